This is an optimization exercise on Yosys and OpenROAD, whose aim is small area, a short achievable clock period and few clock cycles, not a production implementation. Where RTL was checked, it was by simulation tests only, not by an equivalence proof against the original. The runs stand in the order in which they began. Some may have run side by side, so a run need not build on the results above it, and the first need not be the original design. Some runs may be left out. An edit can pass the tests and still lose a function that they never use. The RTL of runs 3 to 12 was laid out without a check of its function.

`design/flow/design.v`:
```
`timescale 1ns / 1ps
module ir_text_tokenizer (
    input  logic         aclk,
    input  logic         aresetn,
    input  logic         s_tvalid,
    output logic         s_tready,
    input  logic [7:0]   s_tdata,    
    input  logic         s_tuser,    
    output logic         m_tvalid,
    input  logic         m_tready,
    output logic [175:0] m_tdata,
    output logic [4:0]   m_tuser,    
    output logic         m_tlast     
);
    localparam int LINE_BITS   = 16;    
    localparam int OFFSET_BITS = 16;    
    localparam int VALUE_BITS  = 64;
    localparam int TOK_BITS    = 5 + 2*LINE_BITS + 2*OFFSET_BITS + VALUE_BITS;
    localparam int QDEPTH      = 4;
    localparam logic [LINE_BITS-1:0]  LINE_MAX = {LINE_BITS{1'b1}};
    localparam logic [VALUE_BITS-1:0] CAP_MAG  = {1'b1, {(VALUE_BITS-1){1'b0}}};
    localparam logic [3:0] M_IDLE    = 4'd0;
    localparam logic [3:0] M_COMMENT = 4'd1;
    localparam logic [3:0] M_SEMI2   = 4'd2;
    localparam logic [3:0] M_ARROW2  = 4'd3;
    localparam logic [3:0] M_DIR     = 4'd4;
    localparam logic [3:0] M_VAL     = 4'd5;
    localparam logic [3:0] M_LAB     = 4'd6;
    localparam logic [3:0] M_IDENT   = 4'd7;
    localparam logic [3:0] M_ZERO    = 4'd8;
    localparam logic [3:0] M_DEC     = 4'd9;
    localparam logic [3:0] M_HEX     = 4'd10;
    localparam logic [4:0] K_END    = 5'd0;
    localparam logic [4:0] K_SEMI   = 5'd1;
    localparam logic [4:0] K_SEMI2  = 5'd2;
    localparam logic [4:0] K_ARROW  = 5'd3;
    localparam logic [4:0] K_COLON  = 5'd4;
    localparam logic [4:0] K_COMMA  = 5'd5;
    localparam logic [4:0] K_EQUAL  = 5'd6;
    localparam logic [4:0] K_LPAREN = 5'd7;
    localparam logic [4:0] K_RPAREN = 5'd8;
    localparam logic [4:0] K_LBRACK = 5'd9;
    localparam logic [4:0] K_RBRACK = 5'd10;
    localparam logic [4:0] K_LBRACE = 5'd11;
    localparam logic [4:0] K_RBRACE = 5'd12;
    localparam logic [4:0] K_DIR    = 5'd13;
    localparam logic [4:0] K_VAL    = 5'd14;
    localparam logic [4:0] K_LAB    = 5'd15;
    localparam logic [4:0] K_INT    = 5'd16;
    localparam logic [4:0] K_FLOAT  = 5'd17;
    localparam logic [4:0] K_IDENT  = 5'd18;
    localparam logic [4:0] K_UNEXP  = 5'd19;
    function automatic logic is_digit(input logic [7:0] c);
        is_digit = (c >= 8'h30) && (c <= 8'h39);
    endfunction
    function automatic logic is_start(input logic [7:0] c);
        is_start = ((c >= 8'h61) && (c <= 8'h7A)) || ((c >= 8'h41) && (c <= 8'h5A)) ||
                   (c == 8'h5F);
    endfunction
    function automatic logic is_body(input logic [7:0] c);
        is_body = is_start(c) || is_digit(c) || (c == 8'h2E);
    endfunction
    function automatic logic is_hex(input logic [7:0] c);
        is_hex = is_digit(c) || ((c >= 8'h61) && (c <= 8'h66)) ||
                 ((c >= 8'h41) && (c <= 8'h46));
    endfunction
    function automatic logic [3:0] hex_val(input logic [7:0] c);
        logic [7:0] d;
        if (is_digit(c)) d = c - 8'h30;
        else if ((c >= 8'h61) && (c <= 8'h66)) d = c - 8'h57;
        else d = c - 8'h37;
        hex_val = d[3:0];
    endfunction
    function automatic logic [4:0] single_kind(input logic [7:0] c);
        case (c)
            8'h3A:   single_kind = K_COLON;
            8'h2C:   single_kind = K_COMMA;
            8'h3D:   single_kind = K_EQUAL;
            8'h28:   single_kind = K_LPAREN;
            8'h29:   single_kind = K_RPAREN;
            8'h5B:   single_kind = K_LBRACK;
            8'h5D:   single_kind = K_RBRACK;
            8'h7B:   single_kind = K_LBRACE;
            8'h7D:   single_kind = K_RBRACE;
            default: single_kind = K_END;
        endcase
    endfunction
    logic [3:0]             mode_reg;
    logic                   neg_reg, hexf_reg, point_reg, ovf_reg;
    logic [LINE_BITS-1:0]   line_reg, col_reg, tline_reg, tcol_reg;
    logic [OFFSET_BITS-1:0] off_reg, toff_reg;
    logic [VALUE_BITS-1:0]  acc_reg;
    logic [7:0]             held_reg;
    logic                   held_valid_reg;
    logic [TOK_BITS:0]      queue_reg [QDEPTH];
    logic [1:0]             wr_ptr_reg, rd_ptr_reg;
    logic [2:0]             count_reg, count_next;
    logic                   s_accept, m_accept;
    logic [3:0]             m;
    logic                   fneg, fhex, fpoint, fovf;
    logic [LINE_BITS-1:0]   ln, cl, tl, tc;
    logic [OFFSET_BITS-1:0] of, to;
    logic [VALUE_BITS-1:0]  acc;
    logic [7:0]             c, nx;
    logic                   nxv, done;
    logic [4:0]             sk;
    logic [VALUE_BITS+3:0]  p;
    logic [3:0]             dig;
    logic                   dig_hex, do_acc;
    logic                   ev [4];
    logic [TOK_BITS-1:0]    et [4];
    logic [TOK_BITS-1:0]    tk [3];
    logic [2:0]             cnt;
    logic [1:0]             tcount;
    function automatic logic [VALUE_BITS-1:0] int_result(
        input logic neg, input logic ovf, input logic [VALUE_BITS-1:0] a);
        if (neg) begin
            if (ovf || (a > CAP_MAG)) int_result = CAP_MAG;
            else int_result = '0 - a;
        end else begin
            if (ovf || (a > CAP_MAG - 1'b1)) int_result = CAP_MAG - 1'b1;
            else int_result = a;
        end
    endfunction
    function automatic logic [4:0] open_kind(input logic [3:0] md, input logic pt);
        case (md)
            M_DIR:   open_kind = K_DIR;
            M_VAL:   open_kind = K_VAL;
            M_LAB:   open_kind = K_LAB;
            M_IDENT: open_kind = K_IDENT;
            M_ZERO, M_DEC, M_HEX: open_kind = pt ? K_FLOAT : K_INT;
            default: open_kind = K_END;
        endcase
    endfunction
    function automatic logic [TOK_BITS-1:0] mk_tok(
        input logic [4:0] kind, input logic [LINE_BITS-1:0] tline,
        input logic [LINE_BITS-1:0] tcol, input logic [OFFSET_BITS-1:0] toff,
        input logic [OFFSET_BITS-1:0] len, input logic [VALUE_BITS-1:0] val);
        mk_tok = {kind, val, len, toff, tcol, tline};
    endfunction
    always_comb begin
        m      = mode_reg;
        fneg   = neg_reg;
        fhex   = hexf_reg;
        fpoint = point_reg;
        fovf   = ovf_reg;
        ln     = line_reg;
        cl     = col_reg;
        tl     = tline_reg;
        tc     = tcol_reg;
        of     = off_reg;
        to     = toff_reg;
        acc    = acc_reg;
        c      = held_reg;
        nx     = s_tdata;
        nxv    = !s_tuser;
        done   = 1'b0;
        sk     = single_kind(held_reg);
        dig    = 4'd0;
        dig_hex = 1'b0;
        do_acc = 1'b0;
        p      = '0;
        for (int i = 0; i < 4; i++) begin
            ev[i] = 1'b0;
            et[i] = '0;
        end
        if (held_valid_reg) begin
            if (m == M_COMMENT) begin
                if (c != 8'h0A) done = 1'b1;
                else m = M_IDLE;
            end else if (m == M_SEMI2) begin
                ev[0] = 1'b1;
                et[0] = mk_tok(K_SEMI2, tl, tc, to, OFFSET_BITS'(2), '0);
                m = M_IDLE;
                done = 1'b1;
            end else if (m == M_ARROW2) begin
                ev[0] = 1'b1;
                et[0] = mk_tok(K_ARROW, tl, tc, to, OFFSET_BITS'(2), '0);
                m = M_IDLE;
                done = 1'b1;
            end else if ((m == M_DIR) || (m == M_VAL) || (m == M_LAB) || (m == M_IDENT)) begin
                if (is_body(c)) begin
                    done = 1'b1;
                end else begin
                    ev[0] = 1'b1;
                    et[0] = mk_tok(open_kind(m, fpoint), tl, tc, to, of - to, '0);
                    m = M_IDLE;
                    acc = '0;
                    {fneg, fhex, fpoint, fovf} = 4'b0000;
                end
            end else if (m == M_ZERO) begin
                if ((c == 8'h78) || (c == 8'h58)) begin
                    fhex = 1'b1;
                    m = M_HEX;
                    done = 1'b1;
                end else begin
                    m = M_DEC;
                end
            end
            if (!done && (m == M_DEC)) begin
                if (is_digit(c)) begin
                    if (!fpoint) begin
                        do_acc = 1'b1;
                        dig = hex_val(c);
                    end
                    done = 1'b1;
                end else if ((c == 8'h2E) && !fpoint && nxv && is_digit(nx)) begin
                    fpoint = 1'b1;
                    done = 1'b1;
                end else begin
                    ev[0] = 1'b1;
                    et[0] = mk_tok(fpoint ? K_FLOAT : K_INT, tl, tc, to, of - to,
                                   fpoint ? '0 : int_result(fneg, fovf, acc));
                    m = M_IDLE;
                    acc = '0;
                    {fneg, fhex, fpoint, fovf} = 4'b0000;
                end
            end else if (!done && (m == M_HEX)) begin
                if (is_hex(c)) begin
                    do_acc = 1'b1;
                    dig = hex_val(c);
                    dig_hex = 1'b1;
                    done = 1'b1;
                end else begin
                    ev[0] = 1'b1;
                    et[0] = mk_tok(fpoint ? K_FLOAT : K_INT, tl, tc, to, of - to,
                                   fpoint ? '0 : int_result(fneg, fovf, acc));
                    m = M_IDLE;
                    acc = '0;
                    {fneg, fhex, fpoint, fovf} = 4'b0000;
                end
            end
            if (!done) begin
                m = M_IDLE;
                if ((c == 8'h20) || (c == 8'h09) || (c == 8'h0D) || (c == 8'h0A)) begin
                end else if ((c == 8'h2F) && nxv && (nx == 8'h2F)) begin
                    m = M_COMMENT;
                end else if (c == 8'h3B) begin
                    tl = ln; tc = cl; to = of;
                    if (nxv && (nx == 8'h3B)) begin
                        m = M_SEMI2;
                    end else begin
                        ev[1] = 1'b1;
                        et[1] = mk_tok(K_SEMI, ln, cl, of, OFFSET_BITS'(1), '0);
                    end
                end else if ((c == 8'h2D) && nxv && (nx == 8'h3E)) begin
                    tl = ln; tc = cl; to = of;
                    m = M_ARROW2;
                end else if (sk != K_END) begin
                    tl = ln; tc = cl; to = of;
                    ev[1] = 1'b1;
                    et[1] = mk_tok(sk, ln, cl, of, OFFSET_BITS'(1), '0);
                end else if ((c == 8'h40) || (c == 8'h25) || (c == 8'h2E)) begin
                    tl = ln; tc = cl; to = of + 1'b1;
                    m = (c == 8'h40) ? M_DIR : (c == 8'h25) ? M_VAL : M_LAB;
                end else if (is_digit(c) || ((c == 8'h2D) && nxv && is_digit(nx))) begin
                    tl = ln; tc = cl; to = of;
                    acc = '0;
                    {fneg, fhex, fpoint, fovf} = 4'b0000;
                    fneg = (c == 8'h2D);
                    if (is_digit(c)) begin
                        do_acc = 1'b1;
                        dig = hex_val(c);
                    end
                    m = (c == 8'h30) ? M_ZERO : M_DEC;
                end else if (is_start(c)) begin
                    tl = ln; tc = cl; to = of;
                    m = M_IDENT;
                end else begin
                    tl = ln; tc = cl; to = of;
                    ev[1] = 1'b1;
                    et[1] = mk_tok(K_UNEXP, ln, cl, of, OFFSET_BITS'(1), '0);
                end
            end
            if (do_acc) begin
                if (dig_hex) p = {acc, 4'd0} + (VALUE_BITS+4)'(dig);
                else p = {3'd0, acc, 1'b0} + {1'b0, acc, 3'd0} + (VALUE_BITS+4)'(dig);
                if (!fovf) begin
                    if (p > (VALUE_BITS+4)'(CAP_MAG)) fovf = 1'b1;
                    else acc = p[VALUE_BITS-1:0];
                end
            end
            if (c == 8'h0A) begin
                if (ln != LINE_MAX) ln = ln + 1'b1;
                cl = LINE_BITS'(1);
            end else if (cl != LINE_MAX) begin
                cl = cl + 1'b1;
            end
            of = of + 1'b1;
        end
        if (s_tuser) begin
            if (open_kind(m, fpoint) != K_END) begin
                ev[2] = 1'b1;
                et[2] = mk_tok(open_kind(m, fpoint), tl, tc, to, of - to,
                               (fpoint || (m == M_DIR) || (m == M_VAL) || (m == M_LAB) ||
                                (m == M_IDENT)) ? '0 : int_result(fneg, fovf, acc));
            end
            m = M_IDLE;
            acc = '0;
            {fneg, fhex, fpoint, fovf} = 4'b0000;
            tl = ln; tc = cl; to = of;
            ev[3] = 1'b1;
            et[3] = mk_tok(K_END, ln, cl, of, '0, '0);
        end
        cnt = 3'd0;
        for (int i = 0; i < 3; i++) tk[i] = '0;
        for (int i = 0; i < 4; i++) begin
            if (ev[i]) begin
                if (cnt == 3'd0) tk[0] = et[i];
                if (cnt == 3'd1) tk[1] = et[i];
                if (cnt == 3'd2) tk[2] = et[i];
                if (cnt != 3'd3) cnt = cnt + 1'b1;
            end
        end
        tcount = cnt[1:0];
    end
    assign s_tready = (count_reg <= 3'd1);
    assign s_accept = s_tvalid && s_tready;
    assign m_tvalid = (count_reg != 3'd0);
    assign m_accept = m_tvalid && m_tready;
    always_comb begin
        count_next = count_reg;
        if (s_accept) count_next = count_next + {1'b0, tcount};
        if (m_accept) count_next = count_next - 1'b1;
    end
    always_ff @(posedge aclk) begin
        if (!aresetn) begin
            mode_reg       <= M_IDLE;
            neg_reg        <= 1'b0;
            hexf_reg       <= 1'b0;
            point_reg      <= 1'b0;
            ovf_reg        <= 1'b0;
            line_reg       <= LINE_BITS'(1);
            col_reg        <= LINE_BITS'(1);
            tline_reg      <= LINE_BITS'(1);
            tcol_reg       <= LINE_BITS'(1);
            off_reg        <= '0;
            toff_reg       <= '0;
            acc_reg        <= '0;
            held_reg       <= 8'd0;
            held_valid_reg <= 1'b0;
            wr_ptr_reg     <= 2'd0;
            rd_ptr_reg     <= 2'd0;
            count_reg      <= 3'd0;
        end else begin
            if (s_accept) begin
                mode_reg       <= m;
                neg_reg        <= fneg;
                hexf_reg       <= fhex;
                point_reg      <= fpoint;
                ovf_reg        <= fovf;
                line_reg       <= ln;
                col_reg        <= cl;
                tline_reg      <= tl;
                tcol_reg       <= tc;
                off_reg        <= of;
                toff_reg       <= to;
                acc_reg        <= acc;
                held_reg       <= s_tuser ? 8'd0 : s_tdata;
                held_valid_reg <= !s_tuser;
                wr_ptr_reg     <= wr_ptr_reg + tcount;
            end
            if (m_accept) rd_ptr_reg <= rd_ptr_reg + 1'b1;
            count_reg <= count_next;
        end
    end
    always_ff @(posedge aclk) begin
        if (s_accept) begin
            if (tcount >= 2'd1) queue_reg[wr_ptr_reg]        <= {(tcount == 2'd1), tk[0]};
            if (tcount >= 2'd2) queue_reg[wr_ptr_reg + 2'd1] <= {(tcount == 2'd2), tk[1]};
            if (tcount == 2'd3) queue_reg[wr_ptr_reg + 2'd2] <= {1'b1, tk[2]};
        end
    end
    logic [TOK_BITS:0] head;
    assign head    = queue_reg[rd_ptr_reg];
    assign m_tlast = head[TOK_BITS];
    assign m_tuser = head[TOK_BITS-1 -: 5];
    assign m_tdata = {head[TOK_BITS-6 -: VALUE_BITS],
                      {(32-OFFSET_BITS){1'b0}}, head[LINE_BITS*2+OFFSET_BITS*2-1 -: OFFSET_BITS],
                      {(32-OFFSET_BITS){1'b0}}, head[LINE_BITS*2+OFFSET_BITS-1 -: OFFSET_BITS],
                      {(24-LINE_BITS){1'b0}}, head[LINE_BITS*2-1 -: LINE_BITS],
                      {(24-LINE_BITS){1'b0}}, head[LINE_BITS-1:0]};
endmodule
```
`design/flow/run.sh`:
```
#!/bin/bash
# synth_recipe.tcl (not shown) runs the flow's synth.tcl, then flattens the netlist and writes it again
# the make line also repeats each setting of config.mk as NAME=value (left out here)
make -C /OpenROAD-flow-scripts/flow DESIGN_CONFIG=/design/flow/config.mk WORK_HOME=/design/flow/orfs CLKGATE_MAP_FILE= SYNTH_SCRIPT=/design/flow/synth_recipe.tcl finish
```
`design/flow/config.mk`:
```
export PLATFORM = sky130hd
export DESIGN_NAME = ir_text_tokenizer
export DESIGN_NICKNAME = ir_text_tokenizer
export VERILOG_FILES = /design/flow/design.v
export SDC_FILE = /design/flow/constraint.sdc
export NUM_CORES = 4
export LEC_CHECK = 0
export CAP_MARGIN = 20
export CORE_MARGIN = 2
export CORE_UTILIZATION = 40
export SLEW_MARGIN = 20
```
`design/flow/constraint.sdc`:
```
create_clock -name core_clock -period 14.0 [get_ports {aclk}]
set_input_delay 2.8000 -clock core_clock [delete_from_list [all_inputs] [get_ports {aclk}]]
set_output_delay 2.8000 -clock core_clock [all_outputs]
set_load 0.01 [all_outputs]
```
==> run summary, run 1 <==
outcome timing/DRC/antenna clean; buffers added on ports 148; max reg flops 536; Hold WC Path Type flop to flop; routed wire length per instance 27.1 microns; I/O pin total 197; period utilization 92.6%; cell area after synthesis 55300 sq um; Post-Route WL 229000 microns; Worst EP arrival 13360 ps; CP max FO 36; max-cap violations 0; Crit Path Category input port to flop; Mapped Cells 6644; First DRT Iteration DRCs 8688; Final Max Tran Viols 0; clk sinks 721; CP endpoint kind flop; EDFF count, synth 532; # setup viols final 0; hold_buf cts 0; vias in the first global route 51276; Yosys cell types 117; Tmin final 12960 ps; most used cell, CP buf_4; CP Capture Point queue_reg[0][97]; Ys Warns 4; crit start category input port; Setup Fix Bufs, Post-CTS 0; setup TNS 0 ps; Clk Latency, worst-skew pair 710 ps; nets@finish 6798; largest net degree at the start of global routing 134; CTS Buf Count 82; Area Overhead vs Synth 12.3%; vias per inst 6.57; Initial Util 40.2%; Rel. slew slack 21.8%; die span in x 376 microns; Site Rows 136; Clock Path Buffers 3; DR vias 55608; Worst path slowest cell o41a_2; # fillers 13305; Main synth FF type edfxtp_1; RR Startpoint held_reg[1]; sequential area share after synthesis 35.7%; PostCTS Resize Cnt 0; Worst Reg2Reg Path Length in Cells 41; DIE HEIGHT 376 microns; Req. time, crit path 14390 ps; hpwl dp 156000 microns; core area 137000 sq um; die footprint 141000 sq um; drc violations 0; post-route ant nets 0; clock slew at reported path FFs 60 ps; share of layout cells above drive strength 1 10.9%; highest clock rate 0.0772 GHz; RR Endpoint queue_reg[0][97]; Async SR Flop Fraction 0%; FF-to-FF setup slack 2030 ps; gr usage total 31.4%; DRT Pass-1 Iters 6; Placer Congestion 0.977; initial antenna violation count 9; Mean Syn Cell Area 8.32 sq um; CTS tree built; Final Hold Vio Count 0; crit path from s_tdata[5]; first-pass GRT wire length 337000 microns; slowest stage delay, CP 700 ps; Seq cells post-synth 721; root buf cell clkbuf_16; RSZ-0062 raised after global routing false; Clock Skew 26.6 ps; H-tree levels 3; total global routing overflow 0; Worst-Margin Slew 1170 ps
## Yosys cell counts (14+ instances only)
library cell / n / area share, %
a211oi_1: 165 / 2.2
a21boi_0: 15 / 0.20
a21o_1: 59 / 0.80
a21oi_1: 665 / 6.0
a221oi_1: 33 / 0.52
a22o_1: 62 / 0.98
a22oi_1: 76 / 1.0
a31oi_1: 101 / 1.1
and2_1: 97 / 1.1
and3_1: 52 / 0.59
buf_1: 75 / 0.51
buf_2: 27 / 0.24
buf_4: 51 / 0.69
clkbuf_1: 470 / 3.2
dfxtp_1: 189 / 6.8
edfxtp_1: 532 / 29
ha_1: 177 / 4.0
inv_1: 101 / 0.69
mux2i_1: 71 / 1.3
mux4_2: 134 / 5.5
nand2_1: 830 / 5.6
nand2b_1: 37 / 0.42
nand3_1: 114 / 1.0
nand3b_1: 14 / 0.19
nand4_1: 59 / 0.67
nor2_1: 888 / 6.0
nor2b_1: 25 / 0.28
nor3_1: 93 / 0.84
nor3b_1: 20 / 0.27
nor4_1: 34 / 0.38
o211ai_1: 93 / 1.3
o21a_1: 44 / 0.60
o21ai_0: 410 / 3.7
o21ai_1: 29 / 0.26
o21bai_1: 19 / 0.26
o221ai_1: 33 / 0.52
o22a_1: 25 / 0.40
o22ai_1: 209 / 2.4
o31ai_1: 25 / 0.34
o32ai_1: 17 / 0.27
or2_2: 17 / 0.19
or3_1: 42 / 0.48
xnor2_1: 90 / 1.4
xor2_1: 68 / 1.1
## worst max-delay path, delay by kind of cell
kind	cells	cell delay, ps
compound gates	14	4200
xor+xnor	1	190
fa+ha+maj	3	840
buf+inv	7	1560
simple gates	12	3690
## metrics by stage
stage          hold WS (ps)  util, %  area [sq um]  worst slack, ps  std cells
3_5_place_dp            459     43.2         59300              615       8314
4_1_cts                 467     45.2         62100             1300       8468
2_1_floorplan           445        -         55400             1400       6691
6_report                470     45.2         62100             1040       8469
5_1_grt                 486     45.2         62100              451       8468
3_3_place_gp            453     43.2         59300              688       8314
## cell type report
class	instances	area, sq um	share of cell area, %
inverters	103	392	0.631
diodes	1	2.50	0.00403
well taps	1794	2240	3.62
clock buffers	109	2330	3.75
flip-flops and latches	721	19800	31.8
repair buffers	456	3930	6.33
multi-input cells	5240	33000	53.1
clock inverters	45	429	0.691
## cells in the final DEF (no fill, tap or decap), drive strengths merged, types with 33 or more instances in the layout
cell type / synthesis / layout
a211oi: 167 / 167
a21o: 59 / 59
a21oi: 666 / 666
a221oi: 34 / 34
a22o: 62 / 62
a22oi: 76 / 76
a31oi: 102 / 102
and2: 100 / 100
and3: 52 / 52
buf: 155 / 309
clkbuf: 472 / 109
clkdlybuf4s50: 0 / 147
clkinv: 1 / 33
conb: 1 / 48
dfxtp: 189 / 189
edfxtp: 532 / 532
ha: 177 / 177
inv: 102 / 104
mux2i: 71 / 71
mux4: 134 / 134
nand2: 831 / 831
nand2b: 37 / 37
nand3: 114 / 114
nand4: 59 / 59
nor2: 890 / 890
nor3: 95 / 95
nor4: 36 / 36
o211ai: 94 / 94
o21a: 44 / 44
o21ai: 446 / 446
o221ai: 35 / 35
o22ai: 209 / 209
or3: 45 / 45
xnor2: 90 / 90
xor2: 68 / 68
## routing by layer
metal	track usage (%)	up-vias	part of all wire, %
met5	0	-	0.018
met4	12.0	8	3.9
met3	6.88	584	12
met2	45.9	3724	42
met1	44.9	26692	42
li1	-	24600	-
## worst min-delay path by stage
stage,from,to,slack (ps),cells after the start
6_report,tcol_reg[12],tcol_reg[12],470,2
4_1_cts,tcol_reg[4],tcol_reg[4],470,2
3_3_place_gp,tcol_reg[4],tcol_reg[4],450,2
5_1_grt,tcol_reg[4],tcol_reg[4],490,2
2_1_floorplan,tline_reg[1],tline_reg[1],440,2
3_5_place_dp,tcol_reg[4],tcol_reg[4],460,2
## cells by family after synthesis
kind of cell	share of synthesized area [%]
flops	35.7
other cells	0.00678
buf+inv	5.40
xor+xnor	2.50
simple gates	19.4
compound gates	25.8
mux	7.02
fa+ha+maj	4.15
Testbench counts, summed over its fixed seeds: cycles 22,040.
Power of run 1 is not shown: the default activity estimate is doubtful for this run.
==> run 2: changes to the inputs <==
==> design/flow/design.v (replaced) <==
`timescale 1ns / 1ps
module ir_text_tokenizer (
    input  logic         aclk,
    input  logic         aresetn,
    input  logic         s_tvalid,
    output logic         s_tready,
    input  logic [7:0]   s_tdata,    
    input  logic         s_tuser,    
    output logic         m_tvalid,
    input  logic         m_tready,
    output logic [175:0] m_tdata,
    output logic [4:0]   m_tuser,    
    output logic         m_tlast     
);
    localparam logic [3:0] M_IDLE    = 4'd0;
    localparam logic [3:0] M_COMMENT = 4'd1;
    localparam logic [3:0] M_SEMI2   = 4'd2;
    localparam logic [3:0] M_ARROW2  = 4'd3;
    localparam logic [3:0] M_DIR     = 4'd4;
    localparam logic [3:0] M_VAL     = 4'd5;
    localparam logic [3:0] M_LAB     = 4'd6;
    localparam logic [3:0] M_IDENT   = 4'd7;
    localparam logic [3:0] M_ZERO    = 4'd8;
    localparam logic [3:0] M_DEC     = 4'd9;
    localparam logic [3:0] M_HEX     = 4'd10;
    localparam logic [4:0] K_END    = 5'd0;
    localparam logic [4:0] K_SEMI   = 5'd1;
    localparam logic [4:0] K_SEMI2  = 5'd2;
    localparam logic [4:0] K_ARROW  = 5'd3;
    localparam logic [4:0] K_COLON  = 5'd4;
    localparam logic [4:0] K_COMMA  = 5'd5;
    localparam logic [4:0] K_EQUAL  = 5'd6;
    localparam logic [4:0] K_LPAREN = 5'd7;
    localparam logic [4:0] K_RPAREN = 5'd8;
    localparam logic [4:0] K_LBRACK = 5'd9;
    localparam logic [4:0] K_RBRACK = 5'd10;
    localparam logic [4:0] K_LBRACE = 5'd11;
    localparam logic [4:0] K_RBRACE = 5'd12;
    localparam logic [4:0] K_DIR    = 5'd13;
    localparam logic [4:0] K_VAL    = 5'd14;
    localparam logic [4:0] K_LAB    = 5'd15;
    localparam logic [4:0] K_INT    = 5'd16;
    localparam logic [4:0] K_FLOAT  = 5'd17;
    localparam logic [4:0] K_IDENT  = 5'd18;
    localparam logic [4:0] K_UNEXP  = 5'd19;
    logic       iv, iend, sv, send;
    logic [7:0] idata, sdata;
    logic       consume;             
    assign s_tready = !sv;
    always_ff @(posedge aclk) begin
        if (!aresetn) begin
            iv <= 1'b0;
            sv <= 1'b0;
        end else if (!iv || consume) begin
            iv <= sv || s_tvalid;
            sv <= 1'b0;
        end else if (s_tvalid && !sv) begin
            sv <= 1'b1;
        end
    end
    always_ff @(posedge aclk) begin
        if (!iv || consume) begin
            if (sv) begin
                iend  <= send;
                idata <= sdata;
            end else begin
                iend  <= s_tuser;
                idata <= s_tdata;
            end
        end
        if (!sv) begin
            send  <= s_tuser;
            sdata <= s_tdata;
        end
    end
    logic        hv;                 
    logic [7:0]  c;                  
    logic [3:0]  mode;
    logic        fneg, fpoint, big;
    logic [15:0] ln, cl, of, tl, tc, to;
    logic [63:0] acc;
    logic        ov, olast;
    logic [4:0]  okind;
    logic [15:0] oline, ocol, ooff, olen;
    logic [63:0] oval;
    logic fire;
    assign fire = iv && (!ov || m_tready);
    logic c_digit, c_lower, c_upper, c_start, c_body, c_hex, c_ws, c_lf;
    logic c_semi, c_slash, c_minus, c_x, c_sigil, c_single;
    logic [4:0] c_kind;
    logic [3:0] c_dig;
    always_comb begin
        c_digit = (c >= 8'h30) && (c <= 8'h39);
        c_lower = (c >= 8'h61) && (c <= 8'h7A);
        c_upper = (c >= 8'h41) && (c <= 8'h5A);
        c_start = c_lower || c_upper || (c == 8'h5F);
        c_body  = c_start || c_digit || (c == 8'h2E);
        c_hex   = c_digit || ((c >= 8'h61) && (c <= 8'h66)) || ((c >= 8'h41) && (c <= 8'h46));
        c_lf    = (c == 8'h0A);
        c_ws    = (c == 8'h20) || (c == 8'h09) || (c == 8'h0D) || c_lf;
        c_semi  = (c == 8'h3B);
        c_slash = (c == 8'h2F);
        c_minus = (c == 8'h2D);
        c_x     = (c == 8'h78) || (c == 8'h58);
        c_sigil = (c == 8'h40) || (c == 8'h25) || (c == 8'h2E);
        c_single = 1'b1;
        case (c)
            8'h3A:   c_kind = K_COLON;
            8'h2C:   c_kind = K_COMMA;
            8'h3D:   c_kind = K_EQUAL;
            8'h28:   c_kind = K_LPAREN;
            8'h29:   c_kind = K_RPAREN;
            8'h5B:   c_kind = K_LBRACK;
            8'h5D:   c_kind = K_RBRACK;
            8'h7B:   c_kind = K_LBRACE;
            8'h7D:   c_kind = K_RBRACE;
            default: begin c_kind = K_UNEXP; c_single = 1'b0; end
        endcase
        c_dig = c_digit ? c[3:0] : (c[3:0] + 4'd9);
    end
    logic n_slash, n_semi, n_gt, n_digit;
    always_comb begin
        n_slash = !iend && (idata == 8'h2F);
        n_semi  = !iend && (idata == 8'h3B);
        n_gt    = !iend && (idata == 8'h3E);
        n_digit = !iend && (idata >= 8'h30) && (idata <= 8'h39);
    end
    logic is_num, is_name, is_open;
    assign is_num  = mode[3];
    assign is_name = !mode[3] && mode[2];
    assign is_open = is_num || is_name;
    logic [4:0] open_kind;
    always_comb begin
        case (mode)
            M_DIR:   open_kind = K_DIR;
            M_VAL:   open_kind = K_VAL;
            M_LAB:   open_kind = K_LAB;
            M_IDENT: open_kind = K_IDENT;
            M_SEMI2: open_kind = K_SEMI2;
            M_ARROW2: open_kind = K_ARROW;
            default: open_kind = fpoint ? K_FLOAT : K_INT;
        endcase
    end
    logic        hexm;
    logic [66:0] sdec;
    logic [63:0] acc_step;
    logic        big_step;
    always_comb begin
        hexm = (mode == M_HEX);
        sdec = {acc, 3'b000} + {2'b00, acc, 1'b0} +
               {62'd0, (fneg ? {1'b0, c[3:0]} + 5'd9 : {1'b0, c[3:0]})};
        if (hexm) begin
            acc_step = {acc[59:0], c_dig};
            big_step = (acc[62:59] != 4'd0);
        end else begin
            acc_step = sdec[63:0];
            big_step = !acc[63] && ((sdec[66:63] != 4'd0) || (fneg && (&sdec[62:0])));
        end
    end
    logic        closeA;             
    logic        emitB;              
    logic [4:0]  bkind;
    logic        idle_path;          
    logic [3:0]  mode_n;
    logic        start, start_sig;   
    logic        acc_digit, acc_start_d, acc_start_neg;
    logic        point_set;
    logic        advance;            
    always_comb begin
        closeA = 1'b0;
        emitB = 1'b0;
        bkind = K_UNEXP;
        idle_path = 1'b0;
        mode_n = mode;
        start = 1'b0;
        start_sig = 1'b0;
        acc_digit = 1'b0;
        acc_start_d = 1'b0;
        acc_start_neg = 1'b0;
        point_set = 1'b0;
        case (mode)
            M_COMMENT: begin
                if (c_lf) mode_n = M_IDLE;
            end
            M_SEMI2, M_ARROW2: begin
                closeA = 1'b1;
                mode_n = M_IDLE;
            end
            M_DIR, M_VAL, M_LAB, M_IDENT: begin
                if (!c_body) begin
                    closeA = 1'b1;
                    idle_path = 1'b1;
                end
            end
            M_ZERO, M_DEC: begin
                if ((mode == M_ZERO) && c_x) begin
                    mode_n = M_HEX;
                end else if (c_digit) begin
                    mode_n = M_DEC;
                    acc_digit = !fpoint;
                end else if ((c == 8'h2E) && !fpoint && n_digit) begin
                    mode_n = M_DEC;
                    point_set = 1'b1;
                end else begin
                    closeA = 1'b1;
                    idle_path = 1'b1;
                end
            end
            M_HEX: begin
                if (c_hex) begin
                    acc_digit = 1'b1;
                end else begin
                    closeA = 1'b1;
                    idle_path = 1'b1;
                end
            end
            default: idle_path = 1'b1;
        endcase
        if (idle_path) begin
            mode_n = M_IDLE;
            if (c_ws) begin
            end else if (c_slash && n_slash) begin
                mode_n = M_COMMENT;
            end else if (c_semi) begin
                start = 1'b1;
                if (n_semi) mode_n = M_SEMI2;
                else begin emitB = 1'b1; bkind = K_SEMI; end
            end else if (c_minus && n_gt) begin
                start = 1'b1;
                mode_n = M_ARROW2;
            end else if (c_single) begin
                emitB = 1'b1;
                bkind = c_kind;
            end else if (c_sigil) begin
                start = 1'b1;
                start_sig = 1'b1;
                mode_n = (c == 8'h40) ? M_DIR : (c == 8'h25) ? M_VAL : M_LAB;
            end else if (c_digit || (c_minus && n_digit)) begin
                start = 1'b1;
                acc_start_d = c_digit;
                acc_start_neg = !c_digit;
                mode_n = (c == 8'h30) ? M_ZERO : M_DEC;
            end else if (c_start) begin
                start = 1'b1;
                mode_n = M_IDENT;
            end else begin
                emitB = 1'b1;
                bkind = K_UNEXP;
            end
        end
    end
    logic judge, split, emitT, emitD, emit;
    always_comb begin
        judge = hv;
        split = judge && closeA && emitB;           
        emitT = (judge && closeA) || (!hv && iend && is_open);
        emitD = !hv && iend && !is_open;
        emit  = emitT || (judge && emitB) || emitD;
        advance = judge && !split;
        consume = fire && ((judge && !split && !iend) || (!hv && (!iend || !is_open)));
    end
    logic [15:0] ln_n, cl_n;
    always_comb begin
        ln_n = ln;
        cl_n = cl;
        if (c_lf) begin
            if (ln != 16'hFFFF) ln_n = ln + 16'd1;
            cl_n = 16'd1;
        end else if (cl != 16'hFFFF) begin
            cl_n = cl + 16'd1;
        end
    end
    always_ff @(posedge aclk) begin
        if (!aresetn) begin
            hv   <= 1'b0;
            mode <= M_IDLE;
            ln   <= 16'd1;
            cl   <= 16'd1;
            of   <= 16'd0;
        end else if (fire) begin
            if (split) begin
                mode <= M_IDLE;
            end else if (judge) begin
                mode <= mode_n;
                ln   <= ln_n;
                cl   <= cl_n;
                of   <= of + 16'd1;
                hv   <= !iend;
            end else begin
                if (iend) mode <= M_IDLE;
                else hv <= 1'b1;
            end
        end
    end
    always_ff @(posedge aclk) begin
        if (fire) begin
            if (!hv) c <= idata;
            else if (advance) c <= idata;
            if (advance) begin
                if (start) begin
                    tl <= ln;
                    tc <= cl;
                    to <= start_sig ? of + 16'd1 : of;
                end
                if (acc_start_d || acc_start_neg) begin
                    fneg   <= acc_start_neg;
                    fpoint <= 1'b0;
                    big    <= 1'b0;
                    acc    <= acc_start_d ? {60'd0, c[3:0]} : {64{1'b1}};
                end else if (acc_digit) begin
                    acc <= acc_step;
                    big <= big || big_step;
                end
                if (point_set) fpoint <= 1'b1;
            end
        end
    end
    logic [63:0] tval;
    always_comb begin
        if (!is_num || fpoint) tval = 64'd0;
        else if (big) tval = fneg ? 64'h8000000000000000 : 64'h7FFFFFFFFFFFFFFF;
        else tval = acc ^ {64{fneg}};
    end
    always_ff @(posedge aclk) begin
        if (!aresetn) ov <= 1'b0;
        else if (fire) ov <= emit;
        else if (m_tready) ov <= 1'b0;
    end
    always_ff @(posedge aclk) begin
        if (fire && emit) begin
            olast <= emitD || (!iend && !split);
            if (emitT) begin
                okind <= open_kind;
                oline <= tl;
                ocol  <= tc;
                ooff  <= to;
                olen  <= ((mode == M_SEMI2) || (mode == M_ARROW2)) ? 16'd2 : of - to;
                oval  <= tval;
            end else begin
                okind <= emitD ? K_END : bkind;
                oline <= ln;
                ocol  <= cl;
                ooff  <= of;
                olen  <= {15'd0, !emitD};
                oval  <= 64'd0;
            end
        end
    end
    assign m_tvalid = ov;
    assign m_tlast  = olast;
    assign m_tuser  = okind;
    assign m_tdata  = {oval, 16'd0, olen, 16'd0, ooff, 8'd0, ocol, 8'd0, oline};
endmodule
==> run summary, run 2 <==
highest clock rate 0.174 GHz; Worst EP arrival 5930 ps; RSZ-0062 raised after global routing false; CTS tree built; met2 usage 33.1%; M3 GR Usage 2.62%; Tmin final 5730 ps; Clock Skew 16.9 ps; routed wire length per instance 19.2 microns; area post-placement 23700 sq um; buffers added on ports 148; gr usage total 20.7%; DR vias 17170; Main synth FF type edfxtp_1; die footprint 56400 sq um; Mapped Cells 2233; DRT Pass-1 Iters 8; Hold WC Path Type flop to flop; # setup viols final 0; Clock Path Buffers 3; Finished Layout Cells 3057; largest net degree at the start of global routing 72; CP max FO 67; I/O pin total 197; most common cell after layout, fill and taps aside edfxtp_1; Yosys cell types 96; clock slew at reported path FFs 60 ps; Req. time, crit path 14200 ps; vias in the first global route 16547; Most Used Layer, Global Route met2; EDFF count, synth 266; Placer Congestion 0.921; outcome timing/DRC/antenna clean; Site Rows 85; commonest cells after routing, fill and taps aside edfxtp_1 (266), nor2_1 (262), nand2_1 (154); root buf cell clkbuf_16; Ys Warns 1; share of the synthesized area in the top cell type 36.6%; Mean Syn Cell Area 9.77 sq um; vias per inst 5.62; H-tree levels 2; Clk Latency, worst-skew pair 580 ps; Post-Route WL 58700 microns; pre-CTS setup slack 7590 ps; post-route setup slack 8270 ps; post-route ant nets 0; CTS Buf Count 39; core area 53800 sq um; clk sinks 331; crit start category input port; # fillers 5048; hold_buf cts 0; synth top area cells edfxtp_1 (37%), ha_1 (8.5%), dfxtp_1 (6.0%), nor2_1 (4.5%), xor2_1 (4.3%); Final Hold Vio Count 0; max-cap violations 0; met1 GRT Util 29.6%; Crit Path Category input port to flop; Synth top cells by count edfxtp_1 (266), nor2_1 (264), nand2_1 (154), ha_1 (149), o21ai_0 (147); count leader, synth edfxtp_1; Initial Util 40.5%; hpwl dp 43600 microns; sequential area share after synthesis 42.6%; Final Max Tran Viols 0; Final Instance Area 25000 sq um; setup TNS 0 ps; ANT cells 0; placed cell count 2986; drc violations 0; die span in x 238 microns; total global routing overflow 0; Seq cells post-synth 331; Async SR Flop Fraction 0%; share of layout cells above drive strength 1 7.29%; initial antenna violation count 0; PostCTS Resize Cnt 0; nets@finish 2497; Worst-Margin Slew 1030 ps; area leader, netlist edfxtp_1; DIE HEIGHT 238 microns; first-pass GRT wire length 93400 microns; cell area after synthesis 21800 sq um; Setup Fix Bufs, Post-CTS 0; First DRT Iteration DRCs 1253; CP endpoint kind flop; Area Overhead vs Synth 14.6%; Rel. slew slack 31.1%; period utilization 40.9%
## run 2: cell count changes after synthesis, sizes merged, moves of 124 or more
cell	before	now
nand2	831	154
nor2	890	265
a21oi	666	115
clkbuf	472	67
o21ai	446	156
edfxtp	532	266
o22ai	209	3
a211oi	167	20
mux4	134	0
dfxtp	189	65
## run 2: worst paths after layout
check / start / slack (ps) / cells past startpoint / to
worst min register to register: ln[10] / 430 / 0 / tl[10]
worst max-delay path: m_tready / 8270 / 6 / oval[48]
worst min-delay path: ln[10] / 430 / 0 / tl[10]
worst max register to register: c[0] / 8480 / 18 / big
## run 2: cell type report
class,count,area (sq um),area share [%]
clock buffers,54,1080,4.33
repair buffers,164,1600,6.41
multi-input cells,1735,11700,46.8
flip-flops and latches,331,9290,37.2
inverters,60,225,0.901
clock inverters,17,231,0.926
well taps,696,871,3.48
## run 2: per-stage QoR
step	utilization, %	hold slack (ps)
global placement	44.0	413
detailed placement	44.0	417
floorplan	-	408
CTS	46.5	431
global route	46.5	461
finish	46.5	432
## run 2: kinds of logic (layout without fill, tap and decap cells)
kind of cell             Yosys count  count (layout)  synth area share [%]
AO/OA/AOI/OAI                    508             508                  15.1
adder cells (fa/ha/maj)          153             153                  8.91
flip-flops                       331             331                  42.6
other                              1              48                0.0172
multiplexers                      89              89                  4.41
XOR/XNOR                         165             165                  6.63
AND/OR/NAND/NOR                  772             772                  17.5
buffers and inverters            214             295                  4.80
## run 2: per-layer routing
metal  part of all wire [%]  vias to the layer above  wire (microns)
met5                      0                        -               0
met4                    2.1                        0            1220
met3                    4.7                       82            2740
met2                     46                      482           26800
met1                     48                     8292           28000
li1                       -                     8314               -
## run 2: worst max-delay path, cell delays in order
cell	delay (ps)
clkdlybuf4s50_1	470
nand2b_1	170
nand2_1	370
nor2_4	560
buf_4	650
buf_4	760
Testbench counts for the RTL of run 2, summed over its fixed seeds: cycles 22,144.
Power of run 2 is not shown: the default activity estimate is doubtful for this run.
==> run 3: changes to the inputs <==
--- a/design/flow/design.v
+++ b/design/flow/design.v
@@ -45,15 +45,15 @@
     localparam logic [4:0] K_UNEXP  = 5'd19;
-    logic       iv, iend, sv, send;
+    logic       iv, iend, rdy, send;
     logic [7:0] idata, sdata;
     logic       consume;             
-    assign s_tready = !sv;
+    assign s_tready = rdy;
     always_ff @(posedge aclk) begin
         if (!aresetn) begin
-            iv <= 1'b0;
-            sv <= 1'b0;
+            iv  <= 1'b0;
+            rdy <= 1'b1;
         end else if (!iv || consume) begin
-            iv <= sv || s_tvalid;
-            sv <= 1'b0;
-        end else if (s_tvalid && !sv) begin
-            sv <= 1'b1;
+            iv  <= !rdy || s_tvalid;
+            rdy <= 1'b1;
+        end else if (s_tvalid && rdy) begin
+            rdy <= 1'b0;
         end
@@ -62,3 +62,3 @@
         if (!iv || consume) begin
-            if (sv) begin
+            if (!rdy) begin
                 iend  <= send;
@@ -70,3 +70,3 @@
         end
-        if (!sv) begin
+        if (rdy) begin
             send  <= s_tuser;
@@ -78,11 +78,10 @@
     logic [3:0]  mode;
-    logic        fneg, fpoint, big;
-    logic [15:0] ln, cl, of, tl, tc, to;
+    logic [15:0] ln, cl, of;
+    logic        tv, tlast;
+    logic [4:0]  tkind;
+    logic [15:0] tl, tc, to, tlen;
     logic [63:0] acc;
-    logic        ov, olast;
-    logic [4:0]  okind;
-    logic [15:0] oline, ocol, ooff, olen;
-    logic [63:0] oval;
+    logic        fneg, fpoint;
     logic fire;
-    assign fire = iv && (!ov || m_tready);
+    assign fire = iv && (!tv || m_tready);
     logic c_digit, c_lower, c_upper, c_start, c_body, c_hex, c_ws, c_lf;
@@ -127,6 +126,4 @@
     end
-    logic is_num, is_name, is_open;
-    assign is_num  = mode[3];
-    assign is_name = !mode[3] && mode[2];
-    assign is_open = is_num || is_name;
+    logic is_open;
+    assign is_open = mode[3] || mode[2];
     logic [4:0] open_kind;
@@ -134,13 +131,13 @@
         case (mode)
-            M_DIR:   open_kind = K_DIR;
-            M_VAL:   open_kind = K_VAL;
-            M_LAB:   open_kind = K_LAB;
-            M_IDENT: open_kind = K_IDENT;
-            M_SEMI2: open_kind = K_SEMI2;
+            M_DIR:    open_kind = K_DIR;
+            M_VAL:    open_kind = K_VAL;
+            M_LAB:    open_kind = K_LAB;
+            M_IDENT:  open_kind = K_IDENT;
+            M_SEMI2:  open_kind = K_SEMI2;
             M_ARROW2: open_kind = K_ARROW;
-            default: open_kind = fpoint ? K_FLOAT : K_INT;
+            default:  open_kind = fpoint ? K_FLOAT : K_INT;
         endcase
     end
-    logic        hexm;
     logic [66:0] sdec;
+    logic [4:0]  kk;
     logic [63:0] acc_step;
@@ -148,6 +145,5 @@
     always_comb begin
-        hexm = (mode == M_HEX);
-        sdec = {acc, 3'b000} + {2'b00, acc, 1'b0} +
-               {62'd0, (fneg ? {1'b0, c[3:0]} + 5'd9 : {1'b0, c[3:0]})};
-        if (hexm) begin
+        kk = fneg ? {1'b0, c[3:0]} + 5'd9 : {1'b0, c[3:0]};
+        sdec = {acc, 3'b000} + {2'b00, acc, 1'b0} + {62'd0, kk};
+        if (mode == M_HEX) begin
             acc_step = {acc[59:0], c_dig};
@@ -156,3 +152,6 @@
             acc_step = sdec[63:0];
-            big_step = !acc[63] && ((sdec[66:63] != 4'd0) || (fneg && (&sdec[62:0])));
+            big_step = !acc[63] &&
+                       ((acc[62:0] > 63'd922337203685477580) ||
+                        ((acc[62:0] == 63'd922337203685477580) && (kk >= 5'd8)) ||
+                        ((acc[62:0] == 63'd922337203685477579) && (kk == 5'd18)));
         end
@@ -160,2 +159,4 @@
     logic        closeA;             
+    logic        pair;               
+    logic        cont;               
     logic        emitB;              
@@ -165,7 +166,7 @@
     logic        start, start_sig;   
-    logic        acc_digit, acc_start_d, acc_start_neg;
-    logic        point_set;
-    logic        advance;            
+    logic        acc_digit, num_start, point_set;
     always_comb begin
         closeA = 1'b0;
+        pair = 1'b0;
+        cont = 1'b0;
         emitB = 1'b0;
@@ -177,4 +178,3 @@
         acc_digit = 1'b0;
-        acc_start_d = 1'b0;
-        acc_start_neg = 1'b0;
+        num_start = 1'b0;
         point_set = 1'b0;
@@ -186,2 +186,3 @@
                 closeA = 1'b1;
+                pair = 1'b1;
                 mode_n = M_IDLE;
@@ -189,3 +190,4 @@
             M_DIR, M_VAL, M_LAB, M_IDENT: begin
-                if (!c_body) begin
+                if (c_body) cont = 1'b1;
+                else begin
                     closeA = 1'b1;
@@ -196,4 +198,6 @@
                 if ((mode == M_ZERO) && c_x) begin
+                    cont = 1'b1;
                     mode_n = M_HEX;
                 end else if (c_digit) begin
+                    cont = 1'b1;
                     mode_n = M_DEC;
@@ -201,2 +205,3 @@
                 end else if ((c == 8'h2E) && !fpoint && n_digit) begin
+                    cont = 1'b1;
                     mode_n = M_DEC;
@@ -210,2 +215,3 @@
                 if (c_hex) begin
+                    cont = 1'b1;
                     acc_digit = 1'b1;
@@ -231,2 +237,3 @@
             end else if (c_single) begin
+                start = 1'b1;
                 emitB = 1'b1;
@@ -239,4 +246,3 @@
                 start = 1'b1;
-                acc_start_d = c_digit;
-                acc_start_neg = !c_digit;
+                num_start = 1'b1;
                 mode_n = (c == 8'h30) ? M_ZERO : M_DEC;
@@ -246,2 +252,3 @@
             end else begin
+                start = 1'b1;
                 emitB = 1'b1;
@@ -251,13 +258,13 @@
     end
-    logic judge, split, emitT, emitD, emit;
+    logic judge, split, closeT, emitD, loadT, advance;
     always_comb begin
-        judge = hv;
-        split = judge && closeA && emitB;           
-        emitT = (judge && closeA) || (!hv && iend && is_open);
-        emitD = !hv && iend && !is_open;
-        emit  = emitT || (judge && emitB) || emitD;
+        judge   = hv;
+        split   = judge && closeA && start;
+        closeT  = (judge && closeA) || (!hv && iend && is_open);
+        emitD   = !hv && iend && !is_open;
+        loadT   = (judge && !closeA && start) || emitD;
         advance = judge && !split;
-        consume = fire && ((judge && !split && !iend) || (!hv && (!iend || !is_open)));
+        consume = fire && ((advance && !iend) || (!hv && (!iend || !is_open)));
     end
-    logic [15:0] ln_n, cl_n;
+    logic [15:0] ln_n, cl_n, of_n;
     always_comb begin
@@ -265,2 +272,3 @@
         cl_n = cl;
+        of_n = of + 16'd1;
         if (c_lf) begin
@@ -279,15 +287,20 @@
             of   <= 16'd0;
-        end else if (fire) begin
-            if (split) begin
-                mode <= M_IDLE;
-            end else if (judge) begin
-                mode <= mode_n;
-                ln   <= ln_n;
-                cl   <= cl_n;
-                of   <= of + 16'd1;
-                hv   <= !iend;
-            end else begin
-                if (iend) mode <= M_IDLE;
-                else hv <= 1'b1;
+            tv   <= 1'b0;
+        end else begin
+            if (fire) begin
+                if (split) begin
+                    mode <= M_IDLE;
+                end else if (judge) begin
+                    mode <= mode_n;
+                    ln   <= ln_n;
+                    cl   <= cl_n;
+                    of   <= of_n;
+                    hv   <= !iend;
+                end else begin
+                    if (iend) mode <= M_IDLE;
+                    else hv <= 1'b1;
+                end
             end
+            if (fire && (closeT || (judge && emitB && !closeA) || emitD)) tv <= 1'b1;
+            else if (m_tready) tv <= 1'b0;
         end
@@ -296,51 +309,30 @@
         if (fire) begin
-            if (!hv) c <= idata;
-            else if (advance) c <= idata;
-            if (advance) begin
-                if (start) begin
-                    tl <= ln;
-                    tc <= cl;
-                    to <= start_sig ? of + 16'd1 : of;
-                end
-                if (acc_start_d || acc_start_neg) begin
-                    fneg   <= acc_start_neg;
-                    fpoint <= 1'b0;
-                    big    <= 1'b0;
-                    acc    <= acc_start_d ? {60'd0, c[3:0]} : {64{1'b1}};
-                end else if (acc_digit) begin
-                    acc <= acc_step;
-                    big <= big || big_step;
-                end
-                if (point_set) fpoint <= 1'b1;
+            if (!hv || advance) c <= idata;
+            if (closeT) begin
+                tkind <= open_kind;
+                tlast <= hv && !iend && !emitB;
+            end else if (loadT) begin
+                tkind <= emitD ? K_END : bkind;
+                tlast <= emitD || !iend;
             end
-        end
-    end
-    logic [63:0] tval;
-    always_comb begin
-        if (!is_num || fpoint) tval = 64'd0;
-        else if (big) tval = fneg ? 64'h8000000000000000 : 64'h7FFFFFFFFFFFFFFF;
-        else tval = acc ^ {64{fneg}};
-    end
-    always_ff @(posedge aclk) begin
-        if (!aresetn) ov <= 1'b0;
-        else if (fire) ov <= emit;
-        else if (m_tready) ov <= 1'b0;
-    end
-    always_ff @(posedge aclk) begin
-        if (fire && emit) begin
-            olast <= emitD || (!iend && !split);
-            if (emitT) begin
-                okind <= open_kind;
-                oline <= tl;
-                ocol  <= tc;
-                ooff  <= to;
-                olen  <= ((mode == M_SEMI2) || (mode == M_ARROW2)) ? 16'd2 : of - to;
-                oval  <= tval;
-            end else begin
-                okind <= emitD ? K_END : bkind;
-                oline <= ln;
-                ocol  <= cl;
-                ooff  <= of;
-                olen  <= {15'd0, !emitD};
-                oval  <= 64'd0;
+            if (loadT) begin
+                tl <= ln;
+                tc <= cl;
+                to <= start_sig ? of_n : of;
+            end
+            if (loadT) tlen <= {15'd0, !emitD && !start_sig};
+            else if (advance && (cont || pair)) tlen <= tlen + 16'd1;
+            if (loadT && num_start) begin
+                fneg   <= c_minus;
+                fpoint <= 1'b0;
+                acc    <= c_minus ? {64{1'b1}} : {60'd0, c[3:0]};
+            end else if (loadT || (advance && point_set)) begin
+                fneg   <= 1'b0;
+                fpoint <= point_set;
+                acc    <= 64'd0;
+            end else if (advance && acc_digit) begin
+                acc <= big_step ? 64'h7FFFFFFFFFFFFFFF : acc_step;
+            end else if (closeT) begin
+                fneg <= 1'b0;
+                acc  <= acc ^ {64{fneg}};
             end
@@ -348,6 +340,7 @@
     end
-    assign m_tvalid = ov;
-    assign m_tlast  = olast;
-    assign m_tuser  = okind;
-    assign m_tdata  = {oval, 16'd0, olen, 16'd0, ooff, 8'd0, ocol, 8'd0, oline};
+    assign m_tvalid = tv;
+    assign m_tlast  = tlast;
+    assign m_tuser  = tkind;
+    assign m_tdata  = {acc,
+                       16'd0, tlen, 16'd0, to, 8'd0, tc, 8'd0, tl};
 endmodule
==> design/flow/flow/run.sh (new file) <==
#!/bin/bash
# Standard layout, with timing repair aimed below the design's period.
set -euo pipefail
bash standard.sh SETUP_SLACK_MARGIN=9.5 finish > standard_flow.log 2>&1
==> design/flow/standard.sh (new file) <==
#!/bin/bash
# synth_recipe.tcl (not shown) runs the flow's synth.tcl, then flattens the netlist and writes it again
# the make line also repeats each setting of config.mk as NAME=value (left out here)
make -C /OpenROAD-flow-scripts/flow DESIGN_CONFIG=/design/flow/config.mk WORK_HOME=/design/flow/orfs CLKGATE_MAP_FILE= SYNTH_SCRIPT=/design/flow/synth_recipe.tcl "${@:-finish}"
removed: design/flow/run.sh
==> run summary, run 3 <==
outcome timing/DRC/antenna clean; nets@finish 2205; largest net degree at the start of global routing 86; I/O pin total 197; RR Startpoint c[1]; EDFF count, synth 153; Seq cells post-synth 218; Clock Skew 29.1 ps; Area Overhead vs Synth 22.9%; die span in x 207 microns; DIE HEIGHT 207 microns; max reg flops 64; post-route setup slack 9510 ps; Initial Util 40.4%; CTS tree built; commonest cells after routing, fill and taps aside nand2_1 (213), nor2_1 (168), edfxtp_1 (153); first-pass GRT wire length 77400 microns; Final Max Tran Viols 0; ANT cells 0; Main synth FF type edfxtp_1; First DRT Iteration DRCs 881; highest clock rate 0.223 GHz; Simple-Gate Fraction of Synth Area 18.2%; Rel. slew slack 34.8%; Req. time, crit path 14300 ps; FF-to-FF setup slack 9510 ps; synth top area cells edfxtp_1 (28%), ha_1 (10%), dfxtp_1 (7.9%), xor2_1 (5.9%), nand2_1 (4.9%); Hold Crit Depth 0; total global routing overflow 0; routed wire length per instance 19.5 microns; Ys Warns 1; cell area after synthesis 16400 sq um; Compound-Gate Fraction of Synth Area 18.9%; Worst EP arrival 4800 ps; # setup viols final 0; share of layout cells above drive strength 1 11.9%; RSZ-0062 raised after global routing true; RR Endpoint acc[39]; Mean Syn Cell Area 8.82 sq um; Worst-Margin Slew 970 ps; Mapped Cells 1860; Post-Route WL 50800 microns; Worst Hold End c[5]; vias per inst 5.71; hpwl dp 33400 microns; hold_buf cts 0; core area 40600 sq um; Worst Reg2Reg Path Length in Cells 16; hold_sp idata[5]; Tmin final 4490 ps; max-cap violations 0; H-tree levels 1; clk sinks 218; CP endpoint kind flop; period utilization 32.1%; pre-CTS setup slack 8520 ps; setup TNS 0 ps; most common cell after layout, fill and taps aside nand2_1; post-route ant nets 0; crit start category flop; main combinational cell family by area after synthesis compound AO/OA/AOI/OAI gates; post-synthesis xor/xnor area fraction 10.1%; Yosys cell types 84; Hold WC Path Type flop to flop; Final Hold Vio Count 0; DR vias 14900; count leader, synth nand2_1; share of the synthesized area in the top cell type 28.0%; adder-cell share of the synthesized area 10.2%; Placer Congestion 0.922; die footprint 42700 sq um; Async SR Flop Fraction 0%; initial antenna violation count 0; Synth top cells by count nand2_1 (214), nor2_1 (169), a21oi_1 (156), edfxtp_1 (153), ha_1 (131); sequential area share after synthesis 35.9%; mux share of post-synthesis cell area 1.07%; Site Rows 74; clock slew at reported path FFs 60 ps; gr usage total 23.0%; drc violations 0; CP max FO 4; root buf cell clkbuf_16; vias in the first global route 13763; buffers added on ports 148; Clock Path Buffers 3; CTS Buf Count 25; DRT Pass-1 Iters 7; Clk Latency, worst-skew pair 570 ps; area leader, netlist edfxtp_1; Crit Path Category flop to flop
## run 3: cell types whose count changed in the layout (fill, tap and decap cells not counted), sizes merged, moves of 44 or more
cell / change
buf: +107
edfxtp: -113
mux2: -44
nand2: +61
nor2: -96
o21ai: -47
## run 3: area by class of cell
cell class | instances | area (sq um)
clock inverter | 15 | 174
tap | 532 | 666
sequential | 218 | 5900
timing repair buffer | 271 | 2440
multi-input combinational | 1505 | 10200
inverter | 38 | 144
fill | 3813 | 20500
clock buffer | 31 | 658
## run 3: stage by stage
stage	util [%]	std cells	hold slack [ps]	area, sq um
global placement	44.6	2450	428	18100
floorplan	-	1907	417	16600
finish	49.6	2610	460	20200
global route	49.6	2610	477	20200
detailed placement	44.6	2450	457	18100
CTS	47.9	2547	473	19500
## run 3: worst max-delay path, cell delays in order (launching register included)
cell	delay, ps
edfxtp_1	470
ha_4	210
and2_4	160
o21ai_2	160
inv_2	50
fa_1	580
ha_4	220
o211ai_1	240
o211ai_1	230
a31o_2	280
a311oi_4	350
and3_4	270
o211ai_1	210
a41o_1	310
a21oi_2	140
xor2_1	220
a22oi_1	120
## run 3: worst max path at each step
stage | start | to | slack (ps)
6_report | c[1] | acc[39] | 9510
5_1_grt | c[1] | acc[63] | 9380
4_1_cts | c[0] | acc[56] | 9390
3_5_place_dp | m_tready | acc[32] | 8520
3_3_place_gp | m_tready | acc[31] | 8560
2_1_floorplan | m_tready | acc[0] | 9420
## run 3: logic make-up after synthesis
| logic type | count (synthesis) |
|---|---|
| flops | 218 |
| simple gates | 632 |
| xor+xnor | 189 |
| buf+inv | 186 |
| other cells | 1 |
| fa+ha+maj | 133 |
| mux | 16 |
| compound gates | 485 |
## run 3: metal layers
layer,global-route usage [%],up-vias,wire length [microns]
li1,-,7111,-
met1,31.9,7210,22800
met2,37.0,494,23200
met3,3.52,85,3410
met4,6.68,0,1360
met5,0,-,0
## run 3: what timing repair did
action | CTS | global route
setup buffers | 50 | 62
endpoints found under the setup margin | 153 | 156
pin swaps | 5 | 32
cloned | 1 | 1
resized for setup | 33 | 43
endpoints found under the hold margin | 0 | 0
Power of run 3 is not shown: the default activity estimate is doubtful for this run.
==> run 4: changes to the inputs <==
--- a/design/flow/design.v
+++ b/design/flow/design.v
@@ -142,2 +142,3 @@
     logic [4:0]  kk;
+    logic [66:0] ax, ay, au, av, pg_g, pg_p;
     logic [63:0] acc_step;
@@ -146,3 +147,19 @@
         kk = fneg ? {1'b0, c[3:0]} + 5'd9 : {1'b0, c[3:0]};
-        sdec = {acc, 3'b000} + {2'b00, acc, 1'b0} + {62'd0, kk};
+        ax = {acc, 3'b000};
+        ay = {2'b00, acc, 1'b0};
+        au = ax ^ ay ^ {62'd0, kk};
+        av = {((ax & ay) | (ax & {62'd0, kk}) | (ay & {62'd0, kk})), 1'b0};
+        pg_g = au & av;
+        pg_p = au ^ av;
+        for (int d = 1; d < 67; d = d * 2)
+            for (int i = 2 * d - 1; i < 67; i = i + 2 * d) begin
+                pg_g[i] = pg_g[i] | (pg_p[i] & pg_g[i - d]);
+                pg_p[i] = pg_p[i] & pg_p[i - d];
+            end
+        for (int d = 32; d >= 1; d = d / 2)
+            for (int i = 3 * d - 1; i < 67; i = i + 2 * d) begin
+                pg_g[i] = pg_g[i] | (pg_p[i] & pg_g[i - d]);
+                pg_p[i] = pg_p[i] & pg_p[i - d];
+            end
+        sdec = (au ^ av) ^ {pg_g[65:0], 1'b0};
         if (mode == M_HEX) begin
==> run summary, run 4 <==
outcome timing/DRC/antenna clean; Worst-Margin Slew 1070 ps; First DRT Iteration DRCs 850; CP Cell Sequence buf_4 > buf_4 > clkdlybuf4s50_1; gr usage total 20.6%; hold_buf cts 0; most common cell after layout, fill and taps aside edfxtp_1; H-tree levels 1; Hold WC Path Type flop to flop; root buf cell clkbuf_16; area leader, netlist edfxtp_1; Seq cells post-synth 218; Rel. slew slack 29.0%; RR Endpoint acc[63]; max-cap violations 0; hpwl dp 28500 microns; nets@finish 2076; Mapped Cells 1684; Synth top cells by count nor2_1 (154), edfxtp_1 (153), nand2_1 (150), ha_1 (128), xor2_1 (124); Mean Syn Cell Area 9.44 sq um; Post-Route WL 44000 microns; DR vias 13370; cell area after synthesis 15900 sq um; Worst Reg2Reg Path Length in Cells 21; slowest stage delay, CP 470 ps; ANT cells 0; Area Overhead vs Synth 23.2%; routed wire length per instance 18.0 microns; # fillers 3708; Site Rows 73; crit start category flop; RSZ-0062 raised after global routing true; DRT Pass-1 Iters 5; Main synth FF type edfxtp_1; vias per inst 5.46; sequential area share after synthesis 37.1%; share of layout cells above drive strength 1 12.3%; initial antenna violation count 0; max reg flops 64; EDFF count, synth 153; commonest cells after routing, fill and taps aside edfxtp_1 (153), nor2_1 (152), nand2_1 (145); Yosys cell types 83; DIE HEIGHT 203 microns; CP max FO 4; die footprint 41400 sq um; Fin Hold WS 442 ps; area post-placement 17700 sq um; CTS tree built; Clock Skew 17.4 ps; largest delay contributor family on the critical path buffers and inverters; clock slew at reported path FFs 60 ps; I/O pin total 197; # setup viols final 0; Worst path slowest cell clkdlybuf4s50_1; share of the synthesized area in the top cell type 28.9%; most used cell, CP buf_4; crit path from acc[27]; core area 39500 sq um; Ys Warns 1; largest net degree at the start of global routing 85; die span in x 203 microns; buffers added on ports 148; count leader, synth nor2_1; Crit path buffers/inverters 3; final core occ 49.7%; Final Instance Area 19600 sq um; synth top area cells edfxtp_1 (29%), ha_1 (10%), dfxtp_1 (8.2%), xor2_1 (6.8%), fa_1 (4.2%); clk sinks 218; Clk Latency, worst-skew pair 560 ps; Clock Path Buffers 3; highest clock rate 0.219 GHz; Placer Congestion 0.865; CTS Buf Count 26; CP Capture Point m_tdata[139]; RR Startpoint c[0]; CP endpoint kind primary output; Final Max Tran Viols 0; setup TNS 0 ps; drc violations 0; Async SR Flop Fraction 0%; Initial Util 40.3%; FF-to-FF setup slack 9540 ps; total global routing overflow 0; Req. time, crit path 11200 ps; period utilization 32.6%; vias in the first global route 13140; Crit Path Category flop to primary output; Worst EP arrival 1770 ps; Stages on worst setup path 3; first-pass GRT wire length 69400 microns; Tmin final 4570 ps; Final Hold Vio Count 0; post-route ant nets 0
## run 4: changes by cell type in the layout (fill, tap and decap cells not counted), moves of 14 or more
cell	delta
a21o_1	-23
a21oi_1	-34
fa_1	+27
inv_1	+52
nand2_1	-68
nand4_1	-17
nor2_1	-16
nor3_1	-16
o21ai_0	-57
o221ai_1	+28
xnor2_1	-35
xor2_1	+14
## run 4: metal layers
layer | vias to the layer above | wire length, microns | GRT usage (%)
met1 | 6529 | 20200 | 27.6
met2 | 311 | 20300 | 34.0
met4 | 0 | 1380 | 6.86
li1 | 6446 | - | -
met5 | - | 0 | 0
met3 | 84 | 2060 | 3.26
## run 4: area by class of cell
type | instances | area (sq um) | area share, %
well taps | 525 | 657 | 3.35
clock inverters | 5 | 61.3 | 0.313
multi-input cells | 1287 | 9410 | 48.0
flip-flops and latches | 218 | 5900 | 30.1
repair inverters | 1 | 7.51 | 0.0383
inverters | 93 | 353 | 1.80
repair buffers | 275 | 2480 | 12.7
clock buffers | 43 | 724 | 3.70
## run 4: timing repair
| item | CTS | global route |
|---|---|---|
| cloned | 0 | 2 |
| gates resized for setup | 12 | 47 |
| endpoints found under the setup margin | 145 | 110 |
| pin swaps | 5 | 28 |
| setup buffers | 69 | 43 |
## run 4: through the flow
| step | cells | setup slack, ps |
|---|---|---|
| 2_1_floorplan | 1731 | 9430 |
| 3_3_place_gp | 2285 | 8860 |
| 3_5_place_dp | 2285 | 8700 |
| 4_1_cts | 2402 | 9410 |
| 5_1_grt | 2447 | 9330 |
| 6_report | 2447 | 9430 |
## run 4: worst reg2reg max path: stages, from the launching register on
cell and delay (ps):
edfxtp_1 520, buf_4 220, nand2_1 120, o221ai_4 130
fa_1 500, ha_4 320, a21oi_4 60, nor2_2 120
o211ai_1 90, buf_4 170, a21oi_4 140, o21a_1 180
a21o_1 170, a21oi_2 70, o31a_1 260, fa_2 360
xor2_1 190, xnor2_1 140, nor2_1 60, a21oi_1 120
o22ai_1 90, a21o_1 190
## run 4: how the worst min path moves through the flow
stage                        start  endpoint  slack [ps]  cells after the start
after floorplan           idata[5]      c[5]         420                      0
after global placement    idata[5]      c[5]         420                      0
after detailed placement  idata[5]      c[5]         440                      0
after CTS                 idata[5]      c[5]         450                      0
after global routing      idata[5]      c[5]         470                      0
final                     idata[5]      c[5]         440                      0
## run 4: cells by family after synthesis
| group | count (synthesis) | share of synthesized area (%) |
|---|---|---|
| AOI/OAI and AO/OA | 354 | 15.3 |
| xor gates and xnor gates | 167 | 9.20 |
| adders and majority gates | 161 | 14.2 |
| buffers and inverters | 226 | 6.65 |
| DFF | 218 | 37.1 |
| muxes | 11 | 0.779 |
| other | 1 | 0.0236 |
| and+or+nand+nor | 546 | 16.8 |
Power of run 4 is not shown: the default activity estimate is doubtful for this run.
==> run 5: changes to the inputs <==
==> design/flow/flow/run.sh (replaced) <==
#!/bin/bash
# Standard layout, with timing repair aimed below the design's period.
set -euo pipefail
bash standard.sh SETUP_SLACK_MARGIN=10.0 finish > standard_flow.log 2>&1
==> run summary, run 5 <==
outcome timing/DRC/antenna clean; share of the synthesized area in the top cell type 28.9%; Worst path slowest cell edfxtp_1; CP Capture Point acc[63]; CTS tree built; hold_buf cts 0; die footprint 41400 sq um; setup TNS 0 ps; Async SR Flop Fraction 0%; Rel. slew slack 25.8%; Worst Reg2Reg Path Length in Cells 20; RSZ-0062 raised after global routing true; placed cell count 2284; Clock Skew 15.8 ps; Tmin final 4440 ps; H-tree levels 1; vias in the first global route 13447; Req. time, crit path 14320 ps; Clock Path Buffers 3; largest delay contributor family on the critical path compound AO/OA/AOI/OAI gates; Site Rows 73; highest clock rate 0.225 GHz; clk sinks 218; Hold WC Path Type flop to flop; Mapped Cells 1684; CP Cell Sequence nand2_4 > o221ai_4 > fa_1 > fa_2 > a21oi_4 > nor2_2 > o211ai_1 > buf_4 > a21oi_4 > o21a_1 > a21o_1 > a21oi_2 > o31a_1 > fa_2 > xor2_1 > xnor2_1 > nor2_1 > a21oi_1 > o22ai_1 > a21o_1; hold_sp idata[5]; largest net degree at the start of global routing 101; RR Startpoint c[2]; Main synth FF type edfxtp_1; FF-to-FF setup slack 9560 ps; Crit path buffers/inverters 1; DIE HEIGHT 203 microns; Clk Latency, worst-skew pair 560 ps; RR Endpoint acc[63]; share of layout cells above drive strength 1 26.2%; commonest cells after routing, fill and taps aside buf_4 (154), edfxtp_1 (153), nor2_1 (149); drc violations 0; Final Max Tran Viols 0; Stages on worst setup path 20; CP max FO 7; most common cell after layout, fill and taps aside buf_4; Worst-Margin Slew 1110 ps; First DRT Iteration DRCs 808; routed wire length per instance 18.2 microns; initial antenna violation count 0; vias per inst 5.48; ANT cells 0; die span in x 203 microns; count leader, synth nor2_1; Final Hold Vio Count 0; period utilization 31.7%; crit start category flop; I/O pin total 197; Yosys cell types 83; nets@finish 2151; total global routing overflow 0; Fin Hold WS 447 ps; CP endpoint kind flop; post-route ant nets 0; synth top area cells edfxtp_1 (29%), ha_1 (10%), dfxtp_1 (8.2%), xor2_1 (6.8%), fa_1 (4.2%); Finished Layout Cells 2522; max-cap violations 0; core area 39500 sq um; slowest stage delay, CP 550 ps; first-pass GRT wire length 72300 microns; cell area after synthesis 15900 sq um; CTS Buf Count 26; EDFF count, synth 153; max reg flops 64; Initial Util 40.3%; hpwl dp 28400 microns; area leader, netlist edfxtp_1; buffers added on ports 148; Worst EP arrival 4760 ps; sequential area share after synthesis 37.1%; Post-Route WL 45800 microns; # setup viols final 0; Ys Warns 1; gr usage total 21.6%; clock slew at reported path FFs 60 ps; DRT Pass-1 Iters 5; Area Overhead vs Synth 28.2%; Crit Path Category flop to flop; DR vias 13811; Mean Syn Cell Area 9.44 sq um; Synth top cells by count nor2_1 (154), edfxtp_1 (153), nand2_1 (150), ha_1 (128), xor2_1 (124); Seq cells post-synth 218; crit path from c[2]; root buf cell clkbuf_16; Placer Congestion 0.853
[run 5: cell count changes in the layout (fill, tap and decap cells not counted), sizes merged]
cell | previous run | this run
a21o | 14 | 15
buf | 126 | 299
bufbuf | 0 | 2
bufinv | 1 | 2
clkbuf | 44 | 52
clkdlybuf4s15 | 0 | 16
clkdlybuf4s50 | 143 | 10
clkinv | 4 | 9
clkinvlp | 2 | 6
dlymetal6s2s | 4 | 0
inv | 92 | 93
o21ai | 43 | 44
[run 5: logic make-up after synthesis]
group           after synthesis  share of synthesized area [%]
simple gates                546                           16.8
compound gates              354                           15.3
buf+inv                     226                           6.65
flops                       218                           37.1
xor+xnor                    167                           9.20
fa+ha+maj                   161                           14.2
mux                          11                          0.779
other cells                   1                         0.0236
[run 5: how the worst min path moves through the flow]
stage,endpoint,slack (ps),depth (start not counted)
6_report,c[5],450,0
5_1_grt,c[7],460,0
4_1_cts,c[5],440,0
3_5_place_dp,c[5],430,0
3_3_place_gp,c[5],430,0
2_1_floorplan,c[5],420,0
[run 5: area by class of cell]
class	count	area [sq um]
timing repair inverter	1	7.51
sequential	218	5900
timing repair buffer	348	2780
inverter	93	358
multi-input combinational	1289	9770
tap	525	657
fill	3626	19100
clock buffer	32	747
clock inverter	16	165
[run 5: worst register-to-register path, stage by stage (launching register included)]
cell and delay, ps:
edfxtp_1 550, nand2_4 150, o221ai_4 250, fa_1 490, fa_2 440, a21oi_4 150
nor2_2 60, o211ai_1 170, buf_4 170, a21oi_4 60, o21a_1 210, a21o_1 190
a21oi_2 180, o31a_1 190, fa_2 200, xor2_1 170, xnor2_1 140, nor2_1 50
a21oi_1 110, o22ai_1 90, a21o_1 190
[run 5: per-stage QoR]
step	cell area (sq um)	util, %	setup slack [ps]
after global placement	17800	45.0	8820
after global routing	20400	51.6	9330
after detailed placement	17800	45.0	8800
after CTS	20000	50.8	9550
final	20400	51.6	9560
after floorplan	16200	-	9430
[run 5: routing by layer]
| layer | wire length [microns] | vias to the layer above | track usage, % |
|---|---|---|---|
| li1 | - | 6604 | - |
| met2 | 21900 | 383 | 36.0 |
| met5 | 0 | - | 0 |
| met4 | 1400 | 0 | 7.06 |
| met1 | 20300 | 6737 | 29.2 |
| met3 | 2230 | 87 | 2.68 |
[run 5: what timing repair did]
item                       4_1_cts  5_1_grt
setup endpoints to repair      420      238
gates cloned                     4        1
gates resized for setup        601      100
setup buffers                  160       25
pin swaps                       69       52
Power of run 5 is not shown: the default activity estimate is doubtful for this run.
==> run 6: changes to the inputs <==
==> design/flow/flow/run.sh (replaced) <==
#!/bin/bash
# Standard layout, with timing repair aimed below the design's period.
set -euo pipefail
bash standard.sh SETUP_SLACK_MARGIN=10.5 finish > standard_flow.log 2>&1
==> run summary, run 6 <==
outcome timing/DRC/antenna clean; commonest cells after routing, fill and taps aside buf_4 (161), edfxtp_1 (153), nor2_1 (140); highest clock rate 0.220 GHz; setup TNS 0 ps; cell area after synthesis 15900 sq um; CP endpoint kind flop; total global routing overflow 0; most common cell after layout, fill and taps aside buf_4; Main synth FF type edfxtp_1; Crit path buffers/inverters 22; buffers added on ports 148; Crit Path Category flop to flop; vias per inst 5.58; Placer Congestion 0.898; core area 39500 sq um; Final Max Tran Viols 0; Hold Crit Depth 0; area of the multi-input gates 10400 sq um; Stages on worst setup path 30; Async SR Flop Fraction 0%; Initial Util 40.3%; RR Startpoint c[1]; area post-placement 17900 sq um; Final Hold Vio Count 0; Worst Hold End c[5]; max-cap violations 0; CTS tree built; Fin Hold WS 442 ps; I/O pin total 197; slowest stage delay, CP 520 ps; post-route ant nets 0; gr usage total 23.9%; nets@finish 2246; area leader, netlist edfxtp_1; Ys Warns 1; Seq cells post-synth 218; hpwl dp 28600 microns; hold_sp idata[5]; Mapped Cells 1684; EDFF count, synth 153; CP max FO 6; share of layout cells above drive strength 1 33.6%; die span in x 203 microns; period utilization 32.5%; Yosys cell types 83; # setup viols final 0; most used cell, CP buf_6; routed wire length per instance 19.9 microns; DRT Pass-1 Iters 7; FF-to-FF setup slack 9450 ps; DR vias 14610; # fillers 3334; die footprint 41400 sq um; clk sinks 218; initial antenna violation count 1; Worst EP arrival 4990 ps; register area 5900 sq um; max reg flops 64; Hold WC Path Type flop to flop; Clock Skew 15.1 ps; share of the synthesized area in the top cell type 28.9%; Final Instance Area 22500 sq um; Worst path slowest cell edfxtp_1; Tmin final 4550 ps; RSZ-0062 raised after global routing true; DIE HEIGHT 203 microns; Area Overhead vs Synth 41.8%; ANT cells 0; clock slew at reported path FFs 60 ps; Worst Reg2Reg Path Length in Cells 30; RR Endpoint acc[35]; Post-Route WL 52200 microns; largest net degree at the start of global routing 81; vias in the first global route 14202; Mean Syn Cell Area 9.44 sq um; drc violations 0; count leader, synth nor2_1; H-tree levels 1; Rel. slew slack 20.4%; First DRT Iteration DRCs 790; Synth top cells by count nor2_1 (154), edfxtp_1 (153), nand2_1 (150), ha_1 (128), xor2_1 (124); Req. time, crit path 14430 ps; Site Rows 73; CTS Buf Count 26; largest delay contributor family on the critical path buffers and inverters; first-pass GRT wire length 78900 microns; Worst-Margin Slew 1190 ps; root buf cell clkbuf_16; sequential area share after synthesis 37.1%; Clock Path Buffers 3; crit start category flop; Clk Latency, worst-skew pair 570 ps; synth top area cells edfxtp_1 (29%), ha_1 (10%), dfxtp_1 (8.2%), xor2_1 (6.8%), fa_1 (4.2%)
## run 6: cell counts after synthesis
Identical to the previous run, type by type.
## run 6: area by class of cell
type | count | area share (%)
multi-input cells | 1291 | 46.2
well taps | 525 | 2.91
repair buffers | 441 | 19.1
clock buffers | 34 | 3.25
flip-flops and latches | 218 | 26.2
clock inverters | 14 | 0.738
repair inverters | 1 | 0.0333
inverters | 93 | 1.56
## run 6: layer usage
metal  global-route usage [%]  part of all wire, %  wire length (microns)
met5                        0                0.025                     13
met4                     6.62                  2.7                   1430
met3                     3.63                  6.4                   3350
met2                     40.1                   48                  25100
met1                     31.9                   43                  22300
## run 6: cells by family after synthesis
group           count (synthesis)  share of synthesized area (%)
fa+ha+maj                     161                           14.2
xor+xnor                      167                           9.20
mux                            11                          0.779
flops                         218                           37.1
compound gates                354                           15.3
simple gates                  546                           16.8
other cells                     1                         0.0236
buf+inv                       226                           6.65
## run 6: what timing repair did
action,in CTS,in global routing
setup endpoints to repair,433,420
pin swaps,88,85
hold buffers,0,0
resized for setup,800,117
cloned,23,8
setup buffers,216,39
## run 6: stage by stage
step | instances | utilization (%) | worst slack (ps)
3_3_place_gp | 2282 | 45.4 | 8860
4_1_cts | 2569 | 54.5 | 9570
2_1_floorplan | 1731 | - | 9430
3_5_place_dp | 2282 | 45.4 | 8800
5_1_grt | 2617 | 57.1 | 9270
6_report | 2617 | 57.1 | 9450
## run 6: worst max-delay path by stage
| stage | startpoint | slack, ps | end |
|---|---|---|---|
| floorplan | m_tready | 9430 | acc[0] |
| global placement | m_tready | 8860 | ln[9] |
| detailed placement | m_tready | 8800 | ln[9] |
| CTS | c[0] | 9570 | acc[63] |
| global route | c[1] | 9270 | acc[63] |
| finish | c[1] | 9450 | acc[35] |
## run 6: worst reg2reg max path: cells and delay by family (launching register included)
| family | cells | cell delay, ps |
|---|---|---|
| AOI/OAI and AO/OA | 4 | 570 |
| adders and majority gates | 1 | 230 |
| and+or+nand+nor | 3 | 700 |
| DFF | 1 | 520 |
| buffers and inverters | 22 | 2370 |
Power of run 6 is not shown: the default activity estimate is doubtful for this run.
==> run 7: changes to the inputs <==
--- a/design/flow/design.v
+++ b/design/flow/design.v
@@ -126,2 +126,21 @@
     end
+    logic n_body, n_hex, n_x, n_dot, n_minus, n_ws, n_sigil, n_start, n_single;
+    always_comb begin
+        n_start  = !iend && (((idata >= 8'h61) && (idata <= 8'h7A)) ||
+                             ((idata >= 8'h41) && (idata <= 8'h5A)) || (idata == 8'h5F));
+        n_dot    = !iend && (idata == 8'h2E);
+        n_body   = n_start || n_digit || n_dot;
+        n_hex    = n_digit || (!iend && (((idata >= 8'h61) && (idata <= 8'h66)) ||
+                                         ((idata >= 8'h41) && (idata <= 8'h46))));
+        n_x      = !iend && ((idata == 8'h78) || (idata == 8'h58));
+        n_minus  = !iend && (idata == 8'h2D);
+        n_ws     = !iend && ((idata == 8'h20) || (idata == 8'h09) || (idata == 8'h0D) ||
+                             (idata == 8'h0A));
+        n_sigil  = !iend && ((idata == 8'h40) || (idata == 8'h25) || (idata == 8'h2E));
+        case (idata)
+            8'h3A, 8'h2C, 8'h3D, 8'h28, 8'h29, 8'h5B, 8'h5D, 8'h7B, 8'h7D:
+                     n_single = !iend;
+            default: n_single = 1'b0;
+        endcase
+    end
     logic is_open;
@@ -141,3 +160,3 @@
     logic [66:0] sdec;
-    logic [4:0]  kk;
+    logic [4:0]  kk;                 
     logic [66:0] ax, ay, au, av, pg_g, pg_p;
@@ -146,3 +165,2 @@
     always_comb begin
-        kk = fneg ? {1'b0, c[3:0]} + 5'd9 : {1'b0, c[3:0]};
         ax = {acc, 3'b000};
@@ -285,2 +303,35 @@
     end
+    logic       open_n, fneg_n, fpoint_n, n_closes, n_tricky, n_emits, preclose;
+    logic       n2_avail, n2_end;
+    logic [4:0] pkind;
+    always_comb begin
+        open_n   = mode_n[3] || mode_n[2];
+        fneg_n   = loadT ? (num_start && c_minus) : fneg;
+        fpoint_n = point_set || (fpoint && !loadT);
+        case (mode_n)
+            M_ZERO:  n_closes = !(n_x || n_digit || n_dot);
+            M_DEC:   n_closes = !n_digit && !(n_dot && !fpoint_n);
+            M_HEX:   n_closes = !n_hex;
+            default: n_closes = !n_body;
+        endcase
+        n_tricky = n_semi || n_slash || n_minus;
+        n_emits  = n_single || !(n_ws || n_sigil || n_digit || n_start || n_tricky);
+        n2_avail = !rdy || s_tvalid;
+        n2_end   = rdy ? s_tuser : send;
+        preclose = judge && !closeA && (cont || start) && open_n && !fneg_n &&
+                   (iend || (n_closes && !n_tricky && n2_avail));
+        case (mode_n)
+            M_DIR:   pkind = K_DIR;
+            M_VAL:   pkind = K_VAL;
+            M_LAB:   pkind = K_LAB;
+            M_IDENT: pkind = K_IDENT;
+            default: pkind = fpoint_n ? K_FLOAT : K_INT;
+        endcase
+    end
+    logic fneg_d;
+    always_comb begin
+        if (loadT && num_start) fneg_d = c_minus;
+        else if (loadT || (advance && point_set) || closeT) fneg_d = 1'b0;
+        else fneg_d = fneg;
+    end
     logic [15:0] ln_n, cl_n, of_n;
@@ -310,3 +361,3 @@
                 end else if (judge) begin
-                    mode <= mode_n;
+                    mode <= preclose ? M_IDLE : mode_n;
                     ln   <= ln_n;
@@ -320,3 +371,4 @@
             end
-            if (fire && (closeT || (judge && emitB && !closeA) || emitD)) tv <= 1'b1;
+            if (fire && (closeT || (judge && emitB && !closeA) || emitD || preclose))
+                tv <= 1'b1;
             else if (m_tready) tv <= 1'b0;
@@ -330,2 +382,5 @@
                 tlast <= hv && !iend && !emitB;
+            end else if (preclose) begin
+                tkind <= pkind;
+                tlast <= !iend && !n2_end && !n_emits;
             end else if (loadT) begin
@@ -341,4 +396,5 @@
             else if (advance && (cont || pair)) tlen <= tlen + 16'd1;
+            if (!hv || advance) kk <= {1'b0, idata[3:0]} + (fneg_d ? 5'd9 : 5'd0);
+            fneg <= fneg_d;
             if (loadT && num_start) begin
-                fneg   <= c_minus;
                 fpoint <= 1'b0;
@@ -346,3 +402,2 @@
             end else if (loadT || (advance && point_set)) begin
-                fneg   <= 1'b0;
                 fpoint <= point_set;
@@ -352,3 +407,2 @@
             end else if (closeT) begin
-                fneg <= 1'b0;
                 acc  <= acc ^ {64{fneg}};
==> design/flow/flow/run.sh (replaced) <==
#!/bin/bash
# Standard layout, with timing repair aimed below the design's period and
# small port buffers.
set -euo pipefail
bash standard.sh SETUP_SLACK_MARGIN=10.0 "BUFFER_PORTS_ARGS=-buffer_cell sky130_fd_sc_hd__buf_1" finish > standard_flow.log 2>&1
==> run summary, run 7 <==
Hold WC Path Type flop to flop; hpwl dp 29800 microns; period utilization 34.0%; DIE HEIGHT 207 microns; Placer Congestion 0.926; commonest cells after routing, fill and taps aside nand2_1 (168), buf_4 (160), edfxtp_1 (158); slowest stage delay, CP 490 ps; Crit Path Category flop to flop; Worst path slowest cell edfxtp_1; outcome timing/DRC/antenna clean; highest clock rate 0.210 GHz; Crit path buffers/inverters 0; count leader, synth nand2_1; adder-cell share of the synthesized area 14.0%; pre-CTS setup slack 8700 ps; I/O pin total 197; vias per inst 5.56; max reg flops 64; share of the synthesized area in the top cell type 28.8%; setup TNS 0 ps; Initial Util 40.4%; area leader, netlist edfxtp_1; First DRT Iteration DRCs 1244; total global routing overflow 0; post-route setup slack 9240 ps; die footprint 42800 sq um; Req. time, crit path 14300 ps; synth top area cells edfxtp_1 (29%), ha_1 (10%), dfxtp_1 (7.9%), xor2_1 (7.4%), fa_1 (4.0%); Worst-Margin Slew 933 ps; Async SR Flop Fraction 0%; RSZ-0062 raised after global routing true; Post-Route WL 48400 microns; CTS Buf Count 27; Mean Syn Cell Area 9.50 sq um; Yosys cell types 99; initial antenna violation count 0; Ys Warns 1; DR vias 14311; first-pass GRT wire length 73600 microns; Metal-1 WL 21100 microns; Final Hold Vio Count 0; post-synthesis xor/xnor area fraction 9.00%; H-tree levels 1; mux share of post-synthesis cell area 1.06%; clk sinks 223; clock slew at reported path FFs 60 ps; sequential area share after synthesis 36.7%; Mapped Cells 1732; # fillers 3761; largest net degree at the start of global routing 90; Clock Path Buffers 3; Clk Latency, worst-skew pair 590 ps; share of layout cells above drive strength 1 19.5%; die span in x 207 microns; Clock Skew 23.2 ps; # setup viols final 0; Final Max Tran Viols 0; crit start category flop; DRT Pass-1 Iters 5; ANT cells 0; vias in the first global route 13470; Simple-Gate Fraction of Synth Area 16.6%; routed wire length per instance 18.8 microns; root buf cell clkbuf_16; Area Overhead vs Synth 24.4%; Synth top cells by count nand2_1 (176), edfxtp_1 (158), nor2_1 (145), xor2_1 (139), ha_1 (131); met3 wire length 3450 microns; Compound-Gate Fraction of Synth Area 16.4%; buffers added on ports 148; CTS tree built; main combinational cell family by area after synthesis simple AND/OR/NAND/NOR gates; drc violations 0; Site Rows 74; EDFF count, synth 158; nets@finish 2199; wire length on met2 21900 microns; Worst EP arrival 5060 ps; cell area after synthesis 16500 sq um; gr usage total 21.5%; Seq cells post-synth 223; DR top layer met4; CP Cell Sequence ha_1 > ha_1 > a21oi_1 > o21ai_1 > a221o_1 > a2111o_1 > or3_4 > a211oi_4 > nor4b_4 > o2111ai_2 > a2111o_1 > a31o_2 > fa_2 > xor2_1 > xnor2_1 > nand2_1 > nor2_1 > nor2_1 > o21ai_1; max-cap violations 0; Main synth FF type edfxtp_1; CP max FO 6; Tmin final 4760 ps; CP endpoint kind flop; Rel. slew slack 37.4%; core area 40700 sq um; post-route ant nets 0; most common cell after layout, fill and taps aside nand2_1; largest delay contributor family on the critical path compound AO/OA/AOI/OAI gates
==> run 7: cell types whose count changed in the layout (fill, tap and decap cells not counted), moves of 20 or more <==
cell,previous run,this run
o21ai_0,31,87
xor2_1,119,139
o221ai_1,58,36
a22oi_1,2,32
buf_6,100,33
buf_2,107,15
nand2_1,127,168
buf_1,0,113
==> run 7: stage by stage <==
stage,cell area (sq um),util [%],instances,hold WS [ps]
after floorplan,16800,-,1779,424
final,20500,50.2,2574,472
after global routing,20500,50.2,2574,493
after CTS,19600,48.1,2503,476
after global placement,17500,42.9,2344,459
after detailed placement,17500,42.9,2344,461
==> run 7: logic make-up after synthesis <==
kind of cell | after synthesis
compound gates | 395
xor+xnor | 169
fa+ha+maj | 164
buf+inv | 215
flops | 223
mux | 16
other cells | 1
simple gates | 549
==> run 7: what timing repair did <==
| action | CTS | global route |
|---|---|---|
| endpoints found under the setup margin | 290 | 222 |
| endpoints found under the hold margin | 0 | 0 |
| gates cloned | 7 | 2 |
| setup buffers | 103 | 69 |
| hold buffers | 0 | 0 |
| resized for setup | 95 | 77 |
| pin swaps | 27 | 25 |
==> run 7: layer usage <==
metal | track usage, % | up-vias
li1 | - | 6791
met1 | 29.6 | 6841
met2 | 33.9 | 548
met3 | 3.45 | 131
met4 | 8.71 | 0
met5 | 0 | -
==> run 7: cell type report <==
type | instances | area (sq um) | area share (%)
Clock buffer | 35 | 716 | 3.50
Timing Repair Buffer | 341 | 2430 | 11.9
Inverter | 85 | 325 | 1.59
Sequential cell | 223 | 6050 | 29.6
Tap cell | 532 | 666 | 3.25
Clock inverter | 14 | 121 | 0.593
Multi-Input combinational cell | 1344 | 10200 | 49.6
==> run 7: final timing paths <==
check            from  endpoint  slack (ps)  cells after the start
max reg2reg    acc[8]   acc[63]        9240                     19
min          sdata[7]  sdata[7]         470                      1
min reg2reg  sdata[7]  sdata[7]         470                      1
max            acc[8]   acc[63]        9240                     19
Power of run 7 is not shown: the default activity estimate is doubtful for this run.
==> run 8: changes to the inputs <==
==> design/flow/flow/run.sh (replaced) <==
#!/bin/bash
# Standard layout, with timing repair aimed below the design's period,
# small port buffers and a clock tree of smaller buffers without dummy loads.
set -euo pipefail
bash standard.sh SETUP_SLACK_MARGIN=9.5 \
  "BUFFER_PORTS_ARGS=-buffer_cell sky130_fd_sc_hd__buf_1" \
  "CTS_BUF_LIST=sky130_fd_sc_hd__clkbuf_4 sky130_fd_sc_hd__clkbuf_8" \
  "CTS_ARGS=-sink_clustering_enable -repair_clock_nets -dont_use_dummy_load" \
  finish > standard_flow.log 2>&1
==> run summary, run 8 <==
outcome timing/DRC/antenna clean; die footprint 42800 sq um; Site Rows 74; core area 40700 sq um; Compound-Gate Fraction of Synth Area 16.4%; Hold WC Path Type flop to flop; Final Hold Vio Count 0; crit start category flop; RSZ-0062 raised after global routing true; setup TNS 0 ps; first-pass GRT wire length 70600 microns; Req. time, crit path 14230 ps; Clk Latency, worst-skew pair 600 ps; CTS Buf Count 28; die span in x 207 microns; CP endpoint kind flop; buffers added on ports 148; root buf cell clkbuf_16; Hold Crit Depth 1; Placer Congestion 0.911; vias per inst 5.62; area of the multi-input gates 10100 sq um; period utilization 34.1%; Worst Reg2Reg Path Length in Cells 20; max reg flops 64; Async SR Flop Fraction 0%; Initial Util 40.4%; Yosys cell types 99; Worst EP arrival 5000 ps; Final Max Tran Viols 0; # fillers 3841; register area 6050 sq um; H-tree levels 1; commonest cells after routing, fill and taps aside nand2_1 (171), edfxtp_1 (158), buf_1 (148); gr usage total 20.4%; most common cell after layout, fill and taps aside nand2_1; DRT Pass-1 Iters 5; share of layout cells above drive strength 1 12.2%; Crit Path Category flop to flop; synth top area cells edfxtp_1 (29%), ha_1 (10%), dfxtp_1 (7.9%), xor2_1 (7.4%), fa_1 (4.0%); # setup viols final 0; Main synth FF type edfxtp_1; area leader, netlist edfxtp_1; CP max FO 7; initial antenna violation count 0; highest clock rate 0.210 GHz; Area Overhead vs Synth 15.9%; Rel. slew slack 26.6%; Worst-Margin Slew 1100 ps; Post-Route WL 44900 microns; clk sinks 223; sequential area share after synthesis 36.7%; hold_buf cts 0; EDFF count, synth 158; adder-cell share of the synthesized area 14.0%; Tmin final 4770 ps; clock slew at reported path FFs 60 ps; Clock Path Buffers 3; routed wire length per instance 18.5 microns; hpwl dp 30000 microns; cell area after synthesis 16500 sq um; largest net degree at the start of global routing 103; I/O pin total 197; post-route ant nets 0; count leader, synth nand2_1; post-synthesis xor/xnor area fraction 9.00%; Mapped Cells 1732; Simple-Gate Fraction of Synth Area 16.6%; Clock Skew 96.6 ps; total global routing overflow 0; ANT cells 0; nets@finish 2079; First DRT Iteration DRCs 872; vias in the first global route 12764; DR vias 13669; CTS tree built; Seq cells post-synth 223; Mean Syn Cell Area 9.50 sq um; Synth top cells by count nand2_1 (176), edfxtp_1 (158), nor2_1 (145), xor2_1 (139), ha_1 (131); mux share of post-synthesis cell area 1.06%; DIE HEIGHT 207 microns; drc violations 0; max-cap violations 0; share of the synthesized area in the top cell type 28.8%; Ys Warns 1; main combinational cell family by area after synthesis simple AND/OR/NAND/NOR gates
-- run 8: cell types whose count changed in the layout (fill, tap and decap cells not counted), moves of 5 or more --
| cell | before | now |
|---|---|---|
| buf_2 | 15 | 0 |
| a21oi_2 | 14 | 22 |
| nor2_1 | 138 | 143 |
| a21oi_1 | 78 | 72 |
| nor2_2 | 6 | 1 |
| o21ai_2 | 2 | 8 |
| ha_4 | 4 | 9 |
| clkbuf_1 | 7 | 0 |
| buf_6 | 33 | 8 |
| clkbuf_2 | 7 | 0 |
| buf_1 | 113 | 148 |
| buf_4 | 160 | 58 |
-- run 8: area by class of cell --
| class | instances | share of cell area [%] |
|---|---|---|
| multi-input cells | 1342 | 52.9 |
| flip-flops and latches | 223 | 31.7 |
| well taps | 532 | 3.49 |
| inverters | 85 | 1.67 |
| clock buffers | 28 | 3.67 |
| repair buffers | 222 | 6.51 |
-- run 8: per-layer routing --
metal / vias up / track usage [%] / wire length [microns]
met1: 6596 / 28.8 / 19900
li1: 6523 / - / -
met4: 0 / 6.16 / 1260
met3: 91 / 2.56 / 2720
met5: - / 0 / 0
met2: 459 / 32.6 / 21100
-- run 8: kinds of logic (layout without fill, tap and decap cells) --
kind of cell,count (synthesis),in the layout
AOI/OAI and AO/OA,395,395
buffers and inverters,215,335
and+or+nand+nor,549,550
DFF,223,223
other,1,48
xor gates and xnor gates,169,169
adders and majority gates,164,164
muxes,16,16
-- run 8: final timing paths --
| path | startpoint | to | slack (ps) |
|---|---|---|---|
| worst max-delay path | acc[5] | acc[47] | 9230 |
| worst min-delay path | sdata[5] | sdata[5] | 470 |
| worst max register to register | acc[5] | acc[47] | 9230 |
| worst min register to register | sdata[5] | sdata[5] | 470 |
-- run 8: critical path, cell delays in order (launching register included) --
cell and delay (ps):
edfxtp_1 520, buf_4 210, ha_4 210, ha_1 290, and2_4 150, a221oi_4 300
a2111oi_4 130, a2111o_1 370, or3_4 370, a211oi_4 360, buf_4 180, buf_6 100
or2_4 110, and2_4 140, o21bai_1 80, a21oi_2 170, fa_2 220, xor2_1 170
nand2_1 80, o21ai_1 120, a22oi_1 110
-- run 8: per-stage QoR --
| step | instance area, sq um | instances | setup WS, ps | hold slack [ps] | utilization, % |
|---|---|---|---|---|---|
| after floorplan | 16700 | 1779 | 9410 | 424 | - |
| after global placement | 17400 | 2342 | 8450 | 456 | 42.7 |
| final | 19100 | 2432 | 9230 | 473 | 46.8 |
| after detailed placement | 17400 | 2343 | 8770 | 461 | 42.7 |
| after CTS | 18500 | 2400 | 9150 | 475 | 45.3 |
| after global routing | 19100 | 2432 | 9020 | 486 | 46.8 |
-- run 8: repair_timing --
| item | 4_1_cts | 5_1_grt |
|---|---|---|
| endpoints found under the setup margin | 133 | 167 |
| pin swaps | 20 | 56 |
| resized for setup | 40 | 74 |
| setup buffers | 28 | 31 |
| gates cloned | 1 | 1 |
Power of run 8 is not shown: the default activity estimate is doubtful for this run.
==> run 9: changes to the inputs <==
--- a/design/flow/design.v
+++ b/design/flow/design.v
@@ -117,3 +117,3 @@
         endcase
-        c_dig = c_digit ? c[3:0] : (c[3:0] + 4'd9);
+        c_dig = c[6] ? (c[3:0] + 4'd9) : c[3:0];    
     end
@@ -159,5 +159,5 @@
     end
-    logic [66:0] sdec;
+    logic [63:0] sdec;
     logic [4:0]  kk;                 
-    logic [66:0] ax, ay, au, av, pg_g, pg_p;
+    logic [63:0] ax, ay, au, av, pg_g, pg_p;
     logic [63:0] acc_step;
@@ -165,10 +165,11 @@
     always_comb begin
-        ax = {acc, 3'b000};
-        ay = {2'b00, acc, 1'b0};
-        au = ax ^ ay ^ {62'd0, kk};
-        av = {((ax & ay) | (ax & {62'd0, kk}) | (ay & {62'd0, kk})), 1'b0};
+        ax = {acc[60:0], 3'b000};
+        ay = {acc[62:0], 1'b0};
+        au = ax ^ ay ^ {59'd0, kk};
+        av = {((ax[62:0] & ay[62:0]) | (ax[62:0] & {58'd0, kk}) | (ay[62:0] & {58'd0, kk})),
+              1'b0};
         pg_g = au & av;
         pg_p = au ^ av;
-        for (int d = 1; d < 67; d = d * 2)
-            for (int i = 2 * d - 1; i < 67; i = i + 2 * d) begin
+        for (int d = 1; d < 64; d = d * 2)
+            for (int i = 63; i >= d; i = i - 1) begin
                 pg_g[i] = pg_g[i] | (pg_p[i] & pg_g[i - d]);
@@ -176,8 +177,3 @@
             end
-        for (int d = 32; d >= 1; d = d / 2)
-            for (int i = 3 * d - 1; i < 67; i = i + 2 * d) begin
-                pg_g[i] = pg_g[i] | (pg_p[i] & pg_g[i - d]);
-                pg_p[i] = pg_p[i] & pg_p[i - d];
-            end
-        sdec = (au ^ av) ^ {pg_g[65:0], 1'b0};
+        sdec = (au ^ av) ^ {pg_g[62:0], 1'b0};
         if (mode == M_HEX) begin
@@ -186,3 +182,3 @@
         end else begin
-            acc_step = sdec[63:0];
+            acc_step = sdec;
             big_step = !acc[63] &&
@@ -338,11 +334,5 @@
     always_comb begin
-        ln_n = ln;
-        cl_n = cl;
+        ln_n = c_lf ? ln + {15'd0, ~&ln} : ln;
+        cl_n = c_lf ? 16'd1 : cl + {15'd0, ~&cl};
         of_n = of + 16'd1;
-        if (c_lf) begin
-            if (ln != 16'hFFFF) ln_n = ln + 16'd1;
-            cl_n = 16'd1;
-        end else if (cl != 16'hFFFF) begin
-            cl_n = cl + 16'd1;
-        end
     end
@@ -397,4 +387,4 @@
             if (!hv || advance) kk <= {1'b0, idata[3:0]} + (fneg_d ? 5'd9 : 5'd0);
-            fneg <= fneg_d;
             if (loadT && num_start) begin
+                fneg   <= c_minus;
                 fpoint <= 1'b0;
@@ -402,2 +392,3 @@
             end else if (loadT || (advance && point_set)) begin
+                fneg   <= 1'b0;
                 fpoint <= point_set;
@@ -407,2 +398,3 @@
             end else if (closeT) begin
+                fneg <= 1'b0;
                 acc  <= acc ^ {64{fneg}};
==> design/flow/flow/run.sh (replaced) <==
#!/bin/bash
# Standard layout, with timing repair aimed below the design's period,
# small port buffers and a clock tree of smaller buffers without dummy loads.
set -euo pipefail
bash standard.sh SETUP_SLACK_MARGIN=9.5 \
  "BUFFER_PORTS_ARGS=-buffer_cell sky130_fd_sc_hd__buf_1" \
  "CTS_ARGS=-sink_clustering_enable -repair_clock_nets -dont_use_dummy_load -buf_list {sky130_fd_sc_hd__clkbuf_4 sky130_fd_sc_hd__clkbuf_8}" \
  finish > standard_flow.log 2>&1
==> run summary, run 9 <==
Worst-Margin Slew 1160 ps; post-route ant nets 0; root buf cell clkbuf_8; Crit Path Category flop to flop; Worst path slowest cell edfxtp_1; max-cap violations 0; clock slew at reported path FFs 60 ps; initial antenna violation count 0; FF-to-FF setup slack 9650 ps; RSZ-0062 raised after global routing true; register area 6050 sq um; Compound-Gate Fraction of Synth Area 20.1%; Worst EP arrival 4700 ps; Hold WC Path Type flop to flop; Mapped Cells 1942; First DRT Iteration DRCs 1295; nets@finish 2205; Site Rows 76; buffers added on ports 148; core area 42800 sq um; Post-Route WL 48300 microns; drc violations 0; share of the synthesized area in the top cell type 27.5%; largest delay contributor family on the critical path compound AO/OA/AOI/OAI gates; RR Startpoint acc[0]; I/O pin total 197; hold_sp ln[15]; DR vias 14965; Req. time, crit path 14350 ps; period utilization 31.1%; Placer Congestion 0.924; Worst Reg2Reg Path Length in Cells 14; Simple-Gate Fraction of Synth Area 18.7%; Area Overhead vs Synth 9.01%; area of the multi-input gates 10700 sq um; hpwl dp 34400 microns; RR Endpoint acc[62]; Tmin final 4350 ps; die footprint 44800 sq um; setup TNS 0 ps; total global routing overflow 0; vias per inst 5.76; Yosys cell types 96; die span in x 212 microns; ANT cells 0; Final Max Tran Viols 0; gr usage total 21.1%; largest net degree at the start of global routing 77; CP endpoint kind flop; Clock Skew 63.5 ps; Mean Syn Cell Area 8.88 sq um; # fillers 4279; main combinational cell family by area after synthesis compound AO/OA/AOI/OAI gates; clk sinks 223; Clk Latency, worst-skew pair 560 ps; DRT Pass-1 Iters 5; Rel. slew slack 21.8%; routed wire length per instance 18.6 microns; count leader, synth nand2_1; Clock Path Buffers 3; sequential area share after synthesis 35.0%; Crit path buffers/inverters 1; CTS Buf Count 41; first-pass GRT wire length 76500 microns; H-tree levels 2; cell area after synthesis 17300 sq um; share of layout cells above drive strength 1 6.73%; CTS tree built; highest clock rate 0.230 GHz; DIE HEIGHT 212 microns; adder-cell share of the synthesized area 10.1%; max reg flops 64; Ys Warns 1; area leader, netlist edfxtp_1; CP Cell Sequence buf_4 > ha_1 > ha_1 > fa_1 > a211oi_2 > o211ai_1 > a221oi_4 > o211ai_1 > a211oi_4 > nor3_1 > o31ai_2 > o21ai_1 > mux2_2 > a211oi_1; CP max FO 5; post-synthesis xor/xnor area fraction 9.34%; mux share of post-synthesis cell area 1.49%; most common cell after layout, fill and taps aside nand2_1; Synth top cells by count nand2_1 (191), a21oi_1 (172), nor2_1 (160), edfxtp_1 (158), ha_1 (135); outcome timing/DRC/antenna clean; commonest cells after routing, fill and taps aside nand2_1 (190), a21oi_1 (170), edfxtp_1 (158); crit start category flop; vias in the first global route 13959; Main synth FF type edfxtp_1; Hold Crit Depth 0; # setup viols final 0; Initial Util 40.3%; Worst Hold End tl[15]; synth top area cells edfxtp_1 (27%), ha_1 (9.8%), dfxtp_1 (7.5%), xor2_1 (5.7%), a21oi_1 (5.0%); Final Hold Vio Count 0; EDFF count, synth 158; Async SR Flop Fraction 0%; slowest stage delay, CP 470 ps; Seq cells post-synth 223; hold_buf cts 0
==> run 9: changes by cell type after synthesis, moves of 30 or more <==
cell,before,now
a21oi_1,94,172
inv_1,84,30
xnor2_1,30,71
a211oi_1,7,42
o221ai_1,36,2
fa_1,33,3
==> run 9: per-layer routing <==
metal	vias up	global-route usage [%]	share of wire (%)
met4	0	6.48	2.8
met5	-	0	0
li1	7264	-	-
met1	7174	29.6	46
met2	436	34.0	46
met3	91	2.60	5.4
==> run 9: repair_timing <==
action / CTS / global route
setup endpoints to repair: 44 / 30
setup buffers: 6 / 6
pin swaps: 4 / 7
resized for setup: 9 / 11
==> run 9: final cells by class <==
type	count	area share, %
flip-flops and latches	223	32.1
multi-input cells	1585	56.7
inverters	30	0.599
well taps	546	3.63
clock buffers	41	3.00
repair buffers	173	3.97
==> run 9: how the worst max path moves through the flow <==
stage | slack, ps | start | end | cells after the start
3_5_place_dp | 8290 | m_tready | tlen[13] | 7
4_1_cts | 9540 | acc[0] | acc[62] | 12
6_report | 9650 | acc[0] | acc[62] | 14
2_1_floorplan | 9330 | m_tready | tlen[0] | 6
3_3_place_gp | 8330 | m_tready | tlen[10] | 7
5_1_grt | 9480 | acc[1] | acc[59] | 13
==> run 9: per-stage QoR <==
stage               util (%)  instance area, sq um  hold WS [ps]  std cells  setup WS [ps]
floorplan                  -                 17500           424       1989           9330
global placement        42.2                 18100           458       2545           8330
detailed placement      42.2                 18100           462       2545           8290
CTS                     43.8                 18700           465       2592           9540
global route            44.0                 18800           492       2598           9480
finish                  44.0                 18800           475       2598           9650
==> run 9: cell families after synthesis <==
kind of cell    Yosys count
compound gates          544
xor+xnor                184
fa+ha+maj               138
buf+inv                 181
flops                   223
mux                      24
other cells               1
simple gates            647
Power of run 9 is not shown: the default activity estimate is doubtful for this run.
==> run 10: changes to the inputs <==
--- a/design/flow/design.v
+++ b/design/flow/design.v
@@ -159,5 +159,5 @@
     end
-    logic [63:0] sdec;
-    logic [4:0]  kk;                 
-    logic [63:0] ax, ay, au, av, pg_g, pg_p;
+    logic [66:0] sdec;
+    logic [4:0]  kk;
+    logic [66:0] ax, ay, au, av, pg_g, pg_p;
     logic [63:0] acc_step;
@@ -165,11 +165,11 @@
     always_comb begin
-        ax = {acc[60:0], 3'b000};
-        ay = {acc[62:0], 1'b0};
-        au = ax ^ ay ^ {59'd0, kk};
-        av = {((ax[62:0] & ay[62:0]) | (ax[62:0] & {58'd0, kk}) | (ay[62:0] & {58'd0, kk})),
-              1'b0};
+        kk = fneg ? {1'b0, c[3:0]} + 5'd9 : {1'b0, c[3:0]};
+        ax = {acc, 3'b000};
+        ay = {2'b00, acc, 1'b0};
+        au = ax ^ ay ^ {62'd0, kk};
+        av = {((ax & ay) | (ax & {62'd0, kk}) | (ay & {62'd0, kk})), 1'b0};
         pg_g = au & av;
         pg_p = au ^ av;
-        for (int d = 1; d < 64; d = d * 2)
-            for (int i = 63; i >= d; i = i - 1) begin
+        for (int d = 1; d < 67; d = d * 2)
+            for (int i = 2 * d - 1; i < 67; i = i + 2 * d) begin
                 pg_g[i] = pg_g[i] | (pg_p[i] & pg_g[i - d]);
@@ -177,3 +177,8 @@
             end
-        sdec = (au ^ av) ^ {pg_g[62:0], 1'b0};
+        for (int d = 32; d >= 1; d = d / 2)
+            for (int i = 3 * d - 1; i < 67; i = i + 2 * d) begin
+                pg_g[i] = pg_g[i] | (pg_p[i] & pg_g[i - d]);
+                pg_p[i] = pg_p[i] & pg_p[i - d];
+            end
+        sdec = (au ^ av) ^ {pg_g[65:0], 1'b0};
         if (mode == M_HEX) begin
@@ -182,3 +187,3 @@
         end else begin
-            acc_step = sdec;
+            acc_step = sdec[63:0];
             big_step = !acc[63] &&
@@ -326,8 +331,2 @@
     end
-    logic fneg_d;
-    always_comb begin
-        if (loadT && num_start) fneg_d = c_minus;
-        else if (loadT || (advance && point_set) || closeT) fneg_d = 1'b0;
-        else fneg_d = fneg;
-    end
     logic [15:0] ln_n, cl_n, of_n;
@@ -366,2 +365,17 @@
     end
+    logic        acc_en, acc_sum;
+    logic [63:0] acc_alt, acc_d;
+    always_comb begin
+        acc_en  = loadT || (advance && (point_set || acc_digit)) || closeT;
+        acc_sum = advance && acc_digit && !big_step && (mode != M_HEX);
+        if (loadT && num_start)
+            acc_alt = c_minus ? {64{1'b1}} : {60'd0, c[3:0]};
+        else if (loadT || (advance && point_set))
+            acc_alt = 64'd0;
+        else if (advance && acc_digit)
+            acc_alt = big_step ? 64'h7FFFFFFFFFFFFFFF : {acc[59:0], c_dig};
+        else
+            acc_alt = acc ^ {64{fneg}};    
+        acc_d = acc_sum ? sdec[63:0] : acc_alt;
+    end
     always_ff @(posedge aclk) begin
@@ -386,3 +400,2 @@
             else if (advance && (cont || pair)) tlen <= tlen + 16'd1;
-            if (!hv || advance) kk <= {1'b0, idata[3:0]} + (fneg_d ? 5'd9 : 5'd0);
             if (loadT && num_start) begin
@@ -390,3 +403,2 @@
                 fpoint <= 1'b0;
-                acc    <= c_minus ? {64{1'b1}} : {60'd0, c[3:0]};
             end else if (loadT || (advance && point_set)) begin
@@ -394,9 +406,6 @@
                 fpoint <= point_set;
-                acc    <= 64'd0;
-            end else if (advance && acc_digit) begin
-                acc <= big_step ? 64'h7FFFFFFFFFFFFFFF : acc_step;
-            end else if (closeT) begin
+            end else if (closeT && !(advance && acc_digit)) begin
                 fneg <= 1'b0;
-                acc  <= acc ^ {64{fneg}};
             end
+            if (acc_en) acc <= acc_d;
         end
==> run summary, run 10 <==
outcome timing/DRC/antenna clean; vias per inst 5.56; final core occ 45.4%; EDFF count, synth 153; I/O pin total 197; gr usage total 19.7%; total global routing overflow 0; Worst EP arrival 5020 ps; Clk Latency, worst-skew pair 570 ps; sequential area share after synthesis 36.0%; Seq cells post-synth 218; clk sinks 218; Clock Skew 53.7 ps; die span in x 206 microns; first-pass GRT wire length 67800 microns; Hold WC Path Type flop to flop; Crit Path Category flop to flop; CP endpoint kind flop; Area Overhead vs Synth 12.5%; Yosys cell types 86; Mean Syn Cell Area 9.74 sq um; Main synth FF type edfxtp_1; Finished Layout Cells 2371; nets@finish 2017; crit start category flop; max reg flops 64; initial antenna violation count 0; most common cell after layout, fill and taps aside edfxtp_1; Rel. slew slack 37.0%; Final Hold Vio Count 0; setup TNS 0 ps; CP max FO 4; share of layout cells above drive strength 1 11.3%; DRT Pass-1 Iters 7; Mapped Cells 1683; die footprint 42600 sq um; placed cell count 2290; cell area after synthesis 16400 sq um; Initial Util 40.3%; Ys Warns 1; Site Rows 74; hpwl dp 28100 microns; period utilization 34.3%; Req. time, crit path 14210 ps; hold_buf cts 0; RSZ-0062 raised after global routing true; clock slew at reported path FFs 70 ps; commonest cells after routing, fill and taps aside edfxtp_1 (153), buf_1 (148), ha_1 (126); routed wire length per instance 18.0 microns; max-cap violations 0; CTS Buf Count 40; Placer Congestion 0.885; Fin Hold WS 469 ps; area leader, netlist edfxtp_1; vias in the first global route 12808; share of the synthesized area in the top cell type 28.0%; highest clock rate 0.208 GHz; DIE HEIGHT 206 microns; root buf cell clkbuf_8; Worst-Margin Slew 946 ps; post-route ant nets 0; DR vias 13186; H-tree levels 2; Clock Path Buffers 3; largest net degree at the start of global routing 86; Final Max Tran Viols 0; # setup viols final 0; Post-Route WL 42600 microns; buffers added on ports 148; Tmin final 4810 ps; ANT cells 0; synth top area cells edfxtp_1 (28%), ha_1 (9.9%), dfxtp_1 (7.9%), xor2_1 (6.4%), fa_1 (4.0%); CTS tree built; drc violations 0; First DRT Iteration DRCs 755; core area 40600 sq um; count leader, synth edfxtp_1; Async SR Flop Fraction 0%; Synth top cells by count edfxtp_1 (153), ha_1 (130), xor2_1 (120), nand2_1 (113), nor2_1 (100)
[run 10: cell types whose count changed after synthesis, moves of 50 or more]
cell / delta
a21oi_1: -105
inv_1: +68
nand2_1: -78
nand2b_1: +50
nor2_1: -60
o2111ai_1: +59
o21ai_0: -58
[run 10: cells by family after synthesis]
logic type	count (synthesis)	share of synthesized area, %
muxes	21	1.38
DFF	218	36.0
xor gates and xnor gates	169	9.03
AOI/OAI and AO/OA	360	16.3
other	1	0.0229
and+or+nand+nor	520	16.7
adders and majority gates	163	13.9
buffers and inverters	231	6.71
[run 10: repair_timing]
item,CTS,global route
gates resized for setup,25,37
setup buffers,21,17
hold endpoints to repair,0,0
endpoints found under the setup margin,70,84
gates cloned,3,0
pin swaps,14,28
[run 10: layout make-up]
cell class                      instances  area, sq um
Timing Repair Buffer                  199         1010
Inverter                               99          377
Fill cell                            3890        22200
Sequential cell                       218         5900
Multi-Input combinational cell       1283         9960
Clock buffer                           40          551
Tap cell                              532          666
[run 10: final timing paths]
| path | startpoint | cells past startpoint | to | slack (ps) |
|---|---|---|---|---|
| worst min-delay path | cl[12] | 0 | tc[12] | 470 |
| worst max register to register | c[1] | 22 | acc[63] | 9190 |
| worst min register to register | cl[12] | 0 | tc[12] | 470 |
| worst max-delay path | c[1] | 22 | acc[63] | 9190 |
[run 10: layer usage]
metal	vias to the layer above	part of all wire, %	GRT usage, %
met4	0	2.2	6.48
met5	-	0	0
met2	389	48	34.0
li1	6332	-	-
met3	67	5.3	2.55
met1	6398	44	25.5
[run 10: metrics by stage]
step           cell area, sq um  worst slack (ps)
6_report                  18500              9190
5_1_grt                   18500              8970
4_1_cts                   18200              9240
3_3_place_gp              17300              8530
3_5_place_dp              17300              8330
2_1_floorplan             16700              9420
[run 10: critical path, cell delays in order (launching register included)]
cell	delay, ps
edfxtp_1	480
buf_6	160
and3_4	180
nor2_4	120
xnor2_2	100
fa_1	530
inv_2	40
fa_2	340
nand3_2	80
a21oi_2	60
o211ai_1	160
buf_4	150
nand4_1	140
a31oi_4	250
or4_4	180
a31oi_4	70
or4_4	440
a31o_4	250
a21oi_4	140
fa_2	230
xnor2_2	110
xnor2_1	130
o211ai_1	100
Power of run 10 is not shown: the default activity estimate is doubtful for this run.
==> run 11: changes to the inputs <==
==> design/flow/design.v: back to that of run 9 <==
--- a/design/flow/flow/run.sh
+++ b/design/flow/flow/run.sh
@@ -4,3 +4,3 @@
 set -euo pipefail
-bash standard.sh SETUP_SLACK_MARGIN=9.5 \
+bash standard.sh SETUP_SLACK_MARGIN=9.9 \
   "BUFFER_PORTS_ARGS=-buffer_cell sky130_fd_sc_hd__buf_1" \
==> run summary, run 11 <==
First DRT Iteration DRCs 1077; Final Max Tran Viols 0; CTS tree built; EDFF count, synth 158; first-pass GRT wire length 77400 microns; Hold WC Path Type flop to flop; met2 usage 34.3%; most common cell after layout, fill and taps aside nand2_1; CTS Buf Count 42; Mapped Cells 1942; Worst EP arrival 1320 ps; total global routing overflow 0; vias in the first global route 14481; gr usage total 21.5%; post-route ant nets 0; commonest cells after routing, fill and taps aside nand2_1 (188), a21oi_1 (170), edfxtp_1 (158); H-tree levels 2; max reg flops 64; met1 GRT Util 28.9%; largest net degree at the start of global routing 77; RSZ-0062 raised after global routing true; Placer Congestion 0.918; Clock Skew 69.5 ps; share of layout cells above drive strength 1 12.2%; Final Hold Vio Count 0; synth top area cells edfxtp_1 (27%), ha_1 (9.8%), dfxtp_1 (7.5%), xor2_1 (5.7%), a21oi_1 (5.0%); Req. time, crit path 11200 ps; share of the synthesized area in the top cell type 27.5%; setup TNS 0 ps; Mean Syn Cell Area 8.88 sq um; core area 42800 sq um; # setup viols final 0; Async SR Flop Fraction 0%; Site Rows 76; crit start category flop; DIE HEIGHT 212 microns; FF-to-FF setup slack 10000 ps; Crit Path Category flop to primary output; outcome timing/DRC/antenna clean; highest clock rate 0.243 GHz; cell area after synthesis 17300 sq um; Area Overhead vs Synth 14.8%; hpwl dp 34100 microns; M3 GR Usage 3.78%; clock slew at reported path FFs 50 ps; I/O pin total 197; Synth top cells by count nand2_1 (191), a21oi_1 (172), nor2_1 (160), edfxtp_1 (158), ha_1 (135); Main synth FF type edfxtp_1; nets@finish 2297; CP endpoint kind primary output; Post-Route WL 49700 microns; ANT cells 0; Clock Path Buffers 3; buffers added on ports 148; clk sinks 223; CP max FO 4; die span in x 212 microns; Ys Warns 1; Seq cells post-synth 223; period utilization 29.4%; Initial Util 40.3%; initial antenna violation count 0; Worst-Margin Slew 1110 ps; area leader, netlist edfxtp_1; count leader, synth nand2_1; die footprint 44800 sq um; max-cap violations 0; RR Endpoint tkind[4]; hold_buf cts 0; vias per inst 5.70; Tmin final 4120 ps; Worst Reg2Reg Path Length in Cells 12; RR Startpoint c[0]; Rel. slew slack 26.0%; # fillers 4178; DRT Pass-1 Iters 5; CP Capture Point m_tdata[115]; DR vias 15337; root buf cell clkbuf_8; Yosys cell types 96; Most Used Layer, Global Route met2; sequential area share after synthesis 35.0%; routed wire length per instance 18.5 microns; Clk Latency, worst-skew pair 600 ps; drc violations 0; crit path from acc[3]
[run 11: how the worst min path moves through the flow]
stage / from / endpoint / slack [ps] / cells after the start
finish: cl[4] / tc[4] / 480 / 0
global route: cl[15] / tc[15] / 490 / 0
CTS: cl[4] / tc[4] / 480 / 0
detailed placement: ln[15] / tl[15] / 460 / 0
global placement: sdata[6] / sdata[6] / 460 / 1
floorplan: idata[2] / c[2] / 420 / 0
[run 11: cell type report]
type	instances	area, sq um	area share (%)
multi-input cells	1585	10900	54.8
flip-flops and latches	223	6050	30.5
repair buffers	264	1530	7.74
well taps	546	683	3.45
clock buffers	42	578	2.92
inverters	30	113	0.568
[run 11: repair_timing]
action / in CTS / in global routing
setup buffers: 45 / 58
pin swaps: 6 / 14
gates resized for setup: 27 / 62
gates cloned: 0 / 0
endpoints found under the setup margin: 145 / 206
[run 11: layer usage]
layer,vias to the layer above,share of wire [%],wire length [microns]
li1,7452,-,-
met1,7271,45,22300
met2,503,46,22600
met3,111,5.8,2870
met4,0,3.7,1860
met5,-,0,0
[run 11: critical path: stages (launching register included)]
cell      delay (ps)
edfxtp_1         470
buf_6            180
buf_6            110
[run 11: metrics by stage]
stage / instance area, sq um / std cells / util [%] / hold WS, ps / setup slack [ps]
after floorplan: 17500 / 1989 / - / 424 / 9380
after global placement: 18100 / 2545 / 42.2 / 462 / 9160
after detailed placement: 18100 / 2545 / 42.2 / 456 / 9060
after CTS: 19100 / 2632 / 44.7 / 477 / 9750
after global routing: 19800 / 2690 / 46.3 / 494 / 9840
final: 19800 / 2690 / 46.3 / 477 / 9880
[run 11: cells by family after synthesis]
| family | synth area share [%] |
|---|---|
| DFF | 35.0 |
| buffers and inverters | 5.16 |
| muxes | 1.49 |
| adders and majority gates | 10.1 |
| xor gates and xnor gates | 9.34 |
| other | 0.0217 |
| AOI/OAI and AO/OA | 20.1 |
| and+or+nand+nor | 18.7 |
Power of run 11 is not shown: the default activity estimate is doubtful for this run.
==> run 12: changes to the inputs <==
--- a/design/flow/flow/run.sh
+++ b/design/flow/flow/run.sh
@@ -4,3 +4,3 @@
 set -euo pipefail
-bash standard.sh SETUP_SLACK_MARGIN=9.9 \
+bash standard.sh SETUP_SLACK_MARGIN=10.2 \
   "BUFFER_PORTS_ARGS=-buffer_cell sky130_fd_sc_hd__buf_1" \
==> run summary, run 12 <==
outcome timing/DRC/antenna clean; gr usage total 23.4%; Site Rows 76; Clock Path Buffers 3; vias in the first global route 15008; CP endpoint kind primary output; die span in x 212 microns; RSZ-0062 raised after global routing true; CTS Buf Count 40; Hold Crit Depth 1; hpwl dp 34900 microns; share of the synthesized area in the top cell type 27.5%; drc violations 0; total global routing overflow 0; max-cap violations 0; Mean Syn Cell Area 8.88 sq um; routed wire length per instance 19.8 microns; Placer Congestion 0.908; M3 GR Usage 4.51%; setup TNS 0 ps; area leader, netlist edfxtp_1; Tmin final 4150 ps; Yosys cell types 96; met2 usage 38.3%; # setup viols final 0; Clk Latency, worst-skew pair 570 ps; I/O pin total 197; Final Hold Vio Count 0; DIE HEIGHT 212 microns; buffers added on ports 148; crit start category flop; largest net degree at the start of global routing 77; Req. time, crit path 11200 ps; hold_buf cts 0; Seq cells post-synth 223; cell area after synthesis 17300 sq um; Worst EP arrival 1350 ps; DRT Pass-1 Iters 5; Final Max Tran Viols 0; ANT cells 0; clock slew at reported path FFs 60 ps; period utilization 29.6%; vias per inst 5.76; nets@finish 2380; Most Used Layer, Global Route met2; Async SR Flop Fraction 0%; share of layout cells above drive strength 1 24.0%; clk sinks 223; Ys Warns 1; H-tree levels 2; die footprint 44800 sq um; met1 GRT Util 30.8%; Crit Path Category flop to primary output; max reg flops 64; Area Overhead vs Synth 23.2%; Initial Util 40.3%; Mapped Cells 1942; DR vias 15980; Worst Reg2Reg Path Length in Cells 15; core area 42800 sq um; Synth top cells by count nand2_1 (191), a21oi_1 (172), nor2_1 (160), edfxtp_1 (158), ha_1 (135); post-route ant nets 0; EDFF count, synth 158; highest clock rate 0.241 GHz; First DRT Iteration DRCs 1514; CP max FO 4; Worst-Margin Slew 981 ps; Post-Route WL 55000 microns; synth top area cells edfxtp_1 (27%), ha_1 (9.8%), dfxtp_1 (7.5%), xor2_1 (5.7%), a21oi_1 (5.0%); sequential area share after synthesis 35.0%; count leader, synth nand2_1; post-route setup slack 9850 ps; root buf cell clkbuf_8; commonest cells after routing, fill and taps aside nand2_1 (185), buf_4 (173), a21oi_1 (165); pre-CTS setup slack 9080 ps; initial antenna violation count 1; Rel. slew slack 34.5%; CTS tree built; Clock Skew 51.8 ps; first-pass GRT wire length 83100 microns; most common cell after layout, fill and taps aside nand2_1; Main synth FF type edfxtp_1; Hold WC Path Type flop to flop
run 12: changes by cell type in the layout (fill, tap and decap cells not counted), moves of 9 or more:
| cell | change |
|---|---|
| buf_1 | -114 |
| buf_2 | +9 |
| buf_4 | +68 |
| buf_6 | +21 |
| clkbuf_2 | +95 |
| ha_1 | -11 |
run 12: per-stage QoR:
stage | instance area (sq um) | utilization, % | cells | hold WS [ps]
3_5_place_dp | 18100 | 42.4 | 2545 | 463
6_report | 21300 | 49.7 | 2773 | 480
3_3_place_gp | 18100 | 42.4 | 2545 | 461
4_1_cts | 20200 | 47.1 | 2719 | 483
5_1_grt | 21300 | 49.7 | 2773 | 496
2_1_floorplan | 17600 | - | 1989 | 424
run 12: metal layers:
metal	routed length [microns]	vias to the layer above
li1	-	7614
met1	23700	7733
met2	25900	521
met3	3590	108
met4	1770	4
met5	63	-
run 12: layout make-up:
| type | instances | area [sq um] |
|---|---|---|
| Tap cell | 546 | 683 |
| Multi-Input combinational cell | 1587 | 11400 |
| Timing Repair Buffer | 347 | 2480 |
| Sequential cell | 223 | 6050 |
| Inverter | 30 | 113 |
| Fill cell | 4081 | 21500 |
| Clock buffer | 40 | 551 |
run 12: worst max-delay path, cell delays in order, from the launching register on:
cell	delay, ps
edfxtp_1	490
buf_4	190
buf_6	120
run 12: logic make-up (layout without fill, tap and decap cells):
kind of cell,count (synthesis),in the layout,synth area share [%]
XOR/XNOR,184,184,9.34
buffers and inverters,181,417,5.16
multiplexers,24,24,1.49
flip-flops,223,223,35.0
adder cells (fa/ha/maj),138,138,10.1
AO/OA/AOI/OAI,544,545,20.1
other,1,48,0.0217
AND/OR/NAND/NOR,647,648,18.7
run 12: timing repair:
| action | 4_1_cts | 5_1_grt |
|---|---|---|
| setup endpoints to repair | 370 | 283 |
| cloned | 4 | 2 |
| pin swaps | 29 | 43 |
| gates resized for setup | 116 | 213 |
| setup buffers | 130 | 51 |
run 12: path summary, 6_finish.rpt:
path,from,endpoint,slack (ps)
min reg2reg,sdata[4],sdata[4],480
max,acc[2],m_tdata[114],9850
max reg2reg,acc[1],acc[62],10000
min,sdata[4],sdata[4],480
Power of run 12 is not shown: the default activity estimate is doubtful for this run.

==> static timing again, ports no longer ideal <==
The flow's constraints put no driver on any port. The routed layouts listed below were extracted and timed again, unchanged, in two steps.
Step 1, drivers: a clkbuf_16 drives aclk and a buf_2 each remaining input, both assumed.
Step 2, shift: input delay + t, output delay - t, t = (earliest + latest rising clock arrival at the registers) / 2. This alone moves slack from input paths to output paths.
Three values: no drivers, after step 1, after step 2; two values: the first two.
| run | t (ns) | setup WS [ns] | worst hold slack (ns) | slew at the worst register clock pin (ns) | worst slew at a driven data input, ns |
|---|---|---|---|---|---|
| run 1 | 0.770 | 1.038 / 1.088 / 0.319 | 0.470 / 0.470 / 0.470 | 0.07 / 0.07 | 0.08 |
| run 2 | 0.625 | 8.269 / 8.298 / 7.674 | 0.432 / 0.432 / 0.432 | 0.06 / 0.06 | 0.04 |
| run 3 | 0.611 | 9.509 / 9.478 / 8.999 | 0.460 / 0.460 / 0.460 | 0.07 / 0.07 | 0.04 |
| run 4 | 0.608 | 9.434 / 9.380 / 8.955 | 0.442 / 0.442 / 0.442 | 0.06 / 0.06 | 0.04 |
| run 5 | 0.608 | 9.563 / 9.563 / 9.516 | 0.447 / 0.447 / 0.447 | 0.07 / 0.07 | 0.03 |
| run 6 | 0.613 | 9.445 / 9.445 / 9.445 | 0.442 / 0.442 / 0.442 | 0.07 / 0.07 | 0.04 |
| run 7 | 0.635 | 9.235 / 9.235 / 9.235 | 0.472 / 0.472 / 0.472 | 0.07 / 0.07 | 0.07 |
| run 8 | 0.600 | 9.232 / 9.232 / 9.124 | 0.473 / 0.473 / 0.473 | 0.06 / 0.06 | 0.04 |
| run 9 | 0.587 | 9.649 / 9.649 / 9.128 | 0.475 / 0.475 / 0.475 | 0.06 / 0.06 | 0.04 |
| run 10 | 0.589 | 9.192 / 9.192 / 9.192 | 0.469 / 0.469 / 0.469 | 0.07 / 0.07 | 0.03 |
| run 11 | 0.621 | 9.884 / 9.832 / 9.368 | 0.477 / 0.477 / 0.477 | 0.06 / 0.06 | 0.04 |
| run 12 | 0.595 | 9.850 / 9.799 / 9.645 | 0.480 / 0.480 / 0.480 | 0.06 / 0.06 | 0.05 |
After both steps setup and hold are still met in every run listed. For run 1, which loses most, drivers alone change the setup slack by +0.050 ns; drivers and shift together by -0.719 ns.
